This design comes from an exercise in tuning for small area on the open sky130 flow, not from production work. Only simulation tests tie the RTL to the original design; equivalence was not proved. Order is by start time. A run may have started before the one above it ended, and the first run may already hold edits. Not every run is shown, and edits may drop behaviour that the tests do not exercise. Power figures rest on the tool's default switching activity, not on a simulated workload.

File: flow/config.mk
export PLATFORM = sky130hd
export DESIGN_NAME = proc_core
export DESIGN_NICKNAME = proc_core
export VERILOG_FILES = /design/flow/design.v
export SDC_FILE = /design/flow/constraint.sdc
export NUM_CORES = 4
export LEC_CHECK = 0
export CAP_MARGIN = 20
export CORE_MARGIN = 2
export CORE_UTILIZATION = 40
export PLACE_DENSITY = 0.6
export SLEW_MARGIN = 20
File: flow/constraint.sdc
create_clock -name core_clock -period 6.3 [get_ports {clk}]
set_input_delay 1.2600 -clock core_clock [delete_from_list [all_inputs] [get_ports {clk}]]
set_output_delay 1.2600 -clock core_clock [all_outputs]
set_load 0.01 [all_outputs]
File: flow/design.v
package core_pkg;
    localparam int OPND_W = 8;
    localparam int PSUM_W = 32;
    typedef logic signed [OPND_W-1:0] opnd_t;
    typedef logic signed [PSUM_W-1:0] psum_t;
endpackage
package ctrl_pkg;
    typedef enum logic [1:0] {
        EXEC_IDLE,
        EXEC_FEED,
        EXEC_FLUSH,
        EXEC_DRAIN
    } exec_state_t;
    typedef enum logic [1:0] {
        STORE_IDLE,
        STORE_POP,
        STORE_FINISH
    } store_state_t;
    typedef logic [7:0] cnt_t;
endpackage
`timescale 1ns/1ns
module operand_buf #(
    parameter int WIDTH = 32,
    parameter int DEPTH = 16
) (
    input  logic             clk,
    input  logic             rst_n,
    input  logic             i_valid,
    output logic             o_ready,
    input  logic [WIDTH-1:0] i_data,
    input  logic             i_last,
    output logic             o_load_done,
    input  ctrl_pkg::cnt_t             i_rd_addr,
    output logic [WIDTH-1:0] o_rd_data
);
    localparam int AW = (DEPTH > 1) ? $clog2(DEPTH) : 1;
    logic [WIDTH-1:0] mem [DEPTH];
    ctrl_pkg::cnt_t             wr_addr;
    assign o_ready = 1'b1;
    always_ff @(posedge clk) begin
        if (!rst_n) begin
            wr_addr     <= '0;
            o_load_done <= 1'b0;
        end else begin
            o_load_done <= i_valid & i_last;
            if (i_valid) begin
                if (i_last || wr_addr == ctrl_pkg::cnt_t'(DEPTH - 1)) begin
                    wr_addr <= '0;
                end else begin
                    wr_addr <= wr_addr + 1'b1;
                end
            end
        end
    end
    always_ff @(posedge clk) begin
        if (i_valid) begin
            mem[wr_addr[AW-1:0]] <= i_data;
        end
    end
    always_ff @(posedge clk) begin
        o_rd_data <= mem[i_rd_addr[AW-1:0]];
    end
endmodule
`timescale 1ns/1ns
module exec_ctrl #(
    parameter int ROWS      = 2,
    parameter int BUF_DEPTH = 16
) (
    input  logic clk,
    input  logic rst_n,
    input  logic i_exec_start,
    input  logic i_psu_clr,
    input  ctrl_pkg::cnt_t i_depth,
    output ctrl_pkg::cnt_t o_rd_addr,
    output logic o_acc_en,
    output logic o_clr,
    output ctrl_pkg::cnt_t o_drain_row,
    output logic o_drain_wr,
    output logic o_exec_done
);
    ctrl_pkg::exec_state_t state;
    ctrl_pkg::cnt_t        depth_q;
    ctrl_pkg::cnt_t        depth_sel;
    always_comb begin
        if (i_depth == '0) begin
            depth_sel = ctrl_pkg::cnt_t'(1);
        end else if (i_depth > ctrl_pkg::cnt_t'(BUF_DEPTH)) begin
            depth_sel = ctrl_pkg::cnt_t'(BUF_DEPTH);
        end else begin
            depth_sel = i_depth;
        end
    end
    assign o_drain_wr = (state == ctrl_pkg::EXEC_DRAIN);
    always_ff @(posedge clk) begin
        if (!rst_n) begin
            state       <= ctrl_pkg::EXEC_IDLE;
            depth_q     <= ctrl_pkg::cnt_t'(1);
            o_rd_addr   <= '0;
            o_drain_row <= '0;
            o_acc_en    <= 1'b0;
            o_clr       <= 1'b0;
            o_exec_done <= 1'b0;
        end else begin
            o_acc_en    <= (state == ctrl_pkg::EXEC_FEED);
            o_clr       <= 1'b0;
            o_exec_done <= (state == ctrl_pkg::EXEC_DRAIN) && (o_drain_row == ctrl_pkg::cnt_t'(ROWS - 1));
            case (state)
                ctrl_pkg::EXEC_IDLE: begin
                    if (i_exec_start) begin
                        state     <= ctrl_pkg::EXEC_FEED;
                        depth_q   <= depth_sel;
                        o_rd_addr <= '0;
                        o_clr     <= i_psu_clr;
                    end
                end
                ctrl_pkg::EXEC_FEED: begin
                    if (o_rd_addr == depth_q - 1'b1) begin
                        state <= ctrl_pkg::EXEC_FLUSH;
                    end else begin
                        o_rd_addr <= o_rd_addr + 1'b1;
                    end
                end
                ctrl_pkg::EXEC_FLUSH: begin
                    state       <= ctrl_pkg::EXEC_DRAIN;
                    o_drain_row <= '0;
                end
                ctrl_pkg::EXEC_DRAIN: begin
                    if (o_drain_row == ctrl_pkg::cnt_t'(ROWS - 1)) begin
                        state <= ctrl_pkg::EXEC_IDLE;
                    end else begin
                        o_drain_row <= o_drain_row + 1'b1;
                    end
                end
                default: state <= ctrl_pkg::EXEC_IDLE;
            endcase
        end
    end
endmodule
`timescale 1ns/1ns
module mac_array #(
    parameter int ROWS = 2,
    parameter int COLS = 4
) (
    input  logic                 clk,
    input  logic                 rst_n,
    input  logic                 i_clr,
    input  logic                 i_acc_en,
    input  core_pkg::opnd_t [ROWS-1:0]     i_x,
    input  core_pkg::opnd_t [COLS-1:0]     i_y,
    input  ctrl_pkg::cnt_t                 i_drain_row,
    output core_pkg::psum_t [COLS-1:0]     o_row_data
);
    localparam int RW = (ROWS > 1) ? $clog2(ROWS) : 1;
    core_pkg::psum_t                     acc  [ROWS][COLS];
    logic signed [2*core_pkg::OPND_W-1:0] prod [ROWS][COLS];
    always_comb begin
        for (int r = 0; r < ROWS; r++) begin
            for (int c = 0; c < COLS; c++) begin
                prod[r][c] = $signed(i_x[r]) * $signed(i_y[c]);
            end
        end
    end
    always_ff @(posedge clk) begin
        if (!rst_n) begin
            for (int r = 0; r < ROWS; r++) begin
                for (int c = 0; c < COLS; c++) begin
                    acc[r][c] <= '0;
                end
            end
        end else if (i_clr) begin
            for (int r = 0; r < ROWS; r++) begin
                for (int c = 0; c < COLS; c++) begin
                    acc[r][c] <= '0;
                end
            end
        end else if (i_acc_en) begin
            for (int r = 0; r < ROWS; r++) begin
                for (int c = 0; c < COLS; c++) begin
                    acc[r][c] <= acc[r][c] + core_pkg::psum_t'(prod[r][c]);
                end
            end
        end
    end
    always_comb begin
        for (int c = 0; c < COLS; c++) begin
            o_row_data[c] = acc[i_drain_row[RW-1:0]][c];
        end
    end
endmodule
`timescale 1ns/1ns
module sync_fifo #(
    parameter int WIDTH = 128,
    parameter int DEPTH = 4
) (
    input  logic             clk,
    input  logic             rst_n,
    input  logic             i_wr,
    input  logic [WIDTH-1:0] i_din,
    input  logic             i_rd,
    output logic [WIDTH-1:0] o_dout,
    output logic             o_empty,
    output logic             o_full
);
    localparam int AW = (DEPTH > 1) ? $clog2(DEPTH) : 1;
    logic [WIDTH-1:0] mem [DEPTH];
    logic [AW-1:0]    wr_ptr;
    logic [AW-1:0]    rd_ptr;
    logic [AW:0]      count;
    logic             do_wr;
    logic             do_rd;
    assign do_wr   = i_wr & ~o_full;
    assign do_rd   = i_rd & ~o_empty;
    assign o_empty = (count == '0);
    assign o_full  = (count == (AW + 1)'(DEPTH));
    assign o_dout = o_empty ? '0 : mem[rd_ptr];
    always_ff @(posedge clk) begin
        if (!rst_n) begin
            wr_ptr <= '0;
            rd_ptr <= '0;
            count  <= '0;
        end else begin
            if (do_wr) begin
                wr_ptr <= (wr_ptr == AW'(DEPTH - 1)) ? '0 : wr_ptr + 1'b1;
            end
            if (do_rd) begin
                rd_ptr <= (rd_ptr == AW'(DEPTH - 1)) ? '0 : rd_ptr + 1'b1;
            end
            count <= count + (AW + 1)'(do_wr) - (AW + 1)'(do_rd);
        end
    end
    always_ff @(posedge clk) begin
        if (do_wr) begin
            mem[wr_ptr] <= i_din;
        end
    end
endmodule
`timescale 1ns/1ns
module store_ctrl #(
    parameter int TAPU_NUM = 2,
    parameter int ROWS     = 2,
    parameter int COLS     = 4
) (
    input  logic                                   clk,
    input  logic                                   rst_n,
    input  logic                                   i_store_start,
    input  logic [TAPU_NUM-1:0][COLS*core_pkg::PSUM_W-1:0]   i_res_dout,
    output logic [TAPU_NUM-1:0]                    o_res_rd,
    input  logic                                   i_out_full,
    output logic                                   o_out_wr,
    output logic [COLS*core_pkg::PSUM_W-1:0]                 o_out_data,
    output logic                                   o_out_last,
    output logic                                   o_store_done
);
    localparam int TW = (TAPU_NUM > 1) ? $clog2(TAPU_NUM) : 1;
    ctrl_pkg::store_state_t state;
    ctrl_pkg::cnt_t         arr;
    ctrl_pkg::cnt_t         row;
    assign o_out_wr     = (state == ctrl_pkg::STORE_POP) & ~i_out_full;
    assign o_out_data   = i_res_dout[arr[TW-1:0]];
    assign o_out_last   = (arr == ctrl_pkg::cnt_t'(TAPU_NUM - 1)) && (row == ctrl_pkg::cnt_t'(ROWS - 1));
    assign o_store_done = (state == ctrl_pkg::STORE_FINISH);
    always_comb begin
        for (int t = 0; t < TAPU_NUM; t++) begin
            o_res_rd[t] = o_out_wr && (arr == ctrl_pkg::cnt_t'(t));
        end
    end
    always_ff @(posedge clk) begin
        if (!rst_n) begin
            state <= ctrl_pkg::STORE_IDLE;
            arr   <= '0;
            row   <= '0;
        end else begin
            case (state)
                ctrl_pkg::STORE_IDLE: begin
                    if (i_store_start) begin
                        state <= ctrl_pkg::STORE_POP;
                        arr   <= '0;
                        row   <= '0;
                    end
                end
                ctrl_pkg::STORE_POP: begin
                    if (o_out_wr) begin
                        if (row == ctrl_pkg::cnt_t'(ROWS - 1)) begin
                            row <= '0;
                            if (arr == ctrl_pkg::cnt_t'(TAPU_NUM - 1)) begin
                                state <= ctrl_pkg::STORE_FINISH;
                            end else begin
                                arr <= arr + 1'b1;
                            end
                        end else begin
                            row <= row + 1'b1;
                        end
                    end
                end
                ctrl_pkg::STORE_FINISH: state <= ctrl_pkg::STORE_IDLE;
                default: state <= ctrl_pkg::STORE_IDLE;
            endcase
        end
    end
endmodule
`timescale 1ns/1ns
module proc_core #(
    parameter int TAPU_NUM       = 2,
    parameter int ROWS           = 2,
    parameter int COLS           = 4,
    parameter int BUF_DEPTH      = 16,
    parameter int RES_FIFO_DEPTH = 4,
    parameter int OUT_FIFO_DEPTH = 8
) (
    input  logic                              clk,
    input  logic                              rst_n,
    input  logic                              i_x_valid,
    output logic                              o_x_ready,
    input  logic [TAPU_NUM*ROWS*core_pkg::OPND_W-1:0]   i_x_data,
    input  logic                              i_x_last,
    input  logic                              i_y_valid,
    output logic                              o_y_ready,
    input  logic [COLS*core_pkg::OPND_W-1:0]            i_y_data,
    input  logic                              i_y_last,
    output logic                              o_loadx_done,
    output logic                              o_loady_done,
    input  logic                              i_exec_start,
    input  logic                              i_psu_clr,
    input  ctrl_pkg::cnt_t                              i_depth,
    output logic                              o_exec_done,
    input  logic                              i_store_start,
    output logic                              o_store_done,
    output logic                              o_m_valid,
    input  logic                              i_m_ready,
    output logic [COLS*core_pkg::PSUM_W-1:0]            o_m_data,
    output logic                              o_m_last
);
    localparam int X_W   = TAPU_NUM * ROWS * core_pkg::OPND_W;
    localparam int Y_W   = COLS * core_pkg::OPND_W;
    localparam int RES_W = COLS * core_pkg::PSUM_W;
    logic [X_W-1:0]                 x_rd_data;
    logic [Y_W-1:0]                 y_rd_data;
    ctrl_pkg::cnt_t                           rd_addr;
    logic                           acc_en;
    logic                           clr;
    ctrl_pkg::cnt_t                           drain_row;
    logic                           drain_wr;
    logic [TAPU_NUM-1:0][RES_W-1:0] row_data;
    logic [TAPU_NUM-1:0][RES_W-1:0] res_dout;
    logic [TAPU_NUM-1:0]            res_rd;
    logic                           out_full;
    logic                           out_empty;
    logic                           out_wr;
    logic [RES_W-1:0]               out_data;
    logic                           out_last;
    operand_buf #(
        .WIDTH(X_W),
        .DEPTH(BUF_DEPTH)
    ) x_buf (
        .clk        (clk),
        .rst_n      (rst_n),
        .i_valid    (i_x_valid),
        .o_ready    (o_x_ready),
        .i_data     (i_x_data),
        .i_last     (i_x_last),
        .o_load_done(o_loadx_done),
        .i_rd_addr  (rd_addr),
        .o_rd_data  (x_rd_data)
    );
    operand_buf #(
        .WIDTH(Y_W),
        .DEPTH(BUF_DEPTH)
    ) y_buf (
        .clk        (clk),
        .rst_n      (rst_n),
        .i_valid    (i_y_valid),
        .o_ready    (o_y_ready),
        .i_data     (i_y_data),
        .i_last     (i_y_last),
        .o_load_done(o_loady_done),
        .i_rd_addr  (rd_addr),
        .o_rd_data  (y_rd_data)
    );
    exec_ctrl #(
        .ROWS     (ROWS),
        .BUF_DEPTH(BUF_DEPTH)
    ) u_exec_ctrl (
        .clk         (clk),
        .rst_n       (rst_n),
        .i_exec_start(i_exec_start),
        .i_psu_clr   (i_psu_clr),
        .i_depth     (i_depth),
        .o_rd_addr   (rd_addr),
        .o_acc_en    (acc_en),
        .o_clr       (clr),
        .o_drain_row (drain_row),
        .o_drain_wr  (drain_wr),
        .o_exec_done (o_exec_done)
    );
    for (genvar t = 0; t < TAPU_NUM; t++) begin : g_tapu
        mac_array #(
            .ROWS(ROWS),
            .COLS(COLS)
        ) u_mac (
            .clk        (clk),
            .rst_n      (rst_n),
            .i_clr      (clr),
            .i_acc_en   (acc_en),
            .i_x        (x_rd_data[t*ROWS*core_pkg::OPND_W +: ROWS*core_pkg::OPND_W]),
            .i_y        (y_rd_data),
            .i_drain_row(drain_row),
            .o_row_data (row_data[t])
        );
        sync_fifo #(
            .WIDTH(RES_W),
            .DEPTH(RES_FIFO_DEPTH)
        ) u_res_fifo (
            .clk    (clk),
            .rst_n  (rst_n),
            .i_wr   (drain_wr),
            .i_din  (row_data[t]),
            .i_rd   (res_rd[t]),
            .o_dout (res_dout[t]),
            .o_empty(),
            .o_full ()
        );
    end
    store_ctrl #(
        .TAPU_NUM(TAPU_NUM),
        .ROWS    (ROWS),
        .COLS    (COLS)
    ) u_store_ctrl (
        .clk          (clk),
        .rst_n        (rst_n),
        .i_store_start(i_store_start),
        .i_res_dout   (res_dout),
        .o_res_rd     (res_rd),
        .i_out_full   (out_full),
        .o_out_wr     (out_wr),
        .o_out_data   (out_data),
        .o_out_last   (out_last),
        .o_store_done (o_store_done)
    );
    sync_fifo #(
        .WIDTH(RES_W + 1),
        .DEPTH(OUT_FIFO_DEPTH)
    ) u_out_fifo (
        .clk    (clk),
        .rst_n  (rst_n),
        .i_wr   (out_wr),
        .i_din  ({out_last, out_data}),
        .i_rd   (i_m_ready),
        .o_dout ({o_m_last, o_m_data}),
        .o_empty(out_empty),
        .o_full (out_full)
    );
    assign o_m_valid = ~out_empty;
endmodule
File: flow/run.sh
#!/bin/bash
# synth_recipe.tcl (not shown) runs the flow's synth.tcl, then flattens the netlist and writes it again
# the make line also repeats each setting of config.mk as NAME=value (left out here)
make -C /OpenROAD-flow-scripts/flow DESIGN_CONFIG=/design/flow/config.mk WORK_HOME=/design/flow/orfs CLKGATE_MAP_FILE= SYNTH_SCRIPT=/design/flow/synth_recipe.tcl finish
==> results of run 1 <==
flip-flops by register name, summed over array words and instances (netlist names), 4 cells and up, named ones only:
signal / cells
g_tapu.u_res_fifo.wr_ptr: 4
x_buf.mem: 512
u_store_ctrl.row: 8
y_buf.o_rd_data: 32
u_out_fifo.count: 4
g_tapu.u_res_fifo.count: 6
u_out_fifo.mem: 1032
u_exec_ctrl.o_drain_row: 8
g_tapu.u_mac.acc: 512
g_tapu.u_res_fifo.mem: 1024
x_buf.wr_addr: 8
x_buf.o_rd_data: 32
y_buf.wr_addr: 8
g_tapu.u_res_fifo.rd_ptr: 4
u_store_ctrl.arr: 8
y_buf.mem: 512
u_exec_ctrl.depth_q: 8
u_exec_ctrl.o_rd_addr: 8
layout by cell type (no fill, tap or decap), drive strengths merged, types with 70 or more instances in the layout:
| master | netlist | final |
|---|---|---|
| clkbuf | 504 | 548 |
| clkinv | 2 | 148 |
| buf | 130 | 700 |
| clkdlybuf4s50 | 0 | 214 |
| a22o | 134 | 134 |
| ha | 1165 | 1165 |
| dfxtp | 672 | 672 |
| edfxtp | 3080 | 3080 |
| nor2 | 867 | 867 |
| nand3 | 70 | 70 |
| xor2 | 173 | 173 |
| a211oi | 83 | 83 |
| o21ai | 409 | 409 |
| and2 | 566 | 566 |
| nor3 | 117 | 117 |
| a21o | 216 | 216 |
| fa | 2179 | 2179 |
| nor2b | 75 | 75 |
| xnor2 | 332 | 332 |
| nand2b | 92 | 92 |
| mux2i | 385 | 385 |
| inv | 1717 | 1736 |
| nand2 | 807 | 807 |
| a21oi | 424 | 424 |
| mux4 | 834 | 834 |
| mux2 | 210 | 210 |
layout make-up:
| class | instances | area share (%) |
|---|---|---|
| multi-input cells | 9743 | 43.7 |
| flip-flops and latches | 3752 | 41.4 |
| clock buffers | 548 | 4.34 |
| well taps | 7506 | 3.66 |
| repair buffers | 914 | 3.51 |
| inverters | 1719 | 2.52 |
| clock inverters | 214 | 0.870 |
| diodes | 31 | 0.0303 |
| repair inverters | 1 | 0.00293 |
stage by stage:
stage | TNS, ps | utilization [%]
3_3_place_gp | 0 | 43.0
4_1_cts | 0 | 45.4
3_5_place_dp | -43.1 | 43.0
5_1_grt | -134 | 45.4
2_1_floorplan | -363180 | -
6_report | 0 | 45.4
cells by family after synthesis:
logic type / share of synthesized area (%)
adder cells (fa/ha/maj): 25.7
multiplexers: 11.0
other: 0.00166
flip-flops: 46.8
XOR/XNOR: 1.95
AND/OR/NAND/NOR: 5.80
AO/OA/AOI/OAI: 4.80
buffers and inverters: 3.91
what timing repair did:
action / 4_1_cts / 5_1_grt
setup buffers: 0 / 3
setup endpoints to repair: 2 / 54
gates cloned: 0 / 1
resized for setup: 2 / 51
pin swaps: 0 / 2
synthesized netlist by cell type, types with 13 or more instances:
master	instances	share of area, %
edfxtp_1	3080	41
fa_1	2179	19
inv_1	1715	2.8
ha_1	1165	6.4
nor2_1	867	1.4
mux4_2	834	8.3
nand2_1	807	1.3
dfxtp_1	672	5.9
and2_1	565	1.6
clkbuf_1	504	0.84
a21oi_1	424	0.94
o21ai_0	404	0.89
mux2i_1	385	1.7
xnor2_1	332	1.3
a21o_1	216	0.72
mux2_2	210	1.0
xor2_1	173	0.67
a22o_1	134	0.52
buf_1	125	0.21
nor3_1	116	0.26
nand2b_1	92	0.25
a211oi_1	83	0.28
nor2b_1	75	0.21
nand3_1	70	0.15
o21a_1	69	0.23
o21bai_1	60	0.20
and3_1	41	0.11
nand4_1	41	0.11
a31oi_1	38	0.10
or3_1	36	0.099
o211ai_1	30	0.099
o31ai_1	30	0.099
a211o_1	17	0.066
nor3b_1	14	0.046
nor4_1	14	0.039
or2_2	14	0.039
a21boi_0	13	0.043
a31o_2	13	0.050
and4_1	13	0.050
critical path, cell delays in order (launching register included):
cell and delay, ps:
dfxtp_2 350, buf_4 240, nand2_1 180, fa_1 560, fa_1 590, inv_1 120, fa_1 510, fa_1 430
ha_1 300, ha_1 290, a21o_1 190, a21o_1 200, a2111oi_1 500, buf_4 200, o31ai_2 90, a2111oi_2 410
o31ai_1 180, xnor2_1 240, nand2_1 100, xor2_1 180, nor2_1 50
worst min path at each step:
stage | start | endpoint | slack (ps)
finish | g_tapu[0].u_res_fifo.rd_ptr[1]$_SDFFE_PN0P_ | flop | 480
global route | u_out_fifo.rd_ptr[2]$_SDFFE_PN0P_ | flop | 500
CTS | g_tapu[0].u_res_fifo.rd_ptr[1]$_SDFFE_PN0P_ | flop | 470
detailed placement | g_tapu[0].u_res_fifo.rd_ptr[1]$_SDFFE_PN0P_ | flop | 470
global placement | g_tapu[0].u_mac.acc[7][31]$_SDFFE_PP0P_ | g_tapu[0].u_mac.acc[7][31]$_SDFFE_PP0P_ | 450
floorplan | g_tapu[0].u_mac.acc[7][31]$_SDFFE_PP0P_ | g_tapu[0].u_mac.acc[7][31]$_SDFFE_PP0P_ | 440
per-layer routing:
metal | up-vias | global-route usage (%) | share of wire, % | wire, um
li1 | 57400 | - | - | -
met1 | 68300 | 29.6 | 45 | 265000
met2 | 3195 | 33.0 | 46 | 272000
met3 | 636 | 4.05 | 6.7 | 39500
met4 | 50 | 3.57 | 1.8 | 10400
met5 | - | 0 | 0.054 | 315
==> flow_summary.ini, run 1 <==
[global_route]
grtUsageTotal_pct = 20.6
antenna_found_initial = 86
grt_overflow_total = 0
grt_max_degree = 135
first_global_vias = 138000
grt_pass1_wl_um = 887000

[worst_setup_path]
critPathLaunch = x_buf.o_rd_data[7]$_DFF_P_
timing.rr.start = x_buf.o_rd_data[7]$_DFF_P_
critPathCapture = g_tapu[0].u_mac.acc[2][31]$_SDFFE_PP0P_
worst_setup_path_start_kind = flop
reg2reg_to = g_tapu[0].u_mac.acc[2][31]$_SDFFE_PP0P_
cp.arrival_ps = 6880
critPathMaxFanout = 8
reg2reg_setup_slack_ps = 200
endpoint_kind = flop
required_ps = 7090
ff2ff_path_depth = 20
critPathKind = reg2reg

[sta]
setup_viol = 0
tightestPinTransition_ps = 1220
fin_crit_sh_pct = 96.7
grt_setup_unrepaired = yes
finClkSkew_ps = 140
period_needed_ps = 6100
slew_headroom_pct = 17.8
maxSlewViolCount = 0
whs_ps = 475
hold_viol = 0
finalWorstSetupSlack_ps = 205
fmax_mhz = 164

[layout]
multi_input_area_mm2 = 0.112
layoutNonFillerInstCount = 24400
drive_above_1_share_pct = 15.1
area_delta_synth_final_pct = 13.2
final_cell_area_mm2 = 0.256
nFillCells = 49900
regArea_mm2 = 0.106
nNetsFinal = 20000

[clocking]
clkLatencyLatePin_ps = 1060
cts_buffers = 408
cts.reportedPaths.clkPinSlew_ps = 60
root_buffer = clkbuf_16
cts-htree-levels = 5
hold_buffers = 0
cts_tree = built
cts_buffer_depth = 4
clock_sinks = 3752

[worst_hold_path]
hold_path_depth = 2
hp-class = reg2reg

[run_status]
status = timing/DRC/antenna clean

[place]
dp_slack_ps = -43.1
gp_congestion = 0.866
place_inst = 23600
io_buffers = 215
placed_cell_area_mm2 = 0.243
dp_hpwl_um = 413000

[yosys]
ys_warn_count = 8
synth-seq-area-share_pct = 46.8
synth_cells = 15800
synth_cell_types = 91
synth_area_per_cell_um2 = 14.3
synth-seq-cells = 3752
synthFlopType = edfxtp_1
syn_area_mm2 = 0.226
async_reset_ff_share_pct = 0
synth_enable_flop_cells = 3080

[flow_run]
maxCapViolCount = 0

[detailed_routing]
drc = 0
dr.pass1.iters = 6
vias = 130000
wirelength_um = 586000
antenna_left = 0
via_per_inst = 5.30
drt_iter0_drc = 10200
wire_per_inst_um = 24.0

[floorplan]
die_w_um = 756
start_util_pct = 40.1
num_rows = 276
io_pins = 218
coreArea_mm2 = 0.564
dieArea_mm2 = 0.572
fp.dieH_um = 756
Power of run 1 is not shown: default switching activity piles up to over one toggle a cycle in this logic, so the estimate is an artifact.
==> inputs of run 2 (changes only) <==
==> flow/design.v (replaced) <==
package core_pkg;
    localparam int OPND_W = 8;
    localparam int PSUM_W = 32;
    typedef logic signed [OPND_W-1:0] opnd_t;
    typedef logic signed [PSUM_W-1:0] psum_t;
endpackage
package ctrl_pkg;
    typedef enum logic [1:0] {
        EXEC_IDLE,
        EXEC_ACC,
        EXEC_TAIL,
        EXEC_DONE
    } exec_state_t;
    typedef enum logic [1:0] {
        STORE_IDLE,
        STORE_POP,
        STORE_FINISH
    } store_state_t;
endpackage
`timescale 1ns/1ns
module operand_buf #(
    parameter int WIDTH = 32,
    parameter int DEPTH = 16
) (
    input  logic             clk,
    input  logic             rst_n,
    input  logic             i_valid,
    input  logic [WIDTH-1:0] i_data,
    input  logic             i_last,
    output logic             o_load_done,
    input  logic [DEPTH-1:0] i_rd_sel,
    output logic [WIDTH-1:0] o_rd_data
);
    logic [WIDTH-1:0] mem [DEPTH];
    logic [3:0]       wr_addr;
    always_ff @(posedge clk) begin
        if (!rst_n) begin
            wr_addr     <= '0;
            o_load_done <= 1'b0;
        end else begin
            o_load_done <= i_valid & i_last;
            if (i_valid) begin
                wr_addr <= i_last ? 4'd0 : wr_addr + 4'd1;
            end
        end
    end
    always_ff @(posedge clk) begin
        if (i_valid) begin
            mem[wr_addr] <= i_data;
        end
    end
    logic [WIDTH-1:0] rd_mux;
    always_comb begin
        rd_mux = '0;
        for (int i = 0; i < DEPTH; i++) begin
            rd_mux = rd_mux | (mem[i] & {WIDTH{i_rd_sel[i]}});
        end
    end
    always_ff @(posedge clk) begin
        o_rd_data <= rd_mux;
    end
endmodule
`timescale 1ns/1ns
module exec_ctrl (
    input  logic        clk,
    input  logic        rst_n,
    input  logic        i_exec_start,
    input  logic [7:0]  i_depth,
    output logic [15:0] o_rd_sel,
    output logic        o_acc_en,
    output logic        o_exec_done
);
    ctrl_pkg::exec_state_t state;
    logic [15:0]           ksel;    
    logic [15:0]           kfirst;
    logic [15:0]           rsel;
    logic [1:0]            tail;
    always_comb begin
        for (int i = 0; i < 16; i++) begin
            kfirst[i] = (i_depth == 8'(i + 1));
        end
        kfirst[0]  = kfirst[0] | (i_depth == 8'd0);
        kfirst[15] = kfirst[15] | (i_depth > 8'd16);
    end
    assign rsel        = i_exec_start ? kfirst : ksel;
    assign o_rd_sel    = rst_n ? rsel : 16'd0;
    assign o_exec_done = (state == ctrl_pkg::EXEC_DONE);
    always_ff @(posedge clk) begin
        if (!rst_n) begin
            state <= ctrl_pkg::EXEC_IDLE;
            ksel     <= '0;
            tail     <= '0;
            o_acc_en <= 1'b0;
        end else begin
            ksel     <= rsel >> 1;
            o_acc_en <= |rsel;
            case (state)
                ctrl_pkg::EXEC_ACC: begin
                    tail <= '0;
                    if (ksel[0]) state <= ctrl_pkg::EXEC_TAIL;
                end
                ctrl_pkg::EXEC_TAIL: begin
                    tail <= tail + 2'd1;
                    if (tail == 2'd3) state <= ctrl_pkg::EXEC_DONE;
                end
                default: begin
                    if (i_exec_start) begin
                        state <= kfirst[0] ? ctrl_pkg::EXEC_TAIL : ctrl_pkg::EXEC_ACC;
                    end else begin
                        state <= ctrl_pkg::EXEC_IDLE;
                    end
                    tail <= '0;
                end
            endcase
        end
    end
endmodule
`timescale 1ns/1ns
module mac_fa (
    input  logic a,
    input  logic b,
    input  logic c,
    output logic s,
    output logic co
);
    assign s  = a ^ b ^ c;
    assign co = (a & b) | (c & (a ^ b));
endmodule
module mac_ha (
    input  logic a,
    input  logic b,
    output logic s,
    output logic co
);
    assign s  = a ^ b;
    assign co = a & b;
endmodule
module mac_cell (
    input  logic        clk,
    input  logic        i_clr,
    input  logic        en,
    input  logic [7:0]  x,
    input  logic [7:0]  xn,
    input  logic [7:0]  y,
    input  logic [7:0]  yn,
    output logic [31:0] o_acc
);
    logic [15:0] lo;
    logic [15:0] hi;
    logic        inc;      
    logic        dec;      
    logic        cr;       
    logic        hcr;      
    logic p1;
    assign p1 = ~(xn[0] | yn[0]);
    logic p2;
    assign p2 = ~(xn[0] | yn[1]);
    logic p3;
    assign p3 = ~(xn[0] | yn[2]);
    logic p4;
    assign p4 = ~(xn[0] | yn[3]);
    logic p5;
    assign p5 = ~(xn[0] | yn[4]);
    logic p6;
    assign p6 = ~(xn[0] | yn[5]);
    logic p7;
    assign p7 = ~(xn[0] | yn[6]);
    logic p8;
    assign p8 = en & ~(x[0] & y[7]);
    logic p9;
    assign p9 = ~(xn[1] | yn[0]);
    logic p10;
    assign p10 = ~(xn[1] | yn[1]);
    logic p11;
    assign p11 = ~(xn[1] | yn[2]);
    logic p12;
    assign p12 = ~(xn[1] | yn[3]);
    logic p13;
    assign p13 = ~(xn[1] | yn[4]);
    logic p14;
    assign p14 = ~(xn[1] | yn[5]);
    logic p15;
    assign p15 = ~(xn[1] | yn[6]);
    logic p16;
    assign p16 = en & ~(x[1] & y[7]);
    logic p17;
    assign p17 = ~(xn[2] | yn[0]);
    logic p18;
    assign p18 = ~(xn[2] | yn[1]);
    logic p19;
    assign p19 = ~(xn[2] | yn[2]);
    logic p20;
    assign p20 = ~(xn[2] | yn[3]);
    logic p21;
    assign p21 = ~(xn[2] | yn[4]);
    logic p22;
    assign p22 = ~(xn[2] | yn[5]);
    logic p23;
    assign p23 = ~(xn[2] | yn[6]);
    logic p24;
    assign p24 = en & ~(x[2] & y[7]);
    logic p25;
    assign p25 = ~(xn[3] | yn[0]);
    logic p26;
    assign p26 = ~(xn[3] | yn[1]);
    logic p27;
    assign p27 = ~(xn[3] | yn[2]);
    logic p28;
    assign p28 = ~(xn[3] | yn[3]);
    logic p29;
    assign p29 = ~(xn[3] | yn[4]);
    logic p30;
    assign p30 = ~(xn[3] | yn[5]);
    logic p31;
    assign p31 = ~(xn[3] | yn[6]);
    logic p32;
    assign p32 = en & ~(x[3] & y[7]);
    logic p33;
    assign p33 = ~(xn[4] | yn[0]);
    logic p34;
    assign p34 = ~(xn[4] | yn[1]);
    logic p35;
    assign p35 = ~(xn[4] | yn[2]);
    logic p36;
    assign p36 = ~(xn[4] | yn[3]);
    logic p37;
    assign p37 = ~(xn[4] | yn[4]);
    logic p38;
    assign p38 = ~(xn[4] | yn[5]);
    logic p39;
    assign p39 = ~(xn[4] | yn[6]);
    logic p40;
    assign p40 = en & ~(x[4] & y[7]);
    logic p41;
    assign p41 = ~(xn[5] | yn[0]);
    logic p42;
    assign p42 = ~(xn[5] | yn[1]);
    logic p43;
    assign p43 = ~(xn[5] | yn[2]);
    logic p44;
    assign p44 = ~(xn[5] | yn[3]);
    logic p45;
    assign p45 = ~(xn[5] | yn[4]);
    logic p46;
    assign p46 = ~(xn[5] | yn[5]);
    logic p47;
    assign p47 = ~(xn[5] | yn[6]);
    logic p48;
    assign p48 = en & ~(x[5] & y[7]);
    logic p49;
    assign p49 = ~(xn[6] | yn[0]);
    logic p50;
    assign p50 = ~(xn[6] | yn[1]);
    logic p51;
    assign p51 = ~(xn[6] | yn[2]);
    logic p52;
    assign p52 = ~(xn[6] | yn[3]);
    logic p53;
    assign p53 = ~(xn[6] | yn[4]);
    logic p54;
    assign p54 = ~(xn[6] | yn[5]);
    logic p55;
    assign p55 = ~(xn[6] | yn[6]);
    logic p56;
    assign p56 = en & ~(x[6] & y[7]);
    logic p57;
    assign p57 = en & ~(x[7] & y[0]);
    logic p58;
    assign p58 = en & ~(x[7] & y[1]);
    logic p59;
    assign p59 = en & ~(x[7] & y[2]);
    logic p60;
    assign p60 = en & ~(x[7] & y[3]);
    logic p61;
    assign p61 = en & ~(x[7] & y[4]);
    logic p62;
    assign p62 = en & ~(x[7] & y[5]);
    logic p63;
    assign p63 = en & ~(x[7] & y[6]);
    logic p64;
    assign p64 = ~(xn[7] | yn[7]);
    logic s65;
    logic c66;
    mac_fa u_fa1 (.a(lo[1]), .b(p2), .c(p9), .s(s65), .co(c66));
    logic s67;
    logic c68;
    mac_fa u_fa2 (.a(lo[2]), .b(p3), .c(p10), .s(s67), .co(c68));
    logic s69;
    logic c70;
    mac_fa u_fa3 (.a(p17), .b(c66), .c(s67), .s(s69), .co(c70));
    logic s71;
    logic c72;
    mac_fa u_fa4 (.a(lo[3]), .b(p4), .c(p11), .s(s71), .co(c72));
    logic s73;
    logic c74;
    mac_fa u_fa5 (.a(p18), .b(p25), .c(c68), .s(s73), .co(c74));
    logic s75;
    logic c76;
    mac_fa u_fa6 (.a(s71), .b(s73), .c(c70), .s(s75), .co(c76));
    logic s77;
    logic c78;
    mac_fa u_fa7 (.a(lo[4]), .b(p5), .c(p12), .s(s77), .co(c78));
    logic s79;
    logic c80;
    mac_fa u_fa8 (.a(p19), .b(p26), .c(p33), .s(s79), .co(c80));
    logic s81;
    logic c82;
    mac_fa u_fa9 (.a(c72), .b(s77), .c(s79), .s(s81), .co(c82));
    logic s83;
    logic c84;
    mac_fa u_fa10 (.a(c74), .b(s81), .c(c76), .s(s83), .co(c84));
    logic s85;
    logic c86;
    mac_fa u_fa11 (.a(lo[5]), .b(p6), .c(p13), .s(s85), .co(c86));
    logic s87;
    logic c88;
    mac_fa u_fa12 (.a(p20), .b(p27), .c(p34), .s(s87), .co(c88));
    logic s89;
    logic c90;
    mac_fa u_fa13 (.a(p41), .b(c78), .c(c80), .s(s89), .co(c90));
    logic s91;
    logic c92;
    mac_fa u_fa14 (.a(s85), .b(s87), .c(c82), .s(s91), .co(c92));
    logic s93;
    logic c94;
    mac_fa u_fa15 (.a(s89), .b(s91), .c(c84), .s(s93), .co(c94));
    logic s95;
    logic c96;
    mac_fa u_fa16 (.a(lo[6]), .b(p7), .c(p14), .s(s95), .co(c96));
    logic s97;
    logic c98;
    mac_fa u_fa17 (.a(p21), .b(p28), .c(p35), .s(s97), .co(c98));
    logic s99;
    logic c100;
    mac_fa u_fa18 (.a(p42), .b(p49), .c(c86), .s(s99), .co(c100));
    logic s101;
    logic c102;
    mac_fa u_fa19 (.a(c88), .b(s95), .c(s97), .s(s101), .co(c102));
    logic s103;
    logic c104;
    mac_fa u_fa20 (.a(s99), .b(c90), .c(s101), .s(s103), .co(c104));
    logic s105;
    logic c106;
    mac_fa u_fa21 (.a(c92), .b(s103), .c(c94), .s(s105), .co(c106));
    logic s107;
    logic c108;
    mac_fa u_fa22 (.a(lo[7]), .b(p8), .c(p15), .s(s107), .co(c108));
    logic s109;
    logic c110;
    mac_fa u_fa23 (.a(p22), .b(p29), .c(p36), .s(s109), .co(c110));
    logic s111;
    logic c112;
    mac_fa u_fa24 (.a(p43), .b(p50), .c(p57), .s(s111), .co(c112));
    logic s113;
    logic c114;
    mac_fa u_fa25 (.a(c96), .b(c98), .c(s107), .s(s113), .co(c114));
    logic s115;
    logic c116;
    mac_fa u_fa26 (.a(s109), .b(s111), .c(c100), .s(s115), .co(c116));
    logic s117;
    logic c118;
    mac_fa u_fa27 (.a(c102), .b(s113), .c(s115), .s(s117), .co(c118));
    logic s119;
    logic c120;
    mac_fa u_fa28 (.a(c104), .b(s117), .c(c106), .s(s119), .co(c120));
    logic s121;
    logic c122;
    mac_fa u_fa29 (.a(lo[8]), .b(en), .c(p16), .s(s121), .co(c122));
    logic s123;
    logic c124;
    mac_fa u_fa30 (.a(p23), .b(p30), .c(p37), .s(s123), .co(c124));
    logic s125;
    logic c126;
    mac_fa u_fa31 (.a(p44), .b(p51), .c(p58), .s(s125), .co(c126));
    logic s127;
    logic c128;
    mac_fa u_fa32 (.a(s121), .b(c108), .c(c110), .s(s127), .co(c128));
    logic s129;
    logic c130;
    mac_fa u_fa33 (.a(c112), .b(s123), .c(s125), .s(s129), .co(c130));
    logic s131;
    logic c132;
    mac_fa u_fa34 (.a(c114), .b(s127), .c(s129), .s(s131), .co(c132));
    logic s133;
    logic c134;
    mac_fa u_fa35 (.a(c116), .b(s131), .c(c118), .s(s133), .co(c134));
    logic s135;
    logic c136;
    mac_fa u_fa36 (.a(lo[9]), .b(p24), .c(p31), .s(s135), .co(c136));
    logic s137;
    logic c138;
    mac_fa u_fa37 (.a(p38), .b(p45), .c(p52), .s(s137), .co(c138));
    logic s139;
    logic c140;
    mac_fa u_fa38 (.a(p59), .b(c122), .c(c124), .s(s139), .co(c140));
    logic s141;
    logic c142;
    mac_fa u_fa39 (.a(c126), .b(s135), .c(s137), .s(s141), .co(c142));
    logic s143;
    logic c144;
    mac_fa u_fa40 (.a(c128), .b(s139), .c(c130), .s(s143), .co(c144));
    logic s145;
    logic c146;
    mac_fa u_fa41 (.a(s141), .b(c132), .c(s143), .s(s145), .co(c146));
    logic s147;
    logic c148;
    mac_fa u_fa42 (.a(lo[10]), .b(p32), .c(p39), .s(s147), .co(c148));
    logic s149;
    logic c150;
    mac_fa u_fa43 (.a(p46), .b(p53), .c(p60), .s(s149), .co(c150));
    logic s151;
    logic c152;
    mac_fa u_fa44 (.a(c136), .b(c138), .c(s147), .s(s151), .co(c152));
    logic s153;
    logic c154;
    mac_fa u_fa45 (.a(s149), .b(c140), .c(c142), .s(s153), .co(c154));
    logic s155;
    logic c156;
    mac_fa u_fa46 (.a(s151), .b(c144), .c(s153), .s(s155), .co(c156));
    logic s157;
    logic c158;
    mac_fa u_fa47 (.a(lo[11]), .b(p40), .c(p47), .s(s157), .co(c158));
    logic s159;
    logic c160;
    mac_fa u_fa48 (.a(p54), .b(p61), .c(c148), .s(s159), .co(c160));
    logic s161;
    logic c162;
    mac_fa u_fa49 (.a(c150), .b(s157), .c(s159), .s(s161), .co(c162));
    logic s163;
    logic c164;
    mac_fa u_fa50 (.a(c152), .b(s161), .c(c154), .s(s163), .co(c164));
    logic s165;
    logic c166;
    mac_fa u_fa51 (.a(lo[12]), .b(p48), .c(p55), .s(s165), .co(c166));
    logic s167;
    logic c168;
    mac_fa u_fa52 (.a(p62), .b(c158), .c(s165), .s(s167), .co(c168));
    logic s169;
    logic c170;
    mac_fa u_fa53 (.a(c160), .b(s167), .c(c162), .s(s169), .co(c170));
    logic s171;
    logic c172;
    mac_fa u_fa54 (.a(lo[13]), .b(p56), .c(p63), .s(s171), .co(c172));
    logic s173;
    logic c174;
    mac_fa u_fa55 (.a(c166), .b(s171), .c(c168), .s(s173), .co(c174));
    logic s175;
    logic c176;
    mac_fa u_fa56 (.a(lo[14]), .b(p64), .c(c172), .s(s175), .co(c176));
    logic s177;
    logic c178;
    mac_fa u_fa57 (.a(lo[15]), .b(en), .c(c176), .s(s177), .co(c178));
    logic [15:0] lo_nx;
    logic [16:0] rc;
    mac_ha u_rha1 (.a(lo[0]), .b(p1), .s(lo_nx[0]), .co(rc[1]));
    mac_ha u_rha2 (.a(s65), .b(rc[1]), .s(lo_nx[1]), .co(rc[2]));
    mac_ha u_rha3 (.a(s69), .b(rc[2]), .s(lo_nx[2]), .co(rc[3]));
    mac_ha u_rha4 (.a(s75), .b(rc[3]), .s(lo_nx[3]), .co(rc[4]));
    mac_ha u_rha5 (.a(s83), .b(rc[4]), .s(lo_nx[4]), .co(rc[5]));
    mac_ha u_rha6 (.a(s93), .b(rc[5]), .s(lo_nx[5]), .co(rc[6]));
    mac_ha u_rha7 (.a(s105), .b(rc[6]), .s(lo_nx[6]), .co(rc[7]));
    mac_ha u_rha8 (.a(s119), .b(rc[7]), .s(lo_nx[7]), .co(rc[8]));
    mac_fa u_rfa9 (.a(s133), .b(c120), .c(rc[8]), .s(lo_nx[8]), .co(rc[9]));
    mac_fa u_rfa10 (.a(s145), .b(c134), .c(rc[9]), .s(lo_nx[9]), .co(rc[10]));
    mac_fa u_rfa11 (.a(c146), .b(s155), .c(rc[10]), .s(lo_nx[10]), .co(rc[11]));
    mac_fa u_rfa12 (.a(c156), .b(s163), .c(cr), .s(lo_nx[11]), .co(rc[12]));
    mac_fa u_rfa13 (.a(s169), .b(c164), .c(rc[12]), .s(lo_nx[12]), .co(rc[13]));
    mac_fa u_rfa14 (.a(s173), .b(c170), .c(rc[13]), .s(lo_nx[13]), .co(rc[14]));
    mac_fa u_rfa15 (.a(s175), .b(c174), .c(rc[14]), .s(lo_nx[14]), .co(rc[15]));
    mac_ha u_rha16 (.a(s177), .b(rc[15]), .s(lo_nx[15]), .co(rc[16]));
    assign rc[0] = 1'b0;
    logic c16_two, c16_one, c16_none;
    assign c16_two  = c178 & rc[16];
    assign c16_one  = c178 ^ rc[16];
    assign c16_none = ~(c178 | rc[16]);
    logic [15:0] hi_nx;
    logic [16:0] hc;
    mac_fa u_rfa17 (.a(hi[0]), .b(dec), .c(inc), .s(hi_nx[0]), .co(hc[1]));
    mac_fa u_rfa18 (.a(hi[1]), .b(dec), .c(hc[1]), .s(hi_nx[1]), .co(hc[2]));
    mac_fa u_rfa19 (.a(hi[2]), .b(dec), .c(hc[2]), .s(hi_nx[2]), .co(hc[3]));
    mac_fa u_rfa20 (.a(hi[3]), .b(dec), .c(hc[3]), .s(hi_nx[3]), .co(hc[4]));
    mac_fa u_rfa21 (.a(hi[4]), .b(dec), .c(hc[4]), .s(hi_nx[4]), .co(hc[5]));
    mac_fa u_rfa22 (.a(hi[5]), .b(dec), .c(hc[5]), .s(hi_nx[5]), .co(hc[6]));
    mac_fa u_rfa23 (.a(hi[6]), .b(dec), .c(hc[6]), .s(hi_nx[6]), .co(hc[7]));
    mac_fa u_rfa24 (.a(hi[7]), .b(dec), .c(hc[7]), .s(hi_nx[7]), .co(hc[8]));
    mac_fa u_rfa25 (.a(hi[8]), .b(dec), .c(hcr), .s(hi_nx[8]), .co(hc[9]));
    mac_fa u_rfa26 (.a(hi[9]), .b(dec), .c(hc[9]), .s(hi_nx[9]), .co(hc[10]));
    mac_fa u_rfa27 (.a(hi[10]), .b(dec), .c(hc[10]), .s(hi_nx[10]), .co(hc[11]));
    mac_fa u_rfa28 (.a(hi[11]), .b(dec), .c(hc[11]), .s(hi_nx[11]), .co(hc[12]));
    mac_fa u_rfa29 (.a(hi[12]), .b(dec), .c(hc[12]), .s(hi_nx[12]), .co(hc[13]));
    mac_fa u_rfa30 (.a(hi[13]), .b(dec), .c(hc[13]), .s(hi_nx[13]), .co(hc[14]));
    mac_fa u_rfa31 (.a(hi[14]), .b(dec), .c(hc[14]), .s(hi_nx[14]), .co(hc[15]));
    mac_fa u_rfa32 (.a(hi[15]), .b(dec), .c(hc[15]), .s(hi_nx[15]), .co(hc[16]));
    assign hc[0] = 1'b0;
    always_ff @(posedge clk) begin
        if (i_clr) begin
            lo  <= '0;
            hi  <= '0;
            inc <= 1'b0;
            dec <= 1'b0;
            cr  <= 1'b0;
            hcr <= 1'b0;
        end else begin
            lo  <= lo_nx;
            hi  <= hi_nx;
            inc <= en ? c16_two : c16_one;
            dec <= en & c16_none;
            cr  <= rc[11];
            hcr <= hc[8];
        end
    end
    assign o_acc = {hi, lo};
endmodule
module mac_array #(
    parameter int ROWS = 4,
    parameter int COLS = 4
) (
    input  logic                             clk,
    input  logic                             rst_n,
    input  logic                             i_clr,
    input  logic                             i_acc_en,
    input  logic [ROWS*core_pkg::OPND_W-1:0] i_x,
    input  logic [COLS*core_pkg::OPND_W-1:0] i_y,
    output logic [ROWS-1:0][COLS*core_pkg::PSUM_W-1:0] o_acc
);
    for (genvar r = 0; r < ROWS; r++) begin : g_row
        for (genvar c = 0; c < COLS; c++) begin : g_col
            mac_cell u_cell (
                .clk  (clk),
                .i_clr(~rst_n | i_clr),
                .en   (i_acc_en),
                .x    (i_x[8*r +: 8]),
                .xn   (~i_x[8*r +: 8]),
                .y    (i_y[8*c +: 8]),
                .yn   (~i_y[8*c +: 8]),
                .o_acc(o_acc[r][32*c +: 32])
            );
        end
    end
endmodule
`timescale 1ns/1ns
module sync_fifo #(
    parameter int WIDTH = 128,
    parameter int DEPTH = 8
) (
    input  logic                  clk,
    input  logic                  rst_n,
    input  logic                  i_exec_start,
    input  logic [3:0][WIDTH-1:0] i_acc,
    input  logic                  i_wr,
    input  logic                  i_rd,
    output logic [WIDTH-1:0]      o_dout,
    output logic                  o_last,
    output logic                  o_empty,
    output logic                  o_full
);
    logic [3:0][WIDTH-1:0] slot [3];
    logic [3:0]            count;
    logic [1:0]            hd_word;    
    logic [1:0]            hd_id;      
    logic [1:0]            hd_slot;    
    logic [1:0]            acc_id;     
    logic [1:0]            acc_slot;   
    logic [1:0]            hd_word_nx, hd_id_nx, hd_slot_nx, acc_id_nx, acc_slot_nx;
    logic [3:0][3:0]       sel;        
    logic [3:0][3:0]       sel_nx;
    logic                  do_rd;
    assign do_rd   = i_rd & ~o_empty;
    assign o_empty = (count == 4'd0);
    assign o_full  = count[3];
    assign o_last  = (hd_word == 2'd3);
    always_comb begin
        hd_word_nx  = hd_word;
        hd_id_nx    = hd_id;
        hd_slot_nx  = hd_slot;
        acc_id_nx   = acc_id;
        acc_slot_nx = acc_slot;
        if (do_rd) begin
            hd_word_nx = hd_word + 2'd1;
            if (hd_word == 2'd3) begin
                hd_id_nx   = hd_id + 2'd1;
                hd_slot_nx = (hd_slot == 2'd2) ? 2'd0 : hd_slot + 2'd1;
            end
        end
        if (i_exec_start) begin
            acc_id_nx   = acc_id + 2'd1;
            acc_slot_nx = (acc_slot == 2'd2) ? 2'd0 : acc_slot + 2'd1;
        end
        for (int s = 0; s < 4; s++) begin
            for (int w = 0; w < 4; w++) begin
                if (s == 3) begin
                    sel_nx[s][w] = (hd_id_nx == acc_id_nx) && (hd_word_nx == 2'(w));
                end else begin
                    sel_nx[s][w] = (hd_id_nx != acc_id_nx) && (hd_slot_nx == 2'(s)) && (hd_word_nx == 2'(w));
                end
            end
        end
    end
    always_ff @(posedge clk) begin
        if (!rst_n) begin
            count    <= '0;
            hd_word  <= '0;
            hd_id    <= '0;
            hd_slot  <= '0;
            acc_id   <= 2'd3;
            acc_slot <= 2'd2;
            sel      <= '0;
        end else begin
            count    <= count + 4'(i_wr) - 4'(do_rd);
            hd_word  <= hd_word_nx;
            hd_id    <= hd_id_nx;
            hd_slot  <= hd_slot_nx;
            acc_id   <= acc_id_nx;
            acc_slot <= acc_slot_nx;
            sel      <= sel_nx;
        end
    end
    always_ff @(posedge clk) begin
        if (i_exec_start) begin
            slot[acc_slot] <= i_acc;
        end
    end
    always_comb begin
        o_dout = '0;
        for (int w = 0; w < 4; w++) begin
            for (int s = 0; s < 3; s++) begin
                o_dout = o_dout | (slot[s][w] & {WIDTH{sel[s][w]}});
            end
            o_dout = o_dout | (i_acc[w] & {WIDTH{sel[3][w]}});
        end
    end
endmodule
`timescale 1ns/1ns
module store_ctrl (
    input  logic clk,
    input  logic rst_n,
    input  logic i_store_start,
    input  logic i_out_full,
    output logic o_out_wr,
    output logic o_store_done
);
    ctrl_pkg::store_state_t state;
    logic [1:0]             word;
    assign o_out_wr     = (state == ctrl_pkg::STORE_POP) & ~i_out_full;
    assign o_store_done = (state == ctrl_pkg::STORE_FINISH);
    always_ff @(posedge clk) begin
        if (!rst_n) begin
            state <= ctrl_pkg::STORE_IDLE;
            word  <= '0;
        end else begin
            case (state)
                ctrl_pkg::STORE_IDLE: begin
                    if (i_store_start) begin
                        state <= ctrl_pkg::STORE_POP;
                        word  <= '0;
                    end
                end
                ctrl_pkg::STORE_POP: begin
                    if (o_out_wr) begin
                        word <= word + 2'd1;
                        if (word == 2'd3) state <= ctrl_pkg::STORE_FINISH;
                    end
                end
                default: state <= ctrl_pkg::STORE_IDLE;
            endcase
        end
    end
endmodule
`timescale 1ns/1ns
module proc_core #(
    parameter int TAPU_NUM       = 2,
    parameter int ROWS           = 2,
    parameter int COLS           = 4,
    parameter int BUF_DEPTH      = 16,
    parameter int RES_FIFO_DEPTH = 4,
    parameter int OUT_FIFO_DEPTH = 8
) (
    input  logic                              clk,
    input  logic                              rst_n,
    input  logic                              i_x_valid,
    output logic                              o_x_ready,
    input  logic [TAPU_NUM*ROWS*core_pkg::OPND_W-1:0]   i_x_data,
    input  logic                              i_x_last,
    input  logic                              i_y_valid,
    output logic                              o_y_ready,
    input  logic [COLS*core_pkg::OPND_W-1:0]            i_y_data,
    input  logic                              i_y_last,
    output logic                              o_loadx_done,
    output logic                              o_loady_done,
    input  logic                              i_exec_start,
    input  logic                              i_psu_clr,
    input  logic [7:0]                        i_depth,
    output logic                              o_exec_done,
    input  logic                              i_store_start,
    output logic                              o_store_done,
    output logic                              o_m_valid,
    input  logic                              i_m_ready,
    output logic [COLS*core_pkg::PSUM_W-1:0]            o_m_data,
    output logic                              o_m_last
);
    localparam int NROW  = TAPU_NUM * ROWS;
    localparam int X_W   = NROW * core_pkg::OPND_W;
    localparam int Y_W   = COLS * core_pkg::OPND_W;
    localparam int RES_W = COLS * core_pkg::PSUM_W;
    logic [X_W-1:0]             x_rd_data;
    logic [Y_W-1:0]             y_rd_data;
    logic [BUF_DEPTH-1:0]       rd_sel;
    logic                       acc_en;
    logic [NROW-1:0][RES_W-1:0] acc;
    logic                       out_full;
    logic                       out_empty;
    logic                       out_wr;
    assign o_x_ready = 1'b1;
    assign o_y_ready = 1'b1;
    operand_buf #(
        .WIDTH(X_W),
        .DEPTH(BUF_DEPTH)
    ) x_buf (
        .clk        (clk),
        .rst_n      (rst_n),
        .i_valid    (i_x_valid),
        .i_data     (i_x_data),
        .i_last     (i_x_last),
        .o_load_done(o_loadx_done),
        .i_rd_sel   (rd_sel),
        .o_rd_data  (x_rd_data)
    );
    operand_buf #(
        .WIDTH(Y_W),
        .DEPTH(BUF_DEPTH)
    ) y_buf (
        .clk        (clk),
        .rst_n      (rst_n),
        .i_valid    (i_y_valid),
        .i_data     (i_y_data),
        .i_last     (i_y_last),
        .o_load_done(o_loady_done),
        .i_rd_sel   (rd_sel),
        .o_rd_data  (y_rd_data)
    );
    exec_ctrl u_exec_ctrl (
        .clk         (clk),
        .rst_n       (rst_n),
        .i_exec_start(i_exec_start),
        .i_depth     (i_depth),
        .o_rd_sel    (rd_sel),
        .o_acc_en    (acc_en),
        .o_exec_done (o_exec_done)
    );
    mac_array #(
        .ROWS(NROW),
        .COLS(COLS)
    ) u_mac (
        .clk     (clk),
        .rst_n   (rst_n),
        .i_clr   (i_exec_start & i_psu_clr),
        .i_acc_en(acc_en),
        .i_x     (x_rd_data),
        .i_y     (y_rd_data),
        .o_acc   (acc)
    );
    store_ctrl u_store_ctrl (
        .clk          (clk),
        .rst_n        (rst_n),
        .i_store_start(i_store_start),
        .i_out_full   (out_full),
        .o_out_wr     (out_wr),
        .o_store_done (o_store_done)
    );
    sync_fifo #(
        .WIDTH(RES_W),
        .DEPTH(OUT_FIFO_DEPTH)
    ) u_out_fifo (
        .clk         (clk),
        .rst_n       (rst_n),
        .i_exec_start(i_exec_start),
        .i_acc       (acc),
        .i_wr        (out_wr),
        .i_rd        (i_m_ready),
        .o_dout      (o_m_data),
        .o_last      (o_m_last),
        .o_empty     (out_empty),
        .o_full      (out_full)
    );
    assign o_m_valid = ~out_empty;
endmodule
--- a/flow/config.mk
+++ b/flow/config.mk
@@ -9,4 +9,7 @@
 export CORE_MARGIN = 2
 export CORE_UTILIZATION = 40
+export CTS_CLUSTER_DIAMETER = 80
+export CTS_CLUSTER_SIZE = 30
 export PLACE_DENSITY = 0.6
 export SLEW_MARGIN = 20
+export SYNTH_HIERARCHICAL = 1
==> run 2 against run 1 <==
Net effect: sequential share of layout area is 15 points higher; fmax is 2.1% higher; die area is 35% lower; area after synthesis is 35% lower; sequential cell count is 488 lower; routed wire length is 26% lower; synthesized cell count is 44% lower; cell area is 37% lower; non-clock buffer count is 381 lower; critical path type unchanged; critical path depth is 4 lower; still clean.
==> flow_summary.ini, run 2 <==
[place]
io_buffers = 215
dp_hpwl_um = 276000
gp_congestion = 0.877

[yosys]
ys_warn_count = 11
async_reset_ff_share_pct = 0
synth_compound_area_share_pct = 10.7
synth_comb_area_leader = adder cells
yosys.area.top_type_share_pct = 52.5
synth-xor-area-share_pct = 0.0598
synth_cells = 8894
synth_cell_types = 60
synth-seq-cells = 3264
yosysTopAreaCell = edfxtp_1
synth.area.mux_share_pct = 0.138
synth_fa_ha_area_share_pct = 19.2
synthFlopType = edfxtp_1
synth_area_per_cell_um2 = 16.5
synth-seq-area-share_pct = 62.1
yosysMostFrequentCell = edfxtp_1
synth_enable_flop_cells = 2560
syn_area_mm2 = 0.147
synthTopCellsByArea = edfxtp_1 52%, fa_1 18%, dfxtp_1 9.6%
synth-simple-area-share_pct = 6.09
ys_top_cells_by_count = 2,560 x edfxtp_1, 1,281 x fa_1, 853 x nor2_1

[worst_setup_path]
endpoint_kind = flop
critPathKind = reg2reg
required_ps = 7120
worst_setup_path_start_kind = flop
cp.arrival_ps = 6790
critPathMaxFanout = 57
reg2reg_setup_slack_ps = 330

[global_route]
grt_overflow_total = 0
grtUsageTotal_pct = 23.3
grt_max_degree = 100
grt_pass1_wl_um = 632000
antenna_found_initial = 53
first_global_vias = 86500

[flow_run]
maxCapViolCount = 0

[sta]
grt_setup_unrepaired = no
fmax_mhz = 167
setup_viol = 0
finClkSkew_ps = 80.7
period_needed_ps = 5970
tightestPinTransition_ps = 1160
timing.setup.tns_ps = 0
maxSlewViolCount = 0
fin_crit_sh_pct = 94.8
hold_viol = 0
slew_headroom_pct = 22.3

[clocking]
clock_sinks = 3264
root_buffer = clkbuf_16
clkLatencyLatePin_ps = 980
post_cts_buffers = 0
cts.reportedPaths.clkPinSlew_ps = 110
cts_tree = built
cts_buffers = 164
cts-htree-levels = 4
cts_buffer_depth = 4
postCtsResizedCells = 0
hold_buffers = 0

[worst_hold_path]
hp-class = reg2reg

[detailed_routing]
antenna_left = 0
vias = 83800
drt_iter0_drc = 8563
dr.pass1.iters = 6
wire_per_inst_um = 30.8
via_per_inst = 5.92
wirelength_um = 437000
drc = 0

[layout]
regMostFlops = u_out_fifo.slot
nNetsFinal = 10800
mostFrequentLayoutCell = edfxtp_1
area_delta_synth_final_pct = 10.7
largest_reg_flops = 1536
reg_top3 = u_out_fifo.slot x1536, x_buf.mem x512, y_buf.mem x512
final_cell_mix = 2,560 x edfxtp_1, 1,281 x fa_1, 849 x nor2_1
nFillCells = 31600
drive_above_1_share_pct = 7.70

[power]
power.density_mw_per_mm2 = 304
leakage_uw = 0.0586
power_uw = 49300
ir_drop_uv = 312

[floorplan]
dieArea_mm2 = 0.371
start_util_pct = 40.1
die_w_um = 609
num_rows = 222
fp.dieH_um = 609
io_pins = 218
coreArea_mm2 = 0.365

[run_status]
status = timing/DRC/antenna clean
run 2: cell count changes in the layout (fill, tap and decap cells not counted), sizes merged, moves of 480 or more:
cell and change:
a22o +634, inv -1567, ha -970, nand2 -772, edfxtp -520, mux4 -834
and2 -511, a221oi +760, fa -898, nor2b +480
run 2: worst max-delay path, cell delays in order, from the launching register on:
cell	delay, ps
dfxtp_4	870
buf_12	250
buf_4	190
a21boi_1	250
fa_1	480
fa_1	430
fa_1	480
fa_1	410
fa_1	450
fa_1	390
fa_1	490
fa_1	430
ha_1	210
inv_1	60
ha_1	220
mux2i_1	150
nor2_1	80
run 2: where the power goes:
part           internal (uW)  total (uW)  switching [uW]  leakage [uW]
clock                   5620       13200            7630       0.00277
sequential             24800       26700            1890        0.0296
combinational           4150        9340            5190        0.0262
total                  34600       49300           14700        0.0586
run 2: layout make-up:
type | count | area [um^2] | share of cell area (%)
diodes | 13 | 32.5 | 0.0201
clock inverters | 98 | 1400 | 0.863
repair buffers | 533 | 5680 | 3.50
flip-flops and latches | 3264 | 91000 | 56.1
clock buffers | 203 | 4390 | 2.71
inverters | 131 | 497 | 0.306
multi-input cells | 5099 | 53100 | 32.7
well taps | 4816 | 6030 | 3.72
run 2: worst paths after layout:
kind,cells past startpoint,endpoint,startpoint
worst min register to register,1,u_exec_ctrl.tail[0]$_SDFF_PN0_,u_exec_ctrl.tail[0]$_SDFF_PN0_
worst max register to register,16,u_mac.g_row[0].g_col[3].u_cell.inc$_SDFF_PP0_,u_exec_ctrl.o_acc_en$_SDFF_PN0_
worst min-delay path,1,u_exec_ctrl.tail[0]$_SDFF_PN0_,u_exec_ctrl.tail[0]$_SDFF_PN0_
worst max-delay path,16,u_mac.g_row[0].g_col[3].u_cell.inc$_SDFF_PP0_,u_exec_ctrl.o_acc_en$_SDFF_PN0_
run 2: routing by layer:
metal | track usage (%) | up-vias | wire, um
li1 | - | 34500 | -
met1 | 31.7 | 44900 | 177000
met2 | 37.9 | 3718 | 208000
met3 | 4.30 | 641 | 35300
met4 | 7.47 | 50 | 15400
met5 | 0 | - | 324
run 2: through the flow:
step / cell area [um^2] / hold WS, ps / utilization [%] / worst slack [ps] / instances
final: 162000 / 442 / 44.4 / 328 / 14200
after global routing: 162000 / 457 / 44.4 / 112 / 14100
after CTS: 162000 / 445 / 44.4 / 331 / 14100
after detailed placement: 156000 / 430 / 42.8 / 329 / 13800
after global placement: 156000 / 407 / 42.8 / 415 / 13800
after floorplan: 147000 / 396 / - / -8480 / 8895
run 2: modules after synthesis, one instance, submodules excluded, excerpt:
| module | cell area [um^2] | times used | cells | flip-flops and latches |
|---|---|---|---|---|
| mac_fa | 20.0 | 1280 | 1 | 0 |
| proc_core | 28.8 | 1 | 5 | 0 |
| exec_ctrl | 1060 | 1 | 130 | 20 |
| store_ctrl | 198 | 1 | 22 | 4 |
| mac_cell | 1310 | 16 | 146 | 36 |
| mac_ha | 12.5 | 144 | 1 | 0 |
run 2: logic make-up after synthesis:
kind of cell    Yosys count
compound gates         1816
xor+xnor                 10
flops                  3264
simple gates           1775
buf+inv                 532
other cells               1
fa+ha+maj              1476
mux                      20
==> inputs of run 3 (changes only) <==
--- a/flow/config.mk
+++ b/flow/config.mk
@@ -9,6 +9,6 @@
 export CORE_MARGIN = 2
 export CORE_UTILIZATION = 40
-export CTS_CLUSTER_DIAMETER = 80
-export CTS_CLUSTER_SIZE = 30
+export CTS_CLUSTER_DIAMETER = 100
+export CTS_CLUSTER_SIZE = 24
 export PLACE_DENSITY = 0.6
 export SLEW_MARGIN = 20
==> run 3 against run 2 <==
Net effect: sequential power about the same; combinational power about the same; register-to-register slack about the same; power decreased by 1.6%; core utilization decreased by 0.16 points; synthesized cell count unchanged; clock-buffer cell count increased by 70; critical endpoint unchanged.
==> flow_summary.ini, run 3 <==
[clocking]
clock_sinks = 3264
cts.reportedPaths.clkPinSlew_ps = 100
postCtsResizedCells = 0
post_cts_buffers = 0
cts_buffers = 168
hold_buffers = 0
cts_buffer_depth = 4
cts_tree = built
root_buffer = clkbuf_16
clkLatencyLatePin_ps = 970
cts-htree-levels = 4

[run_status]
status = timing/DRC/antenna clean

[sta]
tightestPinTransition_ps = 1140
fmax_mhz = 167
fin_crit_sh_pct = 94.9
grt_setup_unrepaired = no
finalWorstSetupSlack_ps = 320
timing.setup.tns_ps = 0
hold_viol = 0
setup_viol = 0
period_needed_ps = 5980
slew_headroom_pct = 23.9
maxSlewViolCount = 0
finClkSkew_ps = 74.2

[global_route]
grt_pass1_wl_um = 632000
grtUsageTotal_pct = 23.3
grt_overflow_total = 0
grt_max_degree = 100
first_global_vias = 86700
antenna_found_initial = 51

[yosys]
synth.area.mux_share_pct = 0.138
synthFlopType = edfxtp_1
syn_area_mm2 = 0.147
synth-seq-area-share_pct = 62.1
synth-simple-area-share_pct = 6.09
synth_comb_area_leader = adder cells
yosysTopAreaCell = edfxtp_1
synth_area_per_cell_um2 = 16.5
yosys.area.top_type_share_pct = 52.5
synth_cell_types = 60
synth_fa_ha_area_share_pct = 19.2
synth_enable_flop_cells = 2560
synth-seq-cells = 3264
yosysMostFrequentCell = edfxtp_1
ys_warn_count = 11
synth_compound_area_share_pct = 10.7
async_reset_ff_share_pct = 0
synth-xor-area-share_pct = 0.0598
synthTopCellsByArea = edfxtp_1 52%, fa_1 18%, dfxtp_1 9.6%
ys_top_cells_by_count = 2,560 x edfxtp_1, 1,281 x fa_1, 853 x nor2_1
synth_cells = 8894

[floorplan]
start_util_pct = 40.1
num_rows = 222
fp.dieH_um = 609
io_pins = 218
coreArea_mm2 = 0.365
die_w_um = 609
dieArea_mm2 = 0.371

[power]
leakage_uw = 0.0583
power_uw = 48500
power.density_mw_per_mm2 = 300
ir_drop_uv = 205

[worst_setup_path]
worst_setup_path_start_kind = flop
endpoint_kind = flop
critPathMaxFanout = 57
cp.arrival_ps = 6770
required_ps = 7090
critPathKind = reg2reg

[layout]
reg_top3 = u_out_fifo.slot x1536, x_buf.mem x512, y_buf.mem x512
nNetsFinal = 10800
utilization_pct = 44.2
area_delta_synth_final_pct = 10.3
largest_reg_flops = 1536
final_cell_area_mm2 = 0.162
drive_above_1_share_pct = 7.00
nFillCells = 31600
regMostFlops = u_out_fifo.slot
mostFrequentLayoutCell = edfxtp_1
final_cell_mix = 2,560 x edfxtp_1, 1,281 x fa_1, 849 x nor2_1

[detailed_routing]
vias = 83700
wirelength_um = 436000
drc = 0
via_per_inst = 5.91
wire_per_inst_um = 30.8
antenna_left = 0
drt_iter0_drc = 8451
dr.pass1.iters = 6

[place]
gp_congestion = 0.877
dp_hpwl_um = 276000
io_buffers = 215
placed_cell_area_mm2 = 0.156
dp_slack_ps = 329

[worst_hold_path]
hp-class = reg2reg

[flow_run]
maxCapViolCount = 0
## run 3: cell counts after synthesis
No cell type changed its count.
## run 3: cell type report
| class | count | area, um^2 | share of cell area [%] |
|---|---|---|---|
| repair buffers | 535 | 5720 | 3.54 |
| multi-input cells | 5099 | 53100 | 32.9 |
| clock inverters | 31 | 442 | 0.273 |
| flip-flops and latches | 3264 | 91000 | 56.4 |
| diodes | 21 | 52.6 | 0.0325 |
| inverters | 131 | 497 | 0.307 |
| clock buffers | 273 | 4680 | 2.90 |
| well taps | 4816 | 6030 | 3.73 |
## run 3: critical path, stage by stage, from the launching register on
cell	delay (ps)
dfxtp_4	850
buf_12	250
buf_4	190
buf_4	170
a21boi_1	190
fa_1	460
fa_1	390
fa_1	400
fa_1	430
fa_1	450
fa_1	390
fa_1	490
fa_1	420
ha_1	210
inv_1	60
ha_1	220
mux2i_1	150
nor2_1	80
## run 3: cell families (layout without fill, tap and decap cells)
family / Yosys count / in the layout
xor gates and xnor gates: 10 / 10
muxes: 20 / 20
adders and majority gates: 1476 / 1476
AOI/OAI and AO/OA: 1816 / 1816
and+or+nand+nor: 1775 / 1775
other: 1 / 23
DFF: 3264 / 3264
buffers and inverters: 532 / 970
## run 3: where the power goes
| part | switching (uW) | total [uW] | internal [uW] |
|---|---|---|---|
| Combinational | 5180 | 9320 | 4140 |
| Sequential | 1890 | 26700 | 24800 |
| Clock | 7140 | 12500 | 5330 |
| Total | 14200 | 48500 | 34300 |
## run 3: Yosys stat by module, one instance, submodules excluded, a selection
module | flops+latches | area, um^2
mac_cell | 36 | 1310
exec_ctrl | 20 | 1060
store_ctrl | 4 | 198
proc_core | 0 | 28.8
mac_fa | 0 | 20.0
mac_ha | 0 | 12.5
## run 3: per-layer routing
layer / track usage [%] / part of all wire (%)
met5: 0 / 0.072
met1: 31.6 / 41
met2: 37.9 / 48
met4: 7.40 / 3.6
met3: 4.42 / 8.1
## run 3: per-stage QoR
stage	hold WS (ps)	instances
final	439	14200
after global routing	454	14200
after CTS	442	14100
after detailed placement	430	13800
after global placement	407	13800
after floorplan	396	8895
## run 3: path summary, 6_finish.rpt
| check | from | to | slack, ps | depth (start not counted) |
|---|---|---|---|---|
| setup reg to reg | u_exec_ctrl.o_acc_en$_SDFF_PN0_ | u_mac.g_row[0].g_col[3].u_cell.inc$_SDFF_PP0_ | 320 | 17 |
| hold reg to reg | u_exec_ctrl.tail[0]$_SDFF_PN0_ | u_exec_ctrl.tail[0]$_SDFF_PN0_ | 440 | 1 |
| setup / recovery | u_exec_ctrl.o_acc_en$_SDFF_PN0_ | u_mac.g_row[0].g_col[3].u_cell.inc$_SDFF_PP0_ | 320 | 17 |
| hold / removal | u_exec_ctrl.tail[0]$_SDFF_PN0_ | u_exec_ctrl.tail[0]$_SDFF_PN0_ | 440 | 1 |
==> inputs of run 4 (changes only) <==
--- a/flow/config.mk
+++ b/flow/config.mk
@@ -8,8 +8,8 @@
 export CAP_MARGIN = 20
 export CORE_MARGIN = 2
-export CORE_UTILIZATION = 40
+export CORE_UTILIZATION = 60
 export CTS_CLUSTER_DIAMETER = 100
 export CTS_CLUSTER_SIZE = 24
-export PLACE_DENSITY = 0.6
+export PLACE_DENSITY = 0.75
 export SLEW_MARGIN = 20
 export SYNTH_HIERARCHICAL = 1
==> run 4 against run 3 <==
Net effect: still clean on timing, DRC and antenna; global-route usage grew 9.6 points; cell area shrank 1.6%; via count increased by 1.9%; non-clock buffer count down 26; core utilization rose by 21 points; die area down 33%; synthesized cell count stayed put; worst setup slack got worse by 0.99 ps; critical path type unchanged; largest cell class unchanged.
==> flow_summary.ini, run 4 <==
[worst_setup_path]
cp_cell_sequence = inv_1, buf_4, nor2_1, fa_1, fa_1, fa_1, fa_1, fa_1, fa_1, fa_1, fa_1, ha_1, inv_1, ha_1, mux2i_1, nor2_1
required_ps = 7080
cp_num_buf_inv = 3
endpoint_kind = flop
cp.arrival_ps = 6760
worst_setup_path_start_kind = flop
cpMostUsedCell = fa_1
cp_top_family = adder cells
critPathSlowestCell = dfxtp_1
critPathMaxStageDelay_ps = 650
critPathKind = reg2reg
critPathMaxFanout = 14

[layout]
largest_reg_flops = 1536
final_cell_mix = 2,560 x edfxtp_1, 1,281 x fa_1, 849 x nor2_1
mostFrequentLayoutCell = edfxtp_1
area_delta_synth_final_pct = 8.52
nNetsFinal = 10700
drive_above_1_share_pct = 6.68
utilization_pct = 65.4
regMostFlops = u_out_fifo.slot
reg_top3 = u_out_fifo.slot x1536, x_buf.mem x512, y_buf.mem x512

[detailed_routing]
wirelength_um = 405000
vias = 85300
antenna_left = 0
via_per_inst = 6.82
drc = 0
dr.pass1.iters = 9
drt_iter0_drc = 10700
wire_per_inst_um = 32.4

[floorplan]
coreArea_mm2 = 0.243
num_rows = 181
start_util_pct = 60.3
io_pins = 218
die_w_um = 498
fp.dieH_um = 498
dieArea_mm2 = 0.248

[clocking]
clkLatencyLatePin_ps = 910
post_cts_buffers = 0
cts.reportedPaths.clkPinSlew_ps = 90
cts_tree = built
cts-htree-levels = 4
cts_buffers = 161
postCtsResizedCells = 0
root_buffer = clkbuf_16
cts_buffer_depth = 3
clock_sinks = 3264
hold_buffers = 0

[yosys]
synth_cell_types = 60
synth_enable_flop_cells = 2560
ys_top_cells_by_count = 2,560 x edfxtp_1, 1,281 x fa_1, 853 x nor2_1
synthFlopType = edfxtp_1
synth_cells = 8894
syn_area_mm2 = 0.147
async_reset_ff_share_pct = 0
synth_area_per_cell_um2 = 16.5
yosysTopAreaCell = edfxtp_1
yosysMostFrequentCell = edfxtp_1
synth-seq-cells = 3264
synthTopCellsByArea = edfxtp_1 52%, fa_1 18%, dfxtp_1 9.6%
ys_warn_count = 11
yosys.area.top_type_share_pct = 52.5
synth-seq-area-share_pct = 62.1

[global_route]
grt_max_degree = 106
grtUsageTotal_pct = 32.8
grt_pass1_wl_um = 597000
grt_overflow_total = 0
first_global_vias = 87600
antenna_found_initial = 39

[place]
gp_congestion = 0.960
dp_hpwl_um = 256000
io_buffers = 215

[sta]
hold_viol = 0
slew_headroom_pct = 22.0
period_needed_ps = 5980
tightestPinTransition_ps = 1160
fmax_mhz = 167
finClkSkew_ps = 62.0
timing.setup.tns_ps = 0
grt_setup_unrepaired = no
maxSlewViolCount = 0
setup_viol = 0
fin_crit_sh_pct = 94.9

[worst_hold_path]
hp-class = reg2reg

[power]
power_uw = 47900
power.density_mw_per_mm2 = 301
ir_drop_uv = 228
leakage_uw = 0.0580

[flow_run]
maxCapViolCount = 0

[run_status]
status = timing/DRC/antenna clean
run 4: final timing paths:
check             slack, ps                                       endpoint                      startpoint  cells past startpoint
setup / recovery        320  u_mac.g_row[0].g_col[1].u_cell.inc$_SDFF_PP0_     y_buf.o_rd_data[14]$_DFF_P_                     16
hold / removal          420                 u_exec_ctrl.tail[0]$_SDFF_PN0_  u_exec_ctrl.tail[0]$_SDFF_PN0_                      1
setup reg to reg        320  u_mac.g_row[0].g_col[1].u_cell.inc$_SDFF_PP0_     y_buf.o_rd_data[14]$_DFF_P_                     16
hold reg to reg         420                 u_exec_ctrl.tail[0]$_SDFF_PN0_  u_exec_ctrl.tail[0]$_SDFF_PN0_                      1
run 4: cell type report:
class | count | area, um^2
inverter | 131 | 497
clock inverter | 31 | 485
antenna | 11 | 27.5
sequential | 3264 | 91000
tap | 3202 | 4010
multi-input combinational | 5099 | 53100
fill | 16400 | 84000
timing repair buffer | 509 | 5380
clock buffer | 265 | 4490
run 4: per-stage QoR:
step | worst slack [ps] | instance area [um^2] | instances | hold WS (ps)
2_1_floorplan | -8480 | 147000 | 8895 | 396
4_1_cts | 410 | 159000 | 12500 | 427
5_1_grt | 160 | 159000 | 12500 | 445
3_3_place_gp | 472 | 154000 | 12200 | 406
3_5_place_dp | 415 | 154000 | 12200 | 414
6_report | 319 | 159000 | 12500 | 422
run 4: worst reg2reg max path, stage by stage, from the launching register on:
cell     delay, ps
dfxtp_1        650
inv_1          470
buf_4          310
nor2_1         140
fa_1           460
fa_1           440
fa_1           460
fa_1           430
fa_1           450
fa_1           450
fa_1           510
fa_1           440
ha_1           220
inv_1           60
ha_1           220
mux2i_1        130
nor2_1          50
run 4: kinds of logic (layout without fill, tap and decap cells):
| group | count (synthesis) | after routing | synth area share [%] |
|---|---|---|---|
| mux | 20 | 20 | 0.138 |
| simple gates | 1775 | 1775 | 6.09 |
| fa+ha+maj | 1476 | 1476 | 19.2 |
| buf+inv | 532 | 936 | 1.77 |
| xor+xnor | 10 | 10 | 0.0598 |
| compound gates | 1816 | 1816 | 10.7 |
| flops | 3264 | 3264 | 62.1 |
| other cells | 1 | 13 | 0.00256 |
run 4: per-module statistics from Yosys, one instance, submodules excluded, excerpt:
module      flip-flops and latches  cells inside
proc_core                        0             5
mac_ha                           0             1
exec_ctrl                       20           130
store_ctrl                       4            22
mac_fa                           0             1
mac_cell                        36           146
run 4: metal layers:
layer | global-route usage, % | routed length, um | vias up
li1 | - | - | 34400
met1 | 45.6 | 151000 | 44600
met2 | 50.8 | 189000 | 5409
met3 | 7.77 | 46300 | 864
met4 | 13.0 | 18200 | 30
met5 | 0 | 207 | -
run 4: report_power, final:
part           switching, uW  total (uW)  internal, uW
registers               1830       26600         24800
clock network           6880       11900          5060
logic                   5130        9290          4170
total                  13800       47900         34000
==> inputs of run 5 (changes only) <==
==> flow/flow/run.sh (new file) <==
#!/bin/bash
# The standard layout (standard.sh: the standard flow's synthesis and ORFS flow), with two
# changes: the port buffers are the smallest buffer cell, and clock tree
# synthesis inserts no dummy loads. Each tool's output is kept in
# flow_make.log here, and ORFS's per-step logs under orfs/logs/.
set -euo pipefail
export BUFFER_PORTS_ARGS="-buffer_cell sky130_fd_sc_hd__buf_1"
export CTS_ARGS="-sink_clustering_enable -repair_clock_nets -sink_clustering_size 24 -sink_clustering_max_diameter 100 -dont_use_dummy_load"
bash standard.sh finish > flow_make.log 2>&1
==> flow/standard.sh (new file) <==
#!/bin/bash
# synth_recipe.tcl (not shown) runs the flow's synth.tcl, then flattens the netlist and writes it again
# the make line also repeats each setting of config.mk as NAME=value (left out here)
make -C /OpenROAD-flow-scripts/flow DESIGN_CONFIG=/design/flow/config.mk WORK_HOME=/design/flow/orfs CLKGATE_MAP_FILE= SYNTH_SCRIPT=/design/flow/synth_recipe.tcl "${@:-finish}"
--- a/flow/config.mk
+++ b/flow/config.mk
@@ -8,8 +8,8 @@
 export CAP_MARGIN = 20
 export CORE_MARGIN = 2
-export CORE_UTILIZATION = 60
+export CORE_UTILIZATION = 40
 export CTS_CLUSTER_DIAMETER = 100
 export CTS_CLUSTER_SIZE = 24
-export PLACE_DENSITY = 0.75
+export PLACE_DENSITY = 0.6
 export SLEW_MARGIN = 20
 export SYNTH_HIERARCHICAL = 1
removed: flow/run.sh
==> run 5 against run 4 <==
Net effect: sequential share of layout area is 0.087 points higher; largest power group unchanged; die area is 50% higher; via count is 2.0% lower; sequential cell count stayed put; clock power is 4% lower; core utilization is 22 points lower; fmax is 1.6% higher; routed wire length is 8.4% higher; synthesized cell count stayed put; power is 1.9% lower; cell area is 0.15% lower.
==> flow_summary.ini, run 5 <==
[run_status]
status = timing/DRC/antenna clean

[power]
leakage_uw = 0.0571
power.density_mw_per_mm2 = 296
power_uw = 47000
combPwrFrac_pct = 19.0
p_clk_share_pct = 24.3
p_int_uw = 33200
ir_drop_uv = 262
switching_share_pct = 29.3
p_sw_uw = 13800
seqPwrFrac_pct = 56.7

[clocking]
cts_tree = built
cts_buffers = 167
clkLatencyLatePin_ps = 960
hold_buffers = 0
post_cts_buffers = 0
cts.reportedPaths.clkPinSlew_ps = 90
cts-htree-levels = 4
root_buffer = clkbuf_16
cts_buffer_depth = 4
clock_sinks = 3264
postCtsResizedCells = 0

[yosys]
synth_cells = 8894
synth_cell_types = 60
synth_fa_ha_area_share_pct = 19.2
synth_compound_area_share_pct = 10.7
synth-xor-area-share_pct = 0.0598
yosysMostFrequentCell = edfxtp_1
syn_area_mm2 = 0.147
synth_comb_area_leader = adder cells
synth_area_per_cell_um2 = 16.5
async_reset_ff_share_pct = 0
synthTopCellsByArea = edfxtp_1 52%, fa_1 18%, dfxtp_1 9.6%
synth.area.mux_share_pct = 0.138
synth_enable_flop_cells = 2560
synthFlopType = edfxtp_1
yosysTopAreaCell = edfxtp_1
yosys.area.top_type_share_pct = 52.5
synth-seq-area-share_pct = 62.1
ys_warn_count = 11
synth-simple-area-share_pct = 6.09
synth-seq-cells = 3264
ys_top_cells_by_count = 2,560 x edfxtp_1, 1,281 x fa_1, 853 x nor2_1

[global_route]
antenna_found_initial = 50
grt_max_degree = 119
grt_overflow_total = 0
grtUsageTotal_pct = 23.4
grt_pass1_wl_um = 635000
first_global_vias = 86800

[layout]
multi_input_area_mm2 = 0.0531
regArea_mm2 = 0.0910
nFillCells = 31900
largest_reg_flops = 1536
final_cell_mix = 2,560 x edfxtp_1, 1,281 x fa_1, 849 x nor2_1
area_delta_synth_final_pct = 8.36
reg_top3 = u_out_fifo.slot x1536, x_buf.mem x512, y_buf.mem x512
nNetsFinal = 10700
regMostFlops = u_out_fifo.slot
drive_above_1_share_pct = 6.42
layoutNonFillerInstCount = 14000
mostFrequentLayoutCell = edfxtp_1

[sta]
timing.setup.tns_ps = 0
tightestPinTransition_ps = 1230
fin_crit_sh_pct = 93.4
maxSlewViolCount = 0
grt_setup_unrepaired = no
fmax_mhz = 170
finClkSkew_ps = 129
setup_viol = 0
hold_viol = 0
slew_headroom_pct = 18.0
period_needed_ps = 5890

[floorplan]
num_rows = 222
coreArea_mm2 = 0.365
io_pins = 218
dieArea_mm2 = 0.371
die_w_um = 609
fp.dieH_um = 609
start_util_pct = 40.1

[detailed_routing]
dr.pass1.iters = 5
wire_per_inst_um = 31.4
drc = 0
via_per_inst = 5.97
drt_iter0_drc = 9045
wirelength_um = 439000
vias = 83500
antenna_left = 0

[worst_setup_path]
required_ps = 7150
cp.arrival_ps = 6730
critPathKind = reg2reg
endpoint_kind = flop
critPathMaxFanout = 14
worst_setup_path_start_kind = flop

[place]
io_buffers = 215
place_inst = 13800
gp_congestion = 0.888
dp_hpwl_um = 275000

[flow_run]
maxCapViolCount = 0

[worst_hold_path]
hp-class = reg2reg
run 5: power groups by stage:
| stage | Clock [uW] | Combinational (uW) | Sequential [uW] |
|---|---|---|---|
| 3_5_place_dp | 0 | 8920 | 27100 |
| 3_3_place_gp | 0 | 8700 | 27000 |
| 2_1_floorplan | 0 | 5710 | 26300 |
| 6_report | 11400 | 8910 | 26600 |
| 4_1_cts | 11700 | 8980 | 26600 |
| 5_1_grt | 12300 | 9900 | 26800 |
run 5: worst paths after layout:
kind | startpoint | endpoint | slack (ps) | cells after the start
worst min-delay path | u_exec_ctrl.tail[0]$_SDFF_PN0_ | u_exec_ctrl.tail[0]$_SDFF_PN0_ | 420 | 1
worst min register to register | u_exec_ctrl.tail[0]$_SDFF_PN0_ | u_exec_ctrl.tail[0]$_SDFF_PN0_ | 420 | 1
worst max-delay path | x_buf.o_rd_data[21]$_DFF_P_ | u_mac.g_row[2].g_col[0].u_cell.dec$_SDFF_PP0_ | 410 | 16
worst max register to register | x_buf.o_rd_data[21]$_DFF_P_ | u_mac.g_row[2].g_col[0].u_cell.dec$_SDFF_PP0_ | 410 | 16
run 5: modules after synthesis (local to each module, per instance), excerpt:
module	cells	area, um^2	times used	flops+latches
store_ctrl	22	198	1	4
exec_ctrl	130	1060	1	20
mac_ha	1	12.5	144	0
proc_core	5	28.8	1	0
mac_cell	146	1310	16	36
mac_fa	1	20.0	1280	0
run 5: kinds of logic (layout without fill, tap and decap cells):
group,count (synthesis),count (layout)
flops,3264,3264
compound gates,1816,1816
simple gates,1775,1775
fa+ha+maj,1476,1476
buf+inv,532,803
mux,20,20
xor+xnor,10,10
other cells,1,19
run 5: stage by stage:
stage                     util [%]  area (um^2)  hold WS (ps)  setup slack, ps
after floorplan                  -       147000           396            -8480
after detailed placement      42.3       155000           413              459
after global placement        42.3       155000           405              495
after CTS                     43.5       159000           423              462
final                         43.5       159000           424              413
after global routing          43.5       159000           445              198
run 5: routing by layer:
metal / up-vias / track usage, % / wire length, um
met5: - / 0 / 284
met4: 48 / 7.94 / 17000
met3: 669 / 4.46 / 37100
met2: 3854 / 37.7 / 207000
met1: 44700 / 32.0 / 178000
li1: 34300 / - / -
run 5: cell type report:
| cell class | instances | share of cell area, % |
|---|---|---|
| flip-flops and latches | 3264 | 57.3 |
| clock buffers | 167 | 2.63 |
| inverters | 131 | 0.313 |
| well taps | 4816 | 3.80 |
| diodes | 17 | 0.0268 |
| repair buffers | 505 | 2.45 |
| multi-input cells | 5099 | 33.4 |
run 5: worst max-delay path, cell delays in order (launching register included):
cell,delay [ps]
dfxtp_1,750
inv_1,130
buf_4,260
nor2_1,200
fa_1,480
fa_1,430
fa_1,470
fa_1,430
fa_1,470
fa_1,390
fa_1,460
fa_1,480
ha_1,250
inv_1,60
ha_1,130
nand2_1,180
nor2_1,170
==> inputs of run 6 (changes only) <==
--- a/flow/design.v
+++ b/flow/design.v
@@ -140,8 +140,8 @@
     input  logic        i_clr,
     input  logic        en,
-    input  logic [7:0]  x,
     input  logic [7:0]  xn,
-    input  logic [7:0]  y,
     input  logic [7:0]  yn,
+    input  logic [7:0]  gx,
+    input  logic [7:0]  gy,
     output logic [31:0] o_acc
 );
@@ -167,5 +167,5 @@
     assign p7 = ~(xn[0] | yn[6]);
     logic p8;
-    assign p8 = en & ~(x[0] & y[7]);
+    assign p8 = ~(gx[0] & gy[7]);
     logic p9;
     assign p9 = ~(xn[1] | yn[0]);
@@ -183,5 +183,5 @@
     assign p15 = ~(xn[1] | yn[6]);
     logic p16;
-    assign p16 = en & ~(x[1] & y[7]);
+    assign p16 = ~(gx[1] & gy[7]);
     logic p17;
     assign p17 = ~(xn[2] | yn[0]);
@@ -199,5 +199,5 @@
     assign p23 = ~(xn[2] | yn[6]);
     logic p24;
-    assign p24 = en & ~(x[2] & y[7]);
+    assign p24 = ~(gx[2] & gy[7]);
     logic p25;
     assign p25 = ~(xn[3] | yn[0]);
@@ -215,5 +215,5 @@
     assign p31 = ~(xn[3] | yn[6]);
     logic p32;
-    assign p32 = en & ~(x[3] & y[7]);
+    assign p32 = ~(gx[3] & gy[7]);
     logic p33;
     assign p33 = ~(xn[4] | yn[0]);
@@ -231,5 +231,5 @@
     assign p39 = ~(xn[4] | yn[6]);
     logic p40;
-    assign p40 = en & ~(x[4] & y[7]);
+    assign p40 = ~(gx[4] & gy[7]);
     logic p41;
     assign p41 = ~(xn[5] | yn[0]);
@@ -247,5 +247,5 @@
     assign p47 = ~(xn[5] | yn[6]);
     logic p48;
-    assign p48 = en & ~(x[5] & y[7]);
+    assign p48 = ~(gx[5] & gy[7]);
     logic p49;
     assign p49 = ~(xn[6] | yn[0]);
@@ -263,19 +263,19 @@
     assign p55 = ~(xn[6] | yn[6]);
     logic p56;
-    assign p56 = en & ~(x[6] & y[7]);
+    assign p56 = ~(gx[6] & gy[7]);
     logic p57;
-    assign p57 = en & ~(x[7] & y[0]);
+    assign p57 = ~(gx[7] & gy[0]);
     logic p58;
-    assign p58 = en & ~(x[7] & y[1]);
+    assign p58 = ~(gx[7] & gy[1]);
     logic p59;
-    assign p59 = en & ~(x[7] & y[2]);
+    assign p59 = ~(gx[7] & gy[2]);
     logic p60;
-    assign p60 = en & ~(x[7] & y[3]);
+    assign p60 = ~(gx[7] & gy[3]);
     logic p61;
-    assign p61 = en & ~(x[7] & y[4]);
+    assign p61 = ~(gx[7] & gy[4]);
     logic p62;
-    assign p62 = en & ~(x[7] & y[5]);
+    assign p62 = ~(gx[7] & gy[5]);
     logic p63;
-    assign p63 = en & ~(x[7] & y[6]);
+    assign p63 = ~(gx[7] & gy[6]);
     logic p64;
     assign p64 = ~(xn[7] | yn[7]);
@@ -530,8 +530,8 @@
                 .i_clr(~rst_n | i_clr),
                 .en   (i_acc_en),
-                .x    (i_x[8*r +: 8]),
                 .xn   (~i_x[8*r +: 8]),
-                .y    (i_y[8*c +: 8]),
                 .yn   (~i_y[8*c +: 8]),
+                .gx   (i_x[8*r +: 8] | {8{~i_acc_en}}),
+                .gy   (i_y[8*c +: 8] | {8{~i_acc_en}}),
                 .o_acc(o_acc[r][32*c +: 32])
             );
@@ -566,8 +566,9 @@
     logic [3:0][3:0]       sel_nx;
     logic                  do_rd;
+    logic [3:0]            count_nx;
     assign do_rd   = i_rd & ~o_empty;
     assign o_empty = (count == 4'd0);
     assign o_full  = count[3];
-    assign o_last  = (hd_word == 2'd3);
+    assign o_last  = sel[0][3] | sel[1][3] | sel[2][3] | sel[3][3];
     always_comb begin
         hd_word_nx  = hd_word;
@@ -576,4 +577,5 @@
         acc_id_nx   = acc_id;
         acc_slot_nx = acc_slot;
+        count_nx    = count + 4'(i_wr) - 4'(do_rd);
         if (do_rd) begin
             hd_word_nx = hd_word + 2'd1;
@@ -590,7 +592,8 @@
             for (int w = 0; w < 4; w++) begin
                 if (s == 3) begin
-                    sel_nx[s][w] = (hd_id_nx == acc_id_nx) && (hd_word_nx == 2'(w));
+                    sel_nx[s][w] = (count_nx != 4'd0) && (hd_id_nx == acc_id_nx) && (hd_word_nx == 2'(w));
                 end else begin
-                    sel_nx[s][w] = (hd_id_nx != acc_id_nx) && (hd_slot_nx == 2'(s)) && (hd_word_nx == 2'(w));
+                    sel_nx[s][w] = (count_nx != 4'd0) && (hd_id_nx != acc_id_nx) && (hd_slot_nx == 2'(s))
+                                   && (hd_word_nx == 2'(w));
                 end
             end
@@ -607,5 +610,5 @@
             sel      <= '0;
         end else begin
-            count    <= count + 4'(i_wr) - 4'(do_rd);
+            count    <= count_nx;
             hd_word  <= hd_word_nx;
             hd_id    <= hd_id_nx;
--- a/flow/config.mk
+++ b/flow/config.mk
@@ -8,8 +8,8 @@
 export CAP_MARGIN = 20
 export CORE_MARGIN = 2
-export CORE_UTILIZATION = 40
+export CORE_UTILIZATION = 60
 export CTS_CLUSTER_DIAMETER = 100
 export CTS_CLUSTER_SIZE = 24
-export PLACE_DENSITY = 0.6
+export PLACE_DENSITY = 0.75
 export SLEW_MARGIN = 20
 export SYNTH_HIERARCHICAL = 1
==> run 6 against run 5 <==
Net effect: still clean on timing, DRC and antenna; die area decreased by 33%; fmax decreased by 0.34%; via count increased by 1.8%; global-route usage increased by 10 points; routed wire length decreased by 5.9%; first-iteration DRC count increased by 15%; register-to-register slack got worse by 20 ps; non-clock buffer count decreased by 28; clock skew decreased by 55 ps; power increased by 3.9%; critical path type unchanged; largest cell class unchanged.
==> flow_summary.ini, run 6 <==
[run_status]
status = timing/DRC/antenna clean

[global_route]
first_global_vias = 87900
grt_overflow_total = 0
antenna_found_initial = 34
grt_pass1_wl_um = 604000
grtUsageTotal_pct = 33.5
grt_max_degree = 161

[yosys]
yosysTopAreaCell = edfxtp_1
async_reset_ff_share_pct = 0
synth.area.mux_share_pct = 0.124
synth-seq-area-share_pct = 62.2
yosys.area.top_type_share_pct = 52.6
synth_area_per_cell_um2 = 16.3
synth_compound_area_share_pct = 9.51
synth_cells = 8956
syn_area_mm2 = 0.146
ys_top_cells_by_count = 2,560 x edfxtp_1, 1,281 x fa_1, 857 x nor2_1
synth_comb_area_leader = adder cells
synth_cell_types = 69
ys_warn_count = 11
synth-seq-cells = 3264
yosysMostFrequentCell = edfxtp_1
synth-xor-area-share_pct = 0.0599
synthTopCellsByArea = edfxtp_1 53%, fa_1 18%, dfxtp_1 9.6%
synth_fa_ha_area_share_pct = 19.2
synth_enable_flop_cells = 2560
synth-simple-area-share_pct = 7.02
synthFlopType = edfxtp_1

[sta]
maxSlewViolCount = 0
slew_headroom_pct = 21.0
fmax_mhz = 169
tightestPinTransition_ps = 1190
hold_viol = 0
period_needed_ps = 5910
whs_ps = 426
setup_viol = 0
timing.setup.tns_ps = 0
grt_setup_unrepaired = no
finClkSkew_ps = 74.4
fin_crit_sh_pct = 93.8

[layout]
final_cell_mix = 2,560 x edfxtp_1, 1,281 x fa_1, 853 x nor2_1
layoutNonFillerInstCount = 12400
regMostFlops = u_out_fifo.slot
nNetsFinal = 10800
utilization_pct = 64.2
mostFrequentLayoutCell = edfxtp_1
largest_reg_flops = 1536
reg_top3 = u_out_fifo.slot x1536, x_buf.mem x512, y_buf.mem x512
area_delta_synth_final_pct = 6.59
nFillCells = 16800
drive_above_1_share_pct = 5.66

[power]
ir_drop_uv = 309
seqPwrFrac_pct = 55.1
p_sw_uw = 14700
leakage_uw = 0.0571
p_int_uw = 34100
power.density_mw_per_mm2 = 313
combPwrFrac_pct = 22.5
p_clk_share_pct = 22.3
switching_share_pct = 30.2

[place]
place_inst = 12200
io_buffers = 215
dp_hpwl_um = 257000
gp_congestion = 0.956

[worst_setup_path]
endpoint_kind = flop
critPathKind = reg2reg
required_ps = 6990
critPathMaxFanout = 24
cp_cell_sequence = buf_4, nand2b_1, nand2_1, fa_1, fa_1, fa_1, fa_1, fa_1, fa_1, fa_1, fa_1, ha_1, inv_1, ha_1, mux2i_1, nor2_1
critPathSlowestCell = dfxtp_4
worst_setup_path_start_kind = flop
critPathMaxStageDelay_ps = 590
cpMostUsedCell = fa_1
cp.arrival_ps = 6600

[floorplan]
num_rows = 181
dieArea_mm2 = 0.248
io_pins = 218
coreArea_mm2 = 0.243
start_util_pct = 60.2
die_w_um = 498
fp.dieH_um = 498

[clocking]
cts_buffer_depth = 3
clock_sinks = 3264
cts_buffers = 159
postCtsResizedCells = 0
clkLatencyLatePin_ps = 870
root_buffer = clkbuf_16
cts.reportedPaths.clkPinSlew_ps = 90
cts-htree-levels = 4
post_cts_buffers = 0
hold_buffers = 0
cts_tree = built

[detailed_routing]
vias = 85100
wire_per_inst_um = 33.3
antenna_left = 0
via_per_inst = 6.85
wirelength_um = 413000
drt_iter0_drc = 10400
dr.pass1.iters = 6
drc = 0

[worst_hold_path]
hp-class = reg2reg

[flow_run]
maxCapViolCount = 0
==> run 6: changes by cell type after synthesis, moves of 46 or more <==
| cell | previous run | this run |
|---|---|---|
| and2b_1 | 0 | 48 |
| a21boi_1 | 114 | 2 |
| nor2b_1 | 555 | 509 |
| nand2_1 | 35 | 259 |
| nand2b_1 | 9 | 69 |
| a21boi_0 | 81 | 1 |
==> run 6: cell type report <==
| type | count | area, um^2 | area share [%] |
|---|---|---|---|
| clock buffers | 159 | 3980 | 2.55 |
| inverters | 131 | 497 | 0.319 |
| diodes | 17 | 42.5 | 0.0273 |
| repair buffers | 477 | 3630 | 2.33 |
| well taps | 3202 | 4010 | 2.57 |
| multi-input cells | 5173 | 52700 | 33.8 |
| flip-flops and latches | 3264 | 91000 | 58.4 |
==> run 6: path summary, 6_finish.rpt <==
check / to / cells after the start / from / slack (ps)
setup / recovery: u_mac.g_row[0].g_col[2].u_cell.inc$_SDFF_PP0_ / 16 / u_exec_ctrl.o_acc_en$_SDFF_PN0_ / 390
hold / removal: u_exec_ctrl.tail[0]$_SDFF_PN0_ / 1 / u_exec_ctrl.tail[0]$_SDFF_PN0_ / 430
setup reg to reg: u_mac.g_row[0].g_col[2].u_cell.inc$_SDFF_PP0_ / 16 / u_exec_ctrl.o_acc_en$_SDFF_PN0_ / 390
hold reg to reg: u_exec_ctrl.tail[0]$_SDFF_PN0_ / 1 / u_exec_ctrl.tail[0]$_SDFF_PN0_ / 430
==> run 6: cell families (layout without fill, tap and decap cells) <==
| kind of cell | after synthesis | count (layout) |
|---|---|---|
| other | 1 | 19 |
| buffers and inverters | 520 | 767 |
| XOR/XNOR | 10 | 10 |
| flip-flops | 3264 | 3264 |
| adder cells (fa/ha/maj) | 1476 | 1476 |
| AO/OA/AOI/OAI | 1597 | 1597 |
| AND/OR/NAND/NOR | 2070 | 2070 |
| multiplexers | 18 | 18 |
==> run 6: worst max-delay path, delay by kind of cell (launching register included) <==
family,cells,cell delay (ps)
flip-flops,1,590
AND/OR/NAND/NOR,3,680
buffers and inverters,2,380
adder cells (fa/ha/maj),10,3940
multiplexers,1,160
==> run 6: metal layers <==
layer  part of all wire, %  vias to the layer above  track usage, %
met5                 0.063                        -               0
met3                    11                     1022            7.86
met4                   5.4                       40            15.5
li1                      -                    34200               -
met1                    36                    44400            44.2
met2                    47                     5342            53.4
==> run 6: Yosys stat by module, one instance, submodules excluded, a selection <==
module	cells inside	cell area, um^2	times used
mac_cell	145	1260	16
exec_ctrl	130	1060	1
store_ctrl	22	198	1
proc_core	5	28.8	1
mac_fa	1	20.0	1280
mac_ha	1	12.5	144
==> run 6: stage by stage <==
| stage | instance area, um^2 | power (uW) | worst slack, ps |
|---|---|---|---|
| after floorplan | 146000 | 33700 | -8440 |
| final | 156000 | 48800 | 393 |
| after CTS | 156000 | 48800 | 430 |
| after global placement | 152000 | 37800 | 550 |
| after detailed placement | 152000 | 38200 | 449 |
| after global routing | 156000 | 50900 | 190 |
==> run 6: power by group through the flow <==
stage	Combinational [uW]	Sequential [uW]	Clock, uW
CTS	11000	26900	11000
global route	12200	27100	11600
global placement	10600	27300	0
finish	11000	26900	10900
detailed placement	10800	27400	0
floorplan	7230	26500	0
==> inputs of run 7 (changes only) <==
==> flow/flow/run.sh (replaced) <==
#!/bin/bash
# The standard layout (standard.sh: the standard flow's synthesis and ORFS flow), with two
# changes: the port buffers are the smallest buffer cell, clock tree
# synthesis inserts no dummy loads, and after global routing gates on paths
# with positive slack are sized down (RECOVER_POWER). Each tool's output is kept in
# flow_make.log here, and ORFS's per-step logs under orfs/logs/.
set -euo pipefail
export BUFFER_PORTS_ARGS="-buffer_cell sky130_fd_sc_hd__buf_1"
export RECOVER_POWER=100
export CTS_ARGS="-sink_clustering_enable -repair_clock_nets -sink_clustering_size 24 -sink_clustering_max_diameter 100 -dont_use_dummy_load"
bash standard.sh finish > flow_make.log 2>&1
==> run 7 against run 6 <==
Net effect: now fails the layout checks on capacitance limit, slew limit; area after synthesis unchanged; core utilization fell by 0.20 points; clock-buffer cell count is the same; via count barely moved; fmax down 2.6%; synthesized cell count is the same; largest power group unchanged.
==> flow_summary.ini, run 7 <==
[floorplan]
num_rows = 181
start_util_pct = 60.2
coreArea_mm2 = 0.243
io_pins = 218
fp.dieH_um = 498
dieArea_mm2 = 0.248
die_w_um = 498

[worst_setup_path]
worst_setup_path_start_kind = input pin
cp_top_family = buffers and inverters
cpMostUsedCell = clkbuf_1
critPathMaxFanout = 64
cp.arrival_ps = 6500
endpoint_kind = flop
critPathKind = in2reg
required_ps = 6730
critPathMaxStageDelay_ps = 2300
cp_cell_sequence = clkbuf_1, clkbuf_1, and3b_1, clkbuf_4
critPathSlowestCell = and3b_1
cp_num_buf_inv = 3

[clocking]
post_cts_buffers = 0
hold_buffers = 0
cts_buffer_depth = 3
root_buffer = clkbuf_16
cts_tree = built
clock_sinks = 3264
cts.reportedPaths.clkPinSlew_ps = 90
clkLatencyLatePin_ps = 870
postCtsResizedCells = 0
cts_buffers = 159
cts-htree-levels = 4

[sta]
finClkSkew_ps = 74.3
period_needed_ps = 6070
timing.setup.tns_ps = 0
slew_headroom_pct = -120
tightestPinTransition_ps = 3300
fmax_mhz = 165
setup_viol = 0
maxSlewViolCount = 1654
hold_viol = 0
grt_setup_unrepaired = no
fin_crit_sh_pct = 96.3

[global_route]
antenna_found_initial = 38
grtUsageTotal_pct = 33.5
first_global_vias = 87900
grt_max_degree = 161
grt_overflow_total = 0
grt_pass1_wl_um = 604000

[layout]
reg_top3 = u_out_fifo.slot x1536, x_buf.mem x512, y_buf.mem x512
area_delta_synth_final_pct = 6.26
mostFrequentLayoutCell = edfxtp_1
layoutNonFillerInstCount = 12400
final_cell_mix = 2,560 x edfxtp_1, 1,281 x fa_1, 854 x nor2_1
largest_reg_flops = 1536
regMostFlops = u_out_fifo.slot
nFillCells = 16900
drive_above_1_share_pct = 4.80
nNetsFinal = 10800

[flow_run]
maxCapViolCount = 47

[power]
ir_drop_uv = 310
leakage_uw = 0.0568
power.density_mw_per_mm2 = 314

[yosys]
yosysTopAreaCell = edfxtp_1
synth_cell_types = 69
synth_enable_flop_cells = 2560
yosys.area.top_type_share_pct = 52.6
ys_top_cells_by_count = 2,560 x edfxtp_1, 1,281 x fa_1, 857 x nor2_1
synth_area_per_cell_um2 = 16.3
synthFlopType = edfxtp_1
async_reset_ff_share_pct = 0
ys_warn_count = 11
synth_cells = 8956
syn_area_mm2 = 0.146
synthTopCellsByArea = edfxtp_1 53%, fa_1 18%, dfxtp_1 9.6%
yosysMostFrequentCell = edfxtp_1
synth-seq-area-share_pct = 62.2
synth-seq-cells = 3264

[detailed_routing]
wirelength_um = 413000
via_per_inst = 6.85
dr.pass1.iters = 6
drc = 0
antenna_left = 0
wire_per_inst_um = 33.3
vias = 85000
drt_iter0_drc = 10600

[place]
dp_hpwl_um = 257000
gp_congestion = 0.956
io_buffers = 215
place_inst = 12200

[run_status]
so.violations = capacitance limit, slew limit
status = finished with violations

[worst_hold_path]
hp-class = reg2reg
run 7: cell type report:
| class | instances | area, um^2 | area share, % |
|---|---|---|---|
| Timing Repair Buffer | 477 | 3260 | 2.10 |
| Sequential cell | 3264 | 91000 | 58.6 |
| Multi-Input combinational cell | 5173 | 52600 | 33.8 |
| Inverter | 131 | 497 | 0.320 |
| Tap cell | 3202 | 4010 | 2.58 |
| Clock buffer | 159 | 3980 | 2.56 |
| Antenna cell | 10 | 25.0 | 0.0161 |
run 7: modules after synthesis, one instance, submodules excluded, excerpt:
module | copies in the design | cell area, um^2 | cells inside
exec_ctrl | 1 | 1060 | 130
mac_cell | 16 | 1260 | 145
mac_fa | 1280 | 20.0 | 1
mac_ha | 144 | 12.5 | 1
proc_core | 1 | 28.8 | 5
store_ctrl | 1 | 198 | 22
run 7: path summary, 6_finish.rpt:
kind,startpoint,end,slack [ps],depth (start not counted)
worst max register to register,u_exec_ctrl.o_acc_en$_SDFF_PN0_,u_mac.g_row[0].g_col[3].u_cell.inc$_SDFF_PP0_,330,16
worst min register to register,u_exec_ctrl.tail[0]$_SDFF_PN0_,u_exec_ctrl.tail[0]$_SDFF_PN0_,430,1
worst max-delay path,i_exec_start,u_out_fifo.slot[2][297]$_DFFE_PP_,230,4
worst min-delay path,u_exec_ctrl.tail[0]$_SDFF_PN0_,u_exec_ctrl.tail[0]$_SDFF_PN0_,430,1
run 7: kinds of logic (layout without fill, tap and decap cells):
family	Yosys count	in the layout	share of synthesized area (%)
compound gates	1597	1597	9.51
xor+xnor	10	10	0.0599
fa+ha+maj	1476	1476	19.2
buf+inv	520	767	1.86
flops	3264	3264	62.2
mux	18	18	0.124
other cells	1	12	0.00256
simple gates	2070	2070	7.02
run 7: worst register-to-register path: stages (launching register included):
cell and delay, ps:
dfxtp_4 590, buf_4 570, nand2b_1 300, nand2_1 160
fa_1 430, fa_1 400, fa_1 400, fa_1 450
fa_1 470, fa_1 400, fa_1 430, fa_1 440
ha_1 230, inv_1 60, ha_1 220, mux2i_1 140
nor2_1 70
run 7: layer usage:
metal  vias up  global-route usage, %  share of wire [%]
li1      34200                      -                  -
met1     44400                   44.2                 36
met5         -                      0              0.097
met2      5280                   53.4                 47
met3      1052                   7.86                 11
met4        50                   15.5                5.6
run 7: power by group:
part	leakage [uW]	internal, uW	switching, uW
clock	0.00196	4510	6400
sequential	0.0295	24900	1970
combinational	0.0254	4600	6370
run 7: metrics by stage:
step | hold WS (ps) | util [%] | power, uW | area (um^2) | worst slack, ps
6_report | 429 | 64.0 | 48800 | 155000 | 233
5_1_grt | 456 | 64.0 | 50900 | 155000 | 153
4_1_cts | 430 | 64.2 | 48800 | 156000 | 430
3_5_place_dp | 417 | 62.5 | 38200 | 152000 | 449
3_3_place_gp | 406 | 62.5 | 37800 | 152000 | 550
2_1_floorplan | 396 | - | 33700 | 146000 | -8440
==> inputs of run 8 (changes only) <==
--- a/flow/flow/run.sh
+++ b/flow/flow/run.sh
@@ -7,5 +7,5 @@
 set -euo pipefail
 export BUFFER_PORTS_ARGS="-buffer_cell sky130_fd_sc_hd__buf_1"
-export RECOVER_POWER=100
+export RECOVER_POWER=40
 export CTS_ARGS="-sink_clustering_enable -repair_clock_nets -sink_clustering_size 24 -sink_clustering_max_diameter 100 -dont_use_dummy_load"
 bash standard.sh finish > flow_make.log 2>&1
==> run 8 against run 7 <==
Net effect: the run now finishes clean; die area stayed put; critical path depth is 12 higher; register-to-register slack better by 60 ps; via count is 0.15% higher; core utilization is 0.19 points higher; clock power hardly changed; critical path type is now reg2reg.
==> flow_summary.ini, run 8 <==
[run_status]
status = timing/DRC/antenna clean

[clocking]
clkLatencyLatePin_ps = 880
postCtsResizedCells = 0
cts.reportedPaths.clkPinSlew_ps = 100
clock_sinks = 3264
hold_buffers = 0
cts-htree-levels = 4
cts_buffers = 159
cts_tree = built
root_buffer = clkbuf_16
cts_buffer_depth = 3
post_cts_buffers = 0

[layout]
mostFrequentLayoutCell = edfxtp_1
nNetsFinal = 10800
reg_top3 = u_out_fifo.slot x1536, x_buf.mem x512, y_buf.mem x512
final_cell_area_mm2 = 0.156
drive_above_1_share_pct = 5.66
regMostFlops = u_out_fifo.slot
area_delta_synth_final_pct = 6.58
largest_reg_flops = 1536
final_cell_mix = 2,560 x edfxtp_1, 1,281 x fa_1, 853 x nor2_1

[worst_setup_path]
reg2reg_to = u_mac.g_row[0].g_col[2].u_cell.inc$_SDFF_PP0_
required_ps = 7000
cp.arrival_ps = 6610
endpoint_kind = flop
critPathLaunch = u_exec_ctrl.o_acc_en$_SDFF_PN0_
critPathMaxFanout = 24
critPathKind = reg2reg
ff2ff_path_depth = 16
reg2reg_setup_slack_ps = 390
timing.rr.start = u_exec_ctrl.o_acc_en$_SDFF_PN0_
worst_setup_path_start_kind = flop

[yosys]
synth_fa_ha_area_share_pct = 19.2
synthTopCellsByArea = edfxtp_1 53%, fa_1 18%, dfxtp_1 9.6%
syn_area_mm2 = 0.146
synth_compound_area_share_pct = 9.51
yosysTopAreaCell = edfxtp_1
synth_enable_flop_cells = 2560
synth_cell_types = 69
ys_warn_count = 11
synth-seq-area-share_pct = 62.2
yosysMostFrequentCell = edfxtp_1
synth-simple-area-share_pct = 7.02
synth_comb_area_leader = adder cells
ys_top_cells_by_count = 2,560 x edfxtp_1, 1,281 x fa_1, 857 x nor2_1
synth-seq-cells = 3264
synth_area_per_cell_um2 = 16.3
async_reset_ff_share_pct = 0
synthFlopType = edfxtp_1
yosys.area.top_type_share_pct = 52.6
synth-xor-area-share_pct = 0.0599
synth_cells = 8956
synth.area.mux_share_pct = 0.124

[floorplan]
fp.dieH_um = 498
start_util_pct = 60.2
dieArea_mm2 = 0.248
die_w_um = 498
num_rows = 181
io_pins = 218
coreArea_mm2 = 0.243

[detailed_routing]
wire_per_inst_um = 33.3
antenna_left = 0
via_per_inst = 6.86
drc = 0
drt_iter0_drc = 10400
dr.pass1.iters = 6
vias = 85200
wirelength_um = 413000

[place]
gp_congestion = 0.956
placed_cell_area_mm2 = 0.152
dp_hpwl_um = 257000
io_buffers = 215

[sta]
tightestPinTransition_ps = 1190
period_needed_ps = 5910
timing.setup.tns_ps = 0
maxSlewViolCount = 0
hold_viol = 0
setup_viol = 0
grt_setup_unrepaired = no
fin_crit_sh_pct = 93.8
finClkSkew_ps = 79.3
fmax_mhz = 169
slew_headroom_pct = 21.0

[global_route]
antenna_found_initial = 37
grtUsageTotal_pct = 33.5
grt_overflow_total = 0
first_global_vias = 87900
grt_max_degree = 161
grt_pass1_wl_um = 604000

[power]
power.density_mw_per_mm2 = 313
ir_drop_uv = 308
leakage_uw = 0.0571

[worst_hold_path]
hold_end = u_exec_ctrl.tail[0]$_SDFF_PN0_
hp-class = reg2reg
hold_path_depth = 1
hold_start = u_exec_ctrl.tail[0]$_SDFF_PN0_

[flow_run]
maxCapViolCount = 0
[run 8: worst max-delay path: stages (launching register included)]
cell	delay [ps]
dfxtp_4	600
buf_4	320
nand2b_1	380
nand2_1	250
fa_1	460
fa_1	410
fa_1	450
fa_1	400
fa_1	440
fa_1	390
fa_1	390
fa_1	520
ha_1	260
inv_1	60
ha_1	210
mux2i_1	160
nor2_1	60
[run 8: worst max-delay path by stage]
stage / depth (start not counted) / to / slack [ps]
2_1_floorplan: 2 / u_out_fifo.slot[0][0]$_DFFE_PP_ / -8440
3_3_place_gp: 16 / u_mac.g_row[0].g_col[2].u_cell.inc$_SDFF_PP0_ / 550
3_5_place_dp: 16 / u_mac.g_row[0].g_col[2].u_cell.inc$_SDFF_PP0_ / 450
4_1_cts: 16 / u_mac.g_row[0].g_col[2].u_cell.inc$_SDFF_PP0_ / 430
5_1_grt: 16 / u_mac.g_row[0].g_col[2].u_cell.inc$_SDFF_PP0_ / 190
6_report: 16 / u_mac.g_row[0].g_col[2].u_cell.inc$_SDFF_PP0_ / 390
[run 8: logic make-up after synthesis]
group,Yosys count
adder cells (fa/ha/maj),1476
AND/OR/NAND/NOR,2070
other,1
XOR/XNOR,10
buffers and inverters,520
AO/OA/AOI/OAI,1597
flip-flops,3264
multiplexers,18
[run 8: final cells by class]
class | instances | area, um^2
Multi-Input combinational cell | 5173 | 52700
Antenna cell | 12 | 30.0
Fill cell | 16800 | 86900
Inverter | 131 | 497
Clock buffer | 159 | 3980
Sequential cell | 3264 | 91000
Timing Repair Buffer | 477 | 3630
Tap cell | 3202 | 4010
[run 8: modules after synthesis, one instance, submodules excluded, excerpt]
module	area, um^2	flops+latches	cells
mac_cell	1260	36	145
mac_fa	20.0	0	1
mac_ha	12.5	0	1
exec_ctrl	1060	20	130
proc_core	28.8	0	5
store_ctrl	198	4	22
[run 8: metal layers]
layer / track usage, % / routed length [um] / part of all wire, %
met1: 44.2 / 148000 / 36
met2: 53.4 / 197000 / 48
met3: 7.86 / 45500 / 11
met4: 15.5 / 22400 / 5.4
met5: 0 / 303 / 0.073
[run 8: power by group]
part	internal, uW	leakage (uW)	switching (uW)
sequential	24900	0.0295	1970
combinational	4630	0.0256	6370
clock	4510	0.00196	6410
total	34100	0.0571	14700
[run 8: metrics by stage]
| step | total power [uW] | util, % | setup slack, ps | cells | hold WS [ps] |
|---|---|---|---|---|---|
| 2_1_floorplan | 33700 | - | -8440 | 8957 | 396 |
| 3_3_place_gp | 37800 | 62.5 | 550 | 12200 | 406 |
| 3_5_place_dp | 38200 | 62.5 | 449 | 12200 | 417 |
| 4_1_cts | 48800 | 64.2 | 430 | 12400 | 430 |
| 5_1_grt | 50900 | 64.2 | 190 | 12400 | 456 |
| 6_report | 48800 | 64.2 | 389 | 12400 | 425 |
==> inputs of run 9 (changes only) <==
==> flow/flow/run.sh (replaced) <==
#!/bin/bash
# The standard layout (standard.sh: the standard flow's synthesis and ORFS flow), with two
# changes: the port buffers are the smallest buffer cell, and clock tree
# synthesis inserts no dummy loads. Each tool's output is kept in
# flow_make.log here, and ORFS's per-step logs under orfs/logs/.
set -euo pipefail
export BUFFER_PORTS_ARGS="-buffer_cell sky130_fd_sc_hd__buf_1"
export CTS_ARGS="-sink_clustering_enable -repair_clock_nets -sink_clustering_size 24 -sink_clustering_max_diameter 100 -dont_use_dummy_load"
bash standard.sh finish > flow_make.log 2>&1
--- a/flow/config.mk
+++ b/flow/config.mk
@@ -8,8 +8,8 @@
 export CAP_MARGIN = 20
 export CORE_MARGIN = 2
-export CORE_UTILIZATION = 60
+export CORE_UTILIZATION = 70
 export CTS_CLUSTER_DIAMETER = 100
 export CTS_CLUSTER_SIZE = 24
-export PLACE_DENSITY = 0.75
+export PLACE_DENSITY = 0.85
 export SLEW_MARGIN = 20
 export SYNTH_HIERARCHICAL = 1
==> run 9 against run 8 <==
Net effect: register-to-register slack worse by 180 ps; clock-buffer cell count fell by 2; combinational power about the same; power rose by 0.33%; cell count down 3.3%; non-clock buffer count grew 2; largest cell class unchanged.
==> flow_summary.ini, run 9 <==
[run_status]
status = timing/DRC/antenna clean

[clocking]
cts_buffer_depth = 3
clock_sinks = 3264
hold_buffers = 0
cts.reportedPaths.clkPinSlew_ps = 90
cts_buffers = 157
post_cts_buffers = 0
cts-htree-levels = 4
cts_tree = built
root_buffer = clkbuf_16
postCtsResizedCells = 0
clkLatencyLatePin_ps = 880

[detailed_routing]
antenna_left = 0
drt_iter0_drc = 12200
via_per_inst = 7.30
wire_per_inst_um = 34.7
dr.pass1.iters = 6
drc = 0
vias = 87700
wirelength_um = 416000

[global_route]
first_global_vias = 90900
grtUsageTotal_pct = 39.7
grt_pass1_wl_um = 606000
antenna_found_initial = 44
grt_overflow_total = 0
grt_max_degree = 126

[yosys]
synthTopCellsByArea = edfxtp_1 53%, fa_1 18%, dfxtp_1 9.6%
async_reset_ff_share_pct = 0
syn_area_mm2 = 0.146
synth_cell_types = 69
ys_top_cells_by_count = 2,560 x edfxtp_1, 1,281 x fa_1, 857 x nor2_1
yosysTopAreaCell = edfxtp_1
yosys.area.top_type_share_pct = 52.6
synth_area_per_cell_um2 = 16.3
yosysMostFrequentCell = edfxtp_1
synth_enable_flop_cells = 2560
synthFlopType = edfxtp_1
synth_cells = 8956
synth-seq-cells = 3264
ys_warn_count = 11
synth-seq-area-share_pct = 62.2

[worst_setup_path]
timing.rr.start = u_exec_ctrl.o_acc_en$_SDFF_PN0_
critPathKind = reg2reg
cp.arrival_ps = 6760
required_ps = 6970
ff2ff_path_depth = 16
endpoint_kind = flop
critPathLaunch = u_exec_ctrl.o_acc_en$_SDFF_PN0_
critPathMaxFanout = 23
worst_setup_path_start_kind = flop

[layout]
multi_input_area_mm2 = 0.0527
utilization_pct = 74.9
final_cell_mix = 2,560 x edfxtp_1, 1,281 x fa_1, 853 x nor2_1
largest_reg_flops = 1536
regMostFlops = u_out_fifo.slot
mostFrequentLayoutCell = edfxtp_1
layoutNonFillerInstCount = 12000
regArea_mm2 = 0.0910
nFillCells = 11700
nNetsFinal = 10800
drive_above_1_share_pct = 5.66
reg_top3 = u_out_fifo.slot x1536, x_buf.mem x512, y_buf.mem x512
area_delta_synth_final_pct = 6.22

[power]
p_clk_share_pct = 22.1
switching_share_pct = 30.3
combPwrFrac_pct = 23.0
power.density_mw_per_mm2 = 315
p_sw_uw = 14900
seqPwrFrac_pct = 55.0
leakage_uw = 0.0571
p_int_uw = 34100
ir_drop_uv = 331

[sta]
grt_setup_unrepaired = no
tightestPinTransition_ps = 1220
timing.setup.tns_ps = 0
setup_viol = 0
hold_viol = 0
fmax_mhz = 164
fin_crit_sh_pct = 96.7
period_needed_ps = 6090
slew_headroom_pct = 18.7
finClkSkew_ps = 86.5
finalWorstSetupSlack_ps = 211
maxSlewViolCount = 0

[floorplan]
fp.dieH_um = 461
num_rows = 167
dieArea_mm2 = 0.213
io_pins = 218
start_util_pct = 70.5
die_w_um = 461
coreArea_mm2 = 0.207

[place]
dp_slack_ps = 420
dp_hpwl_um = 259000
place_inst = 11800
gp_congestion = 0.978
io_buffers = 215

[worst_hold_path]
hold_path_depth = 1
hold_start = u_exec_ctrl.tail[0]$_SDFF_PN0_
hp-class = reg2reg

[flow_run]
maxCapViolCount = 0
==> run 9: cell counts after synthesis <==
No cell type changed its count.
==> run 9: cells by family (layout without fill, tap and decap cells) <==
kind of cell | count (synthesis) | after routing | share of synthesized area, %
flops | 3264 | 3264 | 62.2
simple gates | 2070 | 2070 | 7.02
compound gates | 1597 | 1597 | 9.51
fa+ha+maj | 1476 | 1476 | 19.2
buf+inv | 520 | 767 | 1.86
mux | 18 | 18 | 0.124
xor+xnor | 10 | 10 | 0.0599
other cells | 1 | 21 | 0.00256
==> run 9: through the flow <==
stage,hold slack [ps],instance area [um^2],power (uW)
6_report,439,155000,49000
5_1_grt,452,155000,50700
4_1_cts,437,155000,48700
3_5_place_dp,424,151000,38200
3_3_place_gp,405,151000,37700
2_1_floorplan,396,146000,33700
==> run 9: final cells by class <==
class	instances	area share, %
well taps	2788	2.25
multi-input cells	5173	33.9
repair buffers	479	2.36
inverters	131	0.320
clock buffers	157	2.53
flip-flops and latches	3264	58.6
diodes	19	0.0306
==> run 9: critical path: stages, from the launching register on <==
cell,delay [ps]
dfxtp_4,630
buf_4,380
nand2b_1,430
nand2_1,250
fa_1,460
fa_1,460
fa_1,450
fa_1,440
fa_1,490
fa_1,400
fa_1,400
fa_1,380
ha_1,220
inv_1,70
ha_1,220
mux2i_1,130
nor2_1,70
==> run 9: Yosys stat by module, one instance, submodules excluded, a selection <==
module,times used,area (um^2),flip-flops and latches
mac_ha,144,12.5,0
proc_core,1,28.8,0
exec_ctrl,1,1060,20
store_ctrl,1,198,4
mac_cell,16,1260,36
mac_fa,1280,20.0,0
==> run 9: path summary, 6_finish.rpt <==
check             slack, ps                                            end
hold reg to reg         440                 u_exec_ctrl.tail[0]$_SDFF_PN0_
hold / removal          440                 u_exec_ctrl.tail[0]$_SDFF_PN0_
setup / recovery        210  u_mac.g_row[1].g_col[3].u_cell.inc$_SDFF_PP0_
setup reg to reg        210  u_mac.g_row[1].g_col[3].u_cell.inc$_SDFF_PP0_
==> run 9: power groups by stage <==
stage,Clock [uW],Sequential [uW],Combinational [uW]
global placement,0,27200,10500
detailed placement,0,27300,10900
floorplan,0,26500,7230
CTS,10700,26800,11100
global route,11400,27100,12300
finish,10800,26900,11200
==> run 9: metal layers <==
| layer | vias up | part of all wire [%] | global-route usage, % |
|---|---|---|---|
| li1 | 34200 | - | - |
| met4 | 42 | 7.1 | 24.3 |
| met5 | - | 0.073 | 0 |
| met1 | 44700 | 33 | 51.0 |
| met2 | 7156 | 46 | 60.1 |
| met3 | 1554 | 14 | 12.2 |

-- afterwards: timing with drivers on the ports --
Ports are ideal in the flow. The routed layouts listed here were re-timed in OpenROAD. Step 1 assumes that a clkbuf_16 drives the clock port and a buf_2 every other input. Step 2 moves the port delays by t, midway between the first and last clock arrival at a register: inputs arrive t later, outputs are due t later. That takes back most of the time a late clock gives input paths. Three values: ideal ports, drivers, drivers and shift; two values: the first two.
run	t, ns	slack for setup (ns)	worst register clock-pin slew, ns	pins driven straight from the clock port
run 1	1.114	0.205 / 0.205 / 0.205	0.07 / 0.07	1
run 2	1.024	0.328 / 0.328 / 0.328	0.12 / 0.12	1
run 3	1.012	0.320 / 0.320 / 0.320	0.11 / 0.11	1
run 4	0.971	0.319 / 0.319 / 0.319	0.10 / 0.10	1
run 5	0.985	0.413 / 0.413 / 0.413	0.11 / 0.11	1
run 6	0.932	0.393 / 0.393 / 0.393	0.10 / 0.10	1
run 7	0.930	0.233 / 0.155 / -0.641	0.10 / 0.10	1
run 8	0.933	0.389 / 0.389 / 0.389	0.10 / 0.10	1
run 9	0.930	0.211 / 0.211 / 0.211	0.11 / 0.11	1
The setup slack of run 7, which loses most, moves by -0.078 ns with the drivers and by -0.874 ns with both steps.
